From an optimization exercise on the open Yosys and OpenROAD flow, aimed at small area and a short achievable clock period; shortcuts taken in it are not production practice.
RTL that was checked went through simulation tests only; none was proved equivalent to the original.
Runs are listed by start time; runs that overlapped did not see each other's results, and the first one shown may already differ from the original design.
The series may have gaps, and a smaller design here may also do less where the tests do not look.
For run 1, only the layout was checked, not whether the RTL still works.
Power is estimated from default activity; no workload was simulated.

$ cat design.v
`default_nettype none
package cpu_pkg;
	localparam logic [5:0] OP_SPECIAL = 6'h00;
	localparam logic [5:0] OP_J       = 6'h02;
	localparam logic [5:0] OP_BEQ     = 6'h04;
	localparam logic [5:0] OP_BNE     = 6'h05;
	localparam logic [5:0] OP_ADDIU   = 6'h09;
	localparam logic [5:0] OP_SLTI    = 6'h0a;
	localparam logic [5:0] OP_ANDI    = 6'h0c;
	localparam logic [5:0] OP_ORI     = 6'h0d;
	localparam logic [5:0] OP_XORI    = 6'h0e;
	localparam logic [5:0] OP_LUI     = 6'h0f;
	localparam logic [5:0] OP_LW      = 6'h23;
	localparam logic [5:0] OP_SW      = 6'h2b;
	localparam logic [5:0] FN_ADDU = 6'h21;
	localparam logic [5:0] FN_SUBU = 6'h23;
	localparam logic [5:0] FN_AND  = 6'h24;
	localparam logic [5:0] FN_OR   = 6'h25;
	localparam logic [5:0] FN_XOR  = 6'h26;
	localparam logic [5:0] FN_NOR  = 6'h27;
	localparam logic [5:0] FN_SLT  = 6'h2a;
	localparam logic [5:0] FN_SLTU = 6'h2b;
	typedef struct packed {
		logic b_is_rt;       
		logic b_sext;        
		logic b_upper;       
		logic sub;           
		logic sel_add;       
		logic sel_and;
		logic sel_or;
		logic sel_xor;
		logic sel_nor;
		logic sel_slt;       
		logic sel_sltu;      
		logic sel_b;         
		logic dst_is_rd;
		logic reg_write;
		logic mem_read;
		logic mem_write;
		logic beq;
		logic bne;
		logic jump;
	} ctrl_t;
endpackage
`default_nettype wire
`timescale 1ns/10ps
`default_nettype none
module cpu_decoder (
	input  wire logic [32-1:0] instr_i,
	output cpu_pkg::ctrl_t          ctrl_o
);
	logic [5:0] op;
	logic [5:0] fn;
	assign op = instr_i[31:26];
	assign fn = instr_i[5:0];
	always_comb begin
		ctrl_o = '0;
		case (op)
			cpu_pkg::OP_SPECIAL: begin
				ctrl_o.b_is_rt   = 1'b1;
				ctrl_o.dst_is_rd = 1'b1;
				ctrl_o.reg_write = 1'b1;
				case (fn)
					cpu_pkg::FN_ADDU: ctrl_o.sel_add = 1'b1;
					cpu_pkg::FN_SUBU: begin ctrl_o.sel_add = 1'b1; ctrl_o.sub = 1'b1; end
					cpu_pkg::FN_AND:  ctrl_o.sel_and = 1'b1;
					cpu_pkg::FN_OR:   ctrl_o.sel_or  = 1'b1;
					cpu_pkg::FN_XOR:  ctrl_o.sel_xor = 1'b1;
					cpu_pkg::FN_NOR:  ctrl_o.sel_nor = 1'b1;
					cpu_pkg::FN_SLT:  begin ctrl_o.sel_slt  = 1'b1; ctrl_o.sub = 1'b1; end
					cpu_pkg::FN_SLTU: begin ctrl_o.sel_sltu = 1'b1; ctrl_o.sub = 1'b1; end
					default:          ctrl_o.reg_write = 1'b0;
				endcase
			end
			cpu_pkg::OP_ADDIU: begin
				ctrl_o.b_sext = 1'b1; ctrl_o.sel_add = 1'b1; ctrl_o.reg_write = 1'b1;
			end
			cpu_pkg::OP_SLTI: begin
				ctrl_o.b_sext = 1'b1; ctrl_o.sub = 1'b1; ctrl_o.sel_slt = 1'b1; ctrl_o.reg_write = 1'b1;
			end
			cpu_pkg::OP_ANDI: begin ctrl_o.sel_and = 1'b1; ctrl_o.reg_write = 1'b1; end
			cpu_pkg::OP_ORI:  begin ctrl_o.sel_or  = 1'b1; ctrl_o.reg_write = 1'b1; end
			cpu_pkg::OP_XORI: begin ctrl_o.sel_xor = 1'b1; ctrl_o.reg_write = 1'b1; end
			cpu_pkg::OP_LUI: begin
				ctrl_o.b_upper = 1'b1; ctrl_o.sel_b = 1'b1; ctrl_o.reg_write = 1'b1;
			end
			cpu_pkg::OP_LW: begin ctrl_o.mem_read = 1'b1; ctrl_o.reg_write = 1'b1; end
			cpu_pkg::OP_SW:  ctrl_o.mem_write = 1'b1;
			cpu_pkg::OP_BEQ: ctrl_o.beq  = 1'b1;
			cpu_pkg::OP_BNE: ctrl_o.bne  = 1'b1;
			cpu_pkg::OP_J:   ctrl_o.jump = 1'b1;
			default: ;
		endcase
	end
endmodule
`default_nettype wire
`timescale 1ns/10ps
`default_nettype none
module cpu_regfile (
	input  wire logic               clk_i,
	input  wire logic               rst_i,
	input  wire logic [5-1:0] rs_idx_i,
	input  wire logic [5-1:0] rt_idx_i,
	output      logic [32-1:0] rs_data_o,
	output      logic [32-1:0] rt_data_o,
	input  wire logic [5-1:0] wr_idx_i,
	input  wire logic [32-1:0] wr_data_i,
	input  wire logic               wr_en_i
);
	logic [32-1:1][32-1:0] regs;
	logic [32-1:1]              wen;
	logic [32-1:1]              rs_sel;
	logic [32-1:1]              rt_sel;
	logic [32-1:0]                 wdata;
	assign wdata = rst_i ? '0 : wr_data_i;
	for (genvar r = 1; r < 32; r++) begin : g_reg
		assign wen[r]    = rst_i | (wr_en_i & (wr_idx_i == r));
		assign rs_sel[r] = (rs_idx_i == r);
		assign rt_sel[r] = (rt_idx_i == r);
		always_ff @(posedge clk_i) begin
			if (wen[r])
				regs[r] <= wdata;
		end
	end
	cpu_rdport u_rs (.regs_i(regs), .sel_i(rs_sel), .data_o(rs_data_o));
	cpu_rdport u_rt (.regs_i(regs), .sel_i(rt_sel), .data_o(rt_data_o));
endmodule
`default_nettype wire
`default_nettype none
module cpu_rdport (
	input  wire logic [32-1:1][32-1:0] regs_i,
	input  wire logic [32-1:1]              sel_i,
	output      logic [32-1:0]                 data_o
);
	always_comb begin
		data_o = '0;
		for (int r = 1; r < 32; r++)
			data_o = data_o | (regs_i[r] & {32{sel_i[r]}});
	end
endmodule
`default_nettype wire
`timescale 1ns/10ps
`default_nettype none
module cpu_alu (
	input  cpu_pkg::ctrl_t          ctrl_i,
	input  wire logic [32-1:0] a_i,
	input  wire logic [32-1:0] b_i,
	output      logic [32-1:0] result_o
);
	logic [32-1:0] sum;
	logic               cout;
	logic               lt_s;
	logic               lt_u;
	cpu_add #(.W(32), .ARCH(1)) u_add (
		.a_i    (a_i),
		.b_i    (b_i ^ {32{ctrl_i.sub}}),
		.cin_i  (ctrl_i.sub),
		.s_o    (sum),
		.cout_o (cout)
	);
	assign lt_u = ~cout;
	assign lt_s = (a_i[32-1] ^ b_i[32-1]) ? a_i[32-1] : ~cout;
	assign result_o = ({32{ctrl_i.sel_add}} & sum)
	                | ({32{ctrl_i.sel_and}} & (a_i & b_i))
	                | ({32{ctrl_i.sel_or}}  & (a_i | b_i))
	                | ({32{ctrl_i.sel_xor}} & (a_i ^ b_i))
	                | ({32{ctrl_i.sel_nor}} & ~(a_i | b_i))
	                | ({32{ctrl_i.sel_b}}   & b_i)
	                | {{(32-1){1'b0}}, (ctrl_i.sel_slt & lt_s) | (ctrl_i.sel_sltu & lt_u)};
endmodule
`default_nettype wire
`default_nettype none
module cpu_add #(
	parameter int W    = 32,
	parameter int ARCH = 0
) (
	input  wire logic [W-1:0] a_i,
	input  wire logic [W-1:0] b_i,
	input  wire logic         cin_i,
	output      logic [W-1:0] s_o,
	output      logic         cout_o
);
	localparam int N = W + 1;            
	localparam int L = $clog2(N);
	logic [N-1:0] g [0:2*L];
	logic [N-1:0] p [0:2*L];
	logic [W-1:0] hp;                    
	assign hp   = a_i ^ b_i;
	assign g[0] = {a_i & b_i, cin_i};
	assign p[0] = {hp, 1'b0};
	if (ARCH == 0) begin : g_ks
		for (genvar l = 0; l < L; l++) begin : g_lvl
			for (genvar i = 0; i < N; i++) begin : g_pos
				if (i >= (1 << l)) begin : g_op
					assign g[l+1][i] = g[l][i] | (p[l][i] & g[l][i-(1<<l)]);
					assign p[l+1][i] = p[l][i] & p[l][i-(1<<l)];
				end else begin : g_cp
					assign g[l+1][i] = g[l][i];
					assign p[l+1][i] = p[l][i];
				end
			end
		end
		for (genvar l = L; l < 2*L; l++) begin : g_fill
			assign g[l+1] = g[l];
			assign p[l+1] = p[l];
		end
	end else if (ARCH == 2) begin : g_sk
		for (genvar l = 0; l < L; l++) begin : g_lvl
			for (genvar i = 0; i < N; i++) begin : g_pos
				if ((i >> l) & 1) begin : g_op
					localparam int J = ((i >> l) << l) - 1;
					assign g[l+1][i] = g[l][i] | (p[l][i] & g[l][J]);
					assign p[l+1][i] = p[l][i] & p[l][J];
				end else begin : g_cp
					assign g[l+1][i] = g[l][i];
					assign p[l+1][i] = p[l][i];
				end
			end
		end
		for (genvar l = L; l < 2*L; l++) begin : g_fill
			assign g[l+1] = g[l];
			assign p[l+1] = p[l];
		end
	end else begin : g_bk
		for (genvar l = 0; l < L; l++) begin : g_up
			for (genvar i = 0; i < N; i++) begin : g_pos
				if (((i + 1) % (2 << l)) == 0) begin : g_op
					assign g[l+1][i] = g[l][i] | (p[l][i] & g[l][i-(1<<l)]);
					assign p[l+1][i] = p[l][i] & p[l][i-(1<<l)];
				end else begin : g_cp
					assign g[l+1][i] = g[l][i];
					assign p[l+1][i] = p[l][i];
				end
			end
		end
		for (genvar k = 0; k < L; k++) begin : g_dn
			localparam int D = 1 << (L - 1 - k);
			for (genvar i = 0; i < N; i++) begin : g_pos
				if ((i >= 2*D) && (((i + 1) % (2*D)) == D)) begin : g_op
					assign g[L+k+1][i] = g[L+k][i] | (p[L+k][i] & g[L+k][i-D]);
					assign p[L+k+1][i] = p[L+k][i] & p[L+k][i-D];
				end else begin : g_cp
					assign g[L+k+1][i] = g[L+k][i];
					assign p[L+k+1][i] = p[L+k][i];
				end
			end
		end
	end
	assign s_o    = hp ^ g[2*L][W-1:0];
	assign cout_o = g[2*L][W];
endmodule
`default_nettype wire
`timescale 1ns/10ps
`default_nettype none
module cpu_pc (
	input  wire logic               clk_i,
	input  wire logic               rst_i,
	input  wire logic               beq_i,
	input  wire logic               bne_i,
	input  wire logic               jump_i,
	input  wire logic               eq_i,        
	input  wire logic [15:0]        imm_i,       
	input  wire logic [25:0]        target_i,    
	output      logic [32-1:0] pc_o
);
	logic [32-3:0] pc_q;
	logic [32-3:0] pc_plus1;
	logic [32-3:0] pc_branch;
	logic [32-3:0] pc_other;
	logic               taken;
	assign pc_plus1  = pc_q + 1'b1;
	logic               br_cout;
	cpu_add #(.W(32-2), .ARCH(1)) u_br (
		.a_i    (pc_q),
		.b_i    ({{(32-18){imm_i[15]}}, imm_i}),
		.cin_i  (1'b1),
		.s_o    (pc_branch),
		.cout_o (br_cout)
	);
	assign pc_other  = jump_i ? {pc_plus1[32-3:32-6], target_i} : pc_plus1;
	assign taken     = (beq_i & eq_i) | (bne_i & ~eq_i);
	always_ff @(posedge clk_i) begin
		if (rst_i)
			pc_q <= '0;
		else
			pc_q <= taken ? pc_branch : pc_other;
	end
	assign pc_o = {pc_q, 2'b00};
endmodule
`default_nettype wire
`timescale 1ns/10ps
`default_nettype none
module cpu_core (
	input  wire logic               clk_i,
	input  wire logic               rst_i,
	output      logic [32-1:0] imem_addr_o,
	input  wire logic [32-1:0] imem_data_i,     
	output      logic [32-1:0] dmem_addr_o,
	output      logic [32-1:0] dmem_wdata_o,
	input  wire logic [32-1:0] dmem_rdata_i,    
	output      logic               dmem_wr_o,       
	output      logic               dmem_rd_o
);
	cpu_pkg::ctrl_t ctrl;
	logic [5-1:0] rs_idx;
	logic [5-1:0] rt_idx;
	logic [5-1:0] rd_idx;
	logic [5-1:0] dst_idx;
	logic [15:0]        imm;
	logic [25:0]        target;
	logic [32-1:0] rs_data;
	logic [32-1:0] rt_data;
	logic [32-1:0] src_b;
	logic [32-1:0] alu_result;
	logic [32-1:0] wb_data;
	assign rs_idx = imem_data_i[25:21];
	assign rt_idx = imem_data_i[20:16];
	assign rd_idx = imem_data_i[15:11];
	assign imm    = imem_data_i[15:0];
	assign target = imem_data_i[25:0];
	cpu_decoder u_decoder (
		.instr_i (imem_data_i),
		.ctrl_o  (ctrl)
	);
	cpu_pc u_pc (
		.clk_i    (clk_i),
		.rst_i    (rst_i),
		.beq_i    (ctrl.beq),
		.bne_i    (ctrl.bne),
		.jump_i   (ctrl.jump),
		.eq_i     (rs_data == rt_data),
		.imm_i    (imm),
		.target_i (target),
		.pc_o     (imem_addr_o)
	);
	assign dst_idx = ctrl.dst_is_rd ? rd_idx : rt_idx;
	assign wb_data = ctrl.mem_read ? dmem_rdata_i : alu_result;
	cpu_regfile u_regfile (
		.clk_i     (clk_i),
		.rst_i     (rst_i),
		.rs_idx_i  (rs_idx),
		.rt_idx_i  (rt_idx),
		.rs_data_o (rs_data),
		.rt_data_o (rt_data),
		.wr_idx_i  (dst_idx),
		.wr_data_i (wb_data),
		.wr_en_i   (ctrl.reg_write)
	);
	always_comb begin
		if (ctrl.b_is_rt)      src_b = rt_data;
		else if (ctrl.b_sext)  src_b = {{(32-16){imm[15]}}, imm};
		else if (ctrl.b_upper) src_b = {imm, 16'h0000};
		else                   src_b = {{(32-16){1'b0}}, imm};
	end
	cpu_alu u_alu (
		.ctrl_i   (ctrl),
		.a_i      (rs_data),
		.b_i      (src_b),
		.result_o (alu_result)
	);
	logic addr_cout;
	cpu_add #(.W(32), .ARCH(0)) u_addr (
		.a_i    (rs_data),
		.b_i    ({{(32-16){imm[15]}}, imm}),
		.cin_i  (1'b0),
		.s_o    (dmem_addr_o),
		.cout_o (addr_cout)
	);
	assign dmem_wdata_o = rt_data;
	assign dmem_rd_o    = ctrl.mem_read;
	assign dmem_wr_o    = ctrl.mem_write & ~rst_i;
endmodule
`default_nettype wire
$ cat run.sh
#!/bin/bash
# synth_recipe.tcl (not shown) runs the flow's synth.tcl, then flattens the netlist and writes it again
# the make line also repeats each setting of config.mk as NAME=value (left out here)
make -C /OpenROAD-flow-scripts/flow DESIGN_CONFIG=/design/flow/config.mk WORK_HOME=/design/flow/orfs CLKGATE_MAP_FILE= SYNTH_SCRIPT=/design/flow/synth_recipe.tcl finish
$ cat config.mk
export PLATFORM = sky130hd
export DESIGN_NAME = cpu_core
export DESIGN_NICKNAME = cpu_core
export VERILOG_FILES = /design/flow/design.v
export SDC_FILE = /design/flow/constraint.sdc
export NUM_CORES = 4
export LEC_CHECK = 0
export CAP_MARGIN = 20
export CORE_MARGIN = 2
export CORE_UTILIZATION = 60
export SETUP_SLACK_MARGIN = 3
export SLEW_MARGIN = 20
export SYNTH_HIERARCHICAL = 1
$ cat constraint.sdc
create_clock -name core_clock -period 11.0 [get_ports {clk_i}]
set_input_delay 2.2000 -clock core_clock [delete_from_list [all_inputs] [get_ports {clk_i}]]
set_output_delay 2.2000 -clock core_clock [all_outputs]
set_load 0.01 [all_outputs]
==> results of run 1 <==
-- layout make-up --
type                            instances  area [um2]
Sequential cell                      1022       30390
Fill cell                            5564       22920
Multi-Input combinational cell       2599       22250
Timing Repair Buffer                  586        5708
Clock buffer                          127        2710
Tap cell                             1155        1445
Inverter                              156       585.6
Clock inverter                         62       580.6
Antenna cell                           11       27.53
-- layer usage --
metal  share of wire (%)  track usage (%)  vias to the layer above
li1                    -                -                    17530
met1                  32            58.19                    21920
met2                  41            68.78                     4797
met3                  18            22.98                     1317
met4                 8.9            33.42                       32
met5                0.18           0.8995                        -
-- sequential cells by signal, summed over array words and instances (netlist names) --
name	count
u_pc.pc_q	30
u_regfile.regs	992
-- stage by stage --
step | hold WS (ns) | cell area, um2 | setup WS [ns]
floorplan | 0.5490 | 52310 | 3.079
global placement | 0.5378 | 56290 | 0.8668
detailed placement | 0.5617 | 56300 | 0.7638
CTS | 0.5753 | 62360 | 2.705
global route | 0.6016 | 63670 | 2.496
finish | 0.5714 | 63700 | 2.459
-- worst min-delay path: stages (launching register included) --
cell	delay, ns
dfxtp_1	0.36
o31ai_1	0.09
a311oi_1	0.08
-- timing repair --
| action | CTS | global route |
|---|---|---|
| hold endpoints to repair | 0 | 0 |
| setup buffers | 117 | 79 |
| gates cloned | 9 | 5 |
| pin swaps | 103 | 139 |
| setup endpoints to repair | 884 | 593 |
| resized for setup | 438 | 142 |
-- power breakdown --
part / internal, mW / total, mW / leakage [nW] / switching, mW
combinational: 0.627 / 1.68 / 11.3 / 1.06
sequential: 4.46 / 4.57 / 10.5 / 0.118
clock: 1.96 / 3.49 / 1.60 / 1.53
total: 7.04 / 9.74 / 23.4 / 2.70
-- placed cells by master (no fill, tap or decap), types with 27 or more instances in the layout --
| master | n |
|---|---|
| edfxtp_1 | 992 |
| a22oi_1 | 795 |
| buf_4 | 329 |
| nand3_1 | 179 |
| inv_1 | 156 |
| nand4_1 | 146 |
| ha_1 | 130 |
| nand2_1 | 128 |
| clkdlybuf4s50_1 | 118 |
| clkbuf_16 | 109 |
| xor2_1 | 82 |
| a22o_1 | 68 |
| a222oi_1 | 65 |
| a221oi_2 | 62 |
| a21oi_1 | 55 |
| buf_12 | 46 |
| nor2_1 | 45 |
| or4_4 | 43 |
| xnor2_1 | 39 |
| buf_6 | 37 |
| nor2_4 | 34 |
| fa_1 | 33 |
| or4_1 | 33 |
| mux2_2 | 32 |
| mux2i_1 | 31 |
| dfxtp_1 | 30 |
| nor2b_2 | 28 |
| a21o_1 | 27 |
| a22oi_2 | 27 |
-- worst max path at each step --
stage	slack, ns	startpoint	endpoint	depth (start not counted)
final	2.46	imem_data_i[22]	dmem_addr_o[29]	20
after global placement	0.87	imem_data_i[24]	dmem_addr_o[27]	17
after detailed placement	0.76	imem_data_i[24]	dmem_addr_o[18]	17
after floorplan	3.08	imem_data_i[24]	dmem_addr_o[27]	17
after CTS	2.70	imem_data_i[24]	dmem_addr_o[29]	18
after global routing	2.50	imem_data_i[22]	dmem_addr_o[31]	21
==> results.yml, run 1 <==
status:
  outcome: "finished clean"
final_layout:
  drive_gt1_share_pct: 23.53
  num-nets-final: 4723
  final_util_pct: 73.54
  final-instance-count-excl-fill: 5718
  areaGrowthSynthToFinish_pct: 21.80
setup_path:
  crit_fanout: 10
  critPathArrivalTime_ns: 6.34
  r2r-end: "u_regfile.regs[813]$_DFFE_PP_"
  critPathBufInv: 7
  crit_required_ns: 8.80
  reg2reg_setup_slack_ns: 5.13
  slowest_stage: "nor2_4"
  crit_type: "in2out"
  cp_top_family: "simple AND/OR/NAND/NOR gates"
  cp-start-kind: "input port"
  reg2reg_depth: 23
  r2r-start: "u_regfile.regs[35]$_DFFE_PP_"
  end_kind: "output port"
  crit_path_max_incr_delay_ns: 0.58
  path_common_cell: "buf_4"
  path_cells: "buf_12, nand3b_1, buf_4, buf_4, nor2_4, clkbuf_8, buf_4, a22oi_1, nand4_1, or4_4, ha_4, nand4_1, nor2_2, a211oi_2, and4bb_2, buf_6, o21ai_4, nand4b_1, o311ai_4, buf_2"
drt:
  drt-pass1-iter-count: 15
  via_per_inst: 7.973
  wl_per_cell_um: 39.21
  via_count: 45590
  wl_um: 224200
  route.detailed.drc: 0
  drtIter0Drc: 8767
  ant_nets: 0
timing:
  worstMarginPinSlew_ns: 1.221
  finalCriticalPeriod_ns: 8.541
  fin_crit_sh_pct: 77.65
  slew_headroom_pct: 18.57
  slew_viol_final: 0
  fin_tns_setup_ns: 0
  rsz0062_at_grt: "yes"
  hold_viol_final: 0
  max_freq_mhz: 117.1
  skew_ns: 0.03143
  finalSetupViolCount: 0
die:
  rows: 108
  dieArea_um2: 89540
  die_h_um: 299.2
  start_util_pct: 60.38
  io_pins: 164
  fp.dieW_um: 299.2
  core_area_um2: 86620
clock_tree:
  clkSlewWorstSetupHoldPaths_ns: 0.06
  cts.sinks: 1022
  numCtsBuffers: 103
  cts-hold-fix-buffers: 0
  cts_root_buffer: "clkbuf_16"
  clkLatencyLatePin_ns: 0.73
  clockBufferDepth: 3
  cts-htree-levels: 3
  cts_tree: "done"
worst_hold_path:
  hold_path_end: "u_pc.pc_q[26]$_SDFF_PP0_"
  hold_path.class: "reg2reg"
  min_path_cells: 2
  hp-start: "u_pc.pc_q[26]$_SDFF_PP0_"
placed_design:
  io_buffers: 161
  globalplace.congestion: 1.016
  dp_cells: 5308
  dp_hpwl_um: 137200
power:
  finalPower_mw: 9.744
  p_per_area_nw_per_um2: 153.0
  leakage_nw: 23.43
  peakVddDrop_mv: 0.1771
logic_synthesis:
  syn_area_um2: 52300
  syn_area_per_cell_um2: 12.91
  syn_inst: 4051
  ys_warn_count: 20
grt:
  overflow: 0
  antenna_found_initial: 26
  grt_pass1_wl_um: 307100
  grt_start_max_net_pins: 42
  grt_pass1_vias: 43170
  grtUsageTotal_pct: 48.40
run:
  drv_cap: 0
==> inputs of run 2 (changes only) <==
--- a/design.v
+++ b/design.v
@@ -152,4 +152,7 @@
 	logic               lt_s;
 	logic               lt_u;
+	logic [32-1:0] x_ab;       
+	logic [32-1:0] a_ab;       
+	logic [32-1:0] o_ab;
 	cpu_add #(.W(32), .ARCH(1)) u_add (
 		.a_i    (a_i),
@@ -157,13 +160,16 @@
 		.cin_i  (ctrl_i.sub),
 		.s_o    (sum),
-		.cout_o (cout)
+		.cout_o (cout),
+		.p_o    (x_ab),
+		.g_o    (a_ab)
 	);
+	assign o_ab = x_ab | a_ab;
 	assign lt_u = ~cout;
 	assign lt_s = (a_i[32-1] ^ b_i[32-1]) ? a_i[32-1] : ~cout;
 	assign result_o = ({32{ctrl_i.sel_add}} & sum)
-	                | ({32{ctrl_i.sel_and}} & (a_i & b_i))
-	                | ({32{ctrl_i.sel_or}}  & (a_i | b_i))
-	                | ({32{ctrl_i.sel_xor}} & (a_i ^ b_i))
-	                | ({32{ctrl_i.sel_nor}} & ~(a_i | b_i))
+	                | ({32{ctrl_i.sel_and}} & a_ab)
+	                | ({32{ctrl_i.sel_or}}  & o_ab)
+	                | ({32{ctrl_i.sel_xor}} & x_ab)
+	                | ({32{ctrl_i.sel_nor}} & ~o_ab)
 	                | ({32{ctrl_i.sel_b}}   & b_i)
 	                | {{(32-1){1'b0}}, (ctrl_i.sel_slt & lt_s) | (ctrl_i.sel_sltu & lt_u)};
@@ -179,13 +185,17 @@
 	input  wire logic         cin_i,
 	output      logic [W-1:0] s_o,
-	output      logic         cout_o
+	output      logic         cout_o,
+	output      logic [W-1:0] p_o,           
+	output      logic [W-1:0] g_o            
 );
 	localparam int N = W + 1;            
-	localparam int L = $clog2(N);
+	localparam int L = (N <= 16) ? 4 : (N <= 32) ? 5 : 6;     
 	logic [N-1:0] g [0:2*L];
 	logic [N-1:0] p [0:2*L];
 	logic [W-1:0] hp;                    
 	assign hp   = a_i ^ b_i;
-	assign g[0] = {a_i & b_i, cin_i};
+	assign p_o  = hp;
+	assign g_o  = a_i & b_i;
+	assign g[0] = {g_o, cin_i};
 	assign p[0] = {hp, 1'b0};
 	if (ARCH == 0) begin : g_ks
@@ -269,6 +279,13 @@
 	logic [32-3:0] pc_other;
 	logic               taken;
-	assign pc_plus1  = pc_q + 1'b1;
+	assign inc_c[0] = 1'b1;
+	for (genvar i = 1; i < 32-2; i++) begin : g_inc
+		assign inc_c[i] = inc_c[i-1] & pc_q[i-1];
+	end
+	assign pc_plus1 = pc_q ^ inc_c;
 	logic               br_cout;
+	logic [32-3:0] br_p;
+	logic [32-3:0] br_g;
+	logic [32-3:0] inc_c;      
 	cpu_add #(.W(32-2), .ARCH(1)) u_br (
 		.a_i    (pc_q),
@@ -276,5 +293,7 @@
 		.cin_i  (1'b1),
 		.s_o    (pc_branch),
-		.cout_o (br_cout)
+		.cout_o (br_cout),
+		.p_o    (br_p),
+		.g_o    (br_g)
 	);
 	assign pc_other  = jump_i ? {pc_plus1[32-3:32-6], target_i} : pc_plus1;
@@ -359,5 +378,7 @@
 		.result_o (alu_result)
 	);
-	logic addr_cout;
+	logic               addr_cout;
+	logic [32-1:0] addr_p;
+	logic [32-1:0] addr_g;
 	cpu_add #(.W(32), .ARCH(0)) u_addr (
 		.a_i    (rs_data),
@@ -365,5 +386,7 @@
 		.cin_i  (1'b0),
 		.s_o    (dmem_addr_o),
-		.cout_o (addr_cout)
+		.cout_o (addr_cout),
+		.p_o    (addr_p),
+		.g_o    (addr_g)
 	);
 	assign dmem_wdata_o = rt_data;
--- a/config.mk
+++ b/config.mk
@@ -8,6 +8,6 @@
 export CAP_MARGIN = 20
 export CORE_MARGIN = 2
-export CORE_UTILIZATION = 60
-export SETUP_SLACK_MARGIN = 3
+export CORE_UTILIZATION = 50
+export SETUP_SLACK_MARGIN = 1.5
 export SLEW_MARGIN = 20
 export SYNTH_HIERARCHICAL = 1
==> results.yml, run 2 <==
placed_design:
  globalplace.congestion: 0.9829
  dp_hpwl_um: 135400
  dp_cells: 5251
  io_buffers: 161
logic_synthesis:
  syn_area_um2: 50820
  syn_area_per_cell_um2: 13.30
  ys_warn_count: 20
  syn_inst: 3822
setup_path:
  end_kind: "output port"
  critPathArrivalTime_ns: 7.29
  crit_type: "in2out"
  reg2reg_depth: 21
  cp-start-kind: "input port"
  crit_fanout: 17
  crit_start: "imem_data_i[21]"
  crit_required_ns: 8.80
  r2r-start: "u_regfile.regs[56]$_DFFE_PP_"
die:
  dieArea_um2: 104200
  rows: 116
  fp.dieW_um: 322.8
  core_area_um2: 100400
  start_util_pct: 50.60
  io_pins: 164
  die_h_um: 322.8
power:
  clkPwrFrac_pct: 37.9
  internal_power_mw: 6.981
  finalPower_mw: 9.546
  p_seq_share_pct: 47.8
  peakVddDrop_mv: 0.1291
  p_sw_share_pct: 26.87
  p_sw_mw: 2.565
  p_per_area_nw_per_um2: 161.1
  p_comb_share_pct: 14.4
  leakage_nw: 21.46
drt:
  drt-pass1-iter-count: 10
  via_per_inst: 7.348
  wl_per_cell_um: 37.25
  route.detailed.drc: 0
  wl_um: 204600
  via_count: 40360
  drtIter0Drc: 6920
  ant_nets: 0
final_layout:
  layout_common_cells: "992 x edfxtp_1, 800 x a22oi_1, 190 x buf_4, 152 x nand2_1, 150 x clkdlybuf4s50_1"
  top_regs: "u_regfile.regs: 992 flops, u_pc.pc_q: 30 flops"
  drive_gt1_share_pct: 17.40
  layout_commonest_cell: "edfxtp_1"
  areaGrowthSynthToFinish_pct: 16.63
  regMostFlops: "u_regfile.regs"
  largest_reg_flops: 992
  final-instance-count-excl-fill: 5492
  num-nets-final: 4263
clock_tree:
  numCtsBuffers: 106
  cts.sinks: 1022
  clkSlewWorstSetupHoldPaths_ns: 0.06
  cts-htree-levels: 3
  clkLatencyLatePin_ns: 0.73
  clockBufferDepth: 3
  cts_tree: "done"
  cts_root_buffer: "clkbuf_16"
grt:
  grt_use_met1_pct: 49.62
  grtUsageTotal_pct: 38.70
  grt_start_max_net_pins: 71
  antenna_found_initial: 7
  grt_pass1_wl_um: 285200
  met2_usage_pct: 57.29
  overflow: 0
  grt-busiest-layer: "met2"
  grt_pass1_vias: 38860
  met3_usage_pct: 9.770
status:
  outcome: "finished clean"
timing:
  slew_viol_final: 0
  slew_headroom_pct: 23.44
  rsz0062_at_grt: "yes"
  fin_crit_sh_pct: 86.26
  max_freq_mhz: 105.4
  finalCriticalPeriod_ns: 9.488
  worstMarginPinSlew_ns: 1.146
  skew_ns: 0.07490
  whs_ns: 0.5722
  fin_tns_setup_ns: 0
  finalSetupViolCount: 0
  hold_viol_final: 0
run:
  drv_cap: 0
worst_hold_path:
  min_path_cells: 2
  hp-start: "u_pc.pc_q[29]$_SDFF_PP0_"
  hold_path.class: "reg2reg"
run 2: repair_timing:
action,4_1_cts,5_1_grt
gates cloned,3,0
gates resized for setup,49,56
hold buffers,0,0
setup buffers,33,3
endpoints found under the setup margin,26,334
hold endpoints to repair,0,0
pin swaps,14,18
run 2: layout make-up:
class                      count  area (um2)
antenna                        3       7.507
clock buffer                 119        2701
clock inverter                78       765.7
fill                        7882       41170
inverter                      83       311.5
multi-input combinational   2457       19950
sequential                  1022       30390
tap                         1357        1698
timing repair buffer         373        3448
run 2: through the flow:
step / utilization [%] / setup WS [ns] / area, um2
after CTS: 58.75 / 1.510 / 59000
after floorplan: - / 2.994 / 50830
after global routing: 59.00 / 1.474 / 59260
after global placement: 54.78 / 0.6786 / 55020
after detailed placement: 54.78 / 0.6917 / 55020
final: 59.01 / 1.512 / 59270
run 2: power by group through the flow:
stage	registers [mW]	clock network, mW	logic [mW]
floorplan	4.61	0	0.648
global placement	4.62	0	1.27
detailed placement	4.63	0	1.29
CTS	4.55	3.64	1.32
global route	4.57	3.79	1.43
finish	4.56	3.62	1.37
run 2: critical path: stages:
cell and delay, ns:
clkdlybuf4s50_1 0.44, buf_8 0.18, nand3b_1 0.17, buf_12 0.18, nor2_2 0.15, buf_8 0.19, a22o_1 0.20, a221oi_2 0.35
nand3_2 0.31, or4_4 0.73, ha_1 0.31, a21o_1 0.19, a21o_1 0.16, a21oi_1 0.38, a21oi_1 0.12, a31oi_1 0.17
nand3_1 0.10, o31ai_1 0.11, clkdlybuf4s50_1 0.61
run 2: final timing paths:
kind                                       end  slack [ns]
setup / recovery               dmem_addr_o[30]        1.51
hold / removal        u_pc.pc_q[29]$_SDFF_PP0_        0.57
setup reg to reg  u_regfile.regs[63]$_DFFE_PP_        4.48
hold reg to reg       u_pc.pc_q[29]$_SDFF_PP0_        0.57
run 2: routing by layer:
layer	vias up	wire, um
met5	-	39
met4	6	17240
met3	685	25560
met2	3180	89110
met1	20160	72630
li1	16330	-
==> inputs of run 3 (changes only) <==
==> flow/run.sh (new file) <==
#!/bin/bash
# Own layout flow: the standard ORFS flow, with the two register-file
# read ports mapped by hand (flow/gen_rdport.py) instead of by ABC.
# Every tool's output goes to a log file in this folder.
set -euo pipefail
W=$(pwd)

# hand-mapped read port cells
python3 flow/gen_rdport.py "$W/rdport_cells.v" > "$W/gen_rdport.log" 2>&1

# The standard flow's synthesis script, with the read port module swapped before flattening
python3 - "$W" <<'PY' > "$W/my_synth.log" 2>&1
import sys
w = sys.argv[1]
s = open(f"{w}/synth_recipe.tcl").read()
swap = (
    "yosys delete cpu_rdport\n"
    f"yosys read_verilog {w}/rdport_cells.v\n"
    "yosys hierarchy -top $::env(DESIGN_NAME)\n"
)
key = "setattr -mod -unset keep_hierarchy"
assert key in s
s = s.replace(key, swap + key, 1)
open(f"{w}/my_synth.tcl", "w").write(s)
print(s)
PY

bash standard.sh SYNTH_SCRIPT="$W/my_synth.tcl" BUFFER_PORTS_ARGS="-buffer_cell sky130_fd_sc_hd__buf_2" finish > "$W/make_finish.log" 2>&1
==> flow/gen_rdport.py (new file) <==
#!/usr/bin/env python3
"""Writes rdport_cells.v: the cpu_rdport read-port module (31 registers by
one-hot select, 32 bits) as sky130_fd_sc_hd cells: a222oi groups of three
registers, then a nand tree and an or3 per bit."""
W, R = 32, 31
o = []
o.append("module cpu_rdport (regs_i, sel_i, data_o);")
o.append(f"  input [{R*W-1}:0] regs_i;")
o.append(f"  input [{R-1}:0] sel_i;")
o.append(f"  output [{W-1}:0] data_o;")
for b in range(W):
    def d(r):  # register r (1..31), bit b; packed [31:1] puts r1 at the bottom
        return f"regs_i[{(r-1)*W + b}]"
    def s(r):
        return f"sel_i[{r-1}]"
    t = []
    for k in range(10):
        r0 = 3*k + 1
        n = f"rp_t{b}_{k}"
        o.append(f"  wire {n};")
        o.append(f"  sky130_fd_sc_hd__a222oi_1 rp_a{b}_{k} (.A1({s(r0)}), .A2({d(r0)}), .B1({s(r0+1)}), .B2({d(r0+1)}), .C1({s(r0+2)}), .C2({d(r0+2)}), .Y({n}));")
        t.append(n)
    n = f"rp_t{b}_10"
    o.append(f"  wire {n};")
    o.append(f"  sky130_fd_sc_hd__nand2_1 rp_n{b}_10 (.A({s(31)}), .B({d(31)}), .Y({n}));")
    t.append(n)
    for j, (grp, cell) in enumerate([(t[0:4], "nand4_1"), (t[4:8], "nand4_1"), (t[8:11], "nand3_1")]):
        n = f"rp_u{b}_{j}"
        o.append(f"  wire {n};")
        pins = "".join(f".{p}({x}), " for p, x in zip("ABCD", grp))
        o.append(f"  sky130_fd_sc_hd__{cell} rp_m{b}_{j} ({pins}.Y({n}));")
    o.append(f"  sky130_fd_sc_hd__or3_1 rp_o{b} (.A(rp_u{b}_0), .B(rp_u{b}_1), .C(rp_u{b}_2), .X(data_o[{b}]));")
o.append("endmodule")
open(__import__("sys").argv[1] if len(__import__("sys").argv) > 1 else "rdport_cells.v", "w").write("\n".join(o) + "\n")
==> standard.sh (new file) <==
#!/bin/bash
# synth_recipe.tcl (not shown) runs the flow's synth.tcl, then flattens the netlist and writes it again
# the make line also repeats each setting of config.mk as NAME=value (left out here)
make -C /OpenROAD-flow-scripts/flow DESIGN_CONFIG=/design/flow/config.mk WORK_HOME=/design/flow/orfs CLKGATE_MAP_FILE= SYNTH_SCRIPT=/design/flow/synth_recipe.tcl "${@:-finish}"
removed: run.sh
==> results.yml, run 3 <==
grt:
  grt_pass1_wl_um: 269100
  grt_start_max_net_pins: 71
  grtUsageTotal_pct: 38.24
  antenna_found_initial: 13
  overflow: 0
  grt_pass1_vias: 36950
die:
  fp.dieW_um: 314.9
  dieArea_um2: 99170
  start_util_pct: 50.20
  die_h_um: 314.9
  rows: 114
  io_pins: 164
  core_area_um2: 96280
clock_tree:
  clkSlewWorstSetupHoldPaths_ns: 0.06
  clkLatencyLatePin_ns: 0.73
  clockBufferDepth: 3
  cts_tree: "done"
  cts-hold-fix-buffers: 0
  cts.sinks: 1022
  numCtsBuffers: 105
  cts_root_buffer: "clkbuf_16"
  cts-htree-levels: 3
run:
  drv_cap: 0
status:
  outcome: "finished clean"
final_layout:
  num-nets-final: 3871
  final_area_um2: 55610
  drive_gt1_share_pct: 18.45
  top_regs: "u_regfile.regs: 992 flops, u_pc.pc_q: 30 flops"
  layout_commonest_cell: "edfxtp_1"
  regMostFlops: "u_regfile.regs"
  regArea_um2: 30390
  multi_input_area_um2: 17950
  largest_reg_flops: 992
  nFillCells: 7577
  layout_common_cells: "992 x edfxtp_1, 672 x a222oi_1, 217 x nand2_1, 159 x buf_2, 146 x nand4_1"
  areaGrowthSynthToFinish_pct: 15.06
timing:
  max_freq_mhz: 104.1
  slew_headroom_pct: 16.41
  finalSetupViolCount: 0
  finalCriticalPeriod_ns: 9.605
  slew_viol_final: 0
  fin_tns_setup_ns: 0
  skew_ns: 0.06541
  fin_crit_sh_pct: 87.32
  worstMarginPinSlew_ns: 1.251
  hold_viol_final: 0
  rsz0062_at_grt: "yes"
drt:
  route.detailed.drc: 0
  via_count: 38810
  wl_um: 194000
  drtIter0Drc: 9861
  drt-pass1-iter-count: 14
  ant_nets: 0
  wl_per_cell_um: 38.63
  via_per_inst: 7.728
setup_path:
  cp-start-kind: "input port"
  path_cells: "buf_2, or3_1, nor2_4, buf_4, a222oi_1, nand4_1, or3_1, ha_1, o211ai_1, o21ai_1, o31ai_4, o221a_1, nor2_2, a2111oi_1, a2111oi_2, buf_2"
  end_kind: "output port"
  critPathArrivalTime_ns: 7.41
  reg2reg_depth: 19
  crit_fanout: 22
  crit_required_ns: 8.80
  cp_top_family: "simple AND/OR/NAND/NOR gates"
  path_depth: 16
  critPathBufInv: 3
  crit_path_max_incr_delay_ns: 0.82
  slowest_stage: "nor2_4"
  crit_type: "in2out"
placed_design:
  dp_hpwl_um: 122400
  io_buffers: 161
  globalplace.congestion: 0.9605
  placed_cell_area_um2: 52030
power:
  internal_power_mw: 6.825
  p_sw_mw: 2.520
  p_seq_share_pct: 48.7
  peakVddDrop_mv: 0.1368
  p_per_area_nw_per_um2: 168.1
  leakage_nw: 20.49
  p_sw_share_pct: 26.97
  clkPwrFrac_pct: 38.4
  finalPower_mw: 9.345
  p_comb_share_pct: 12.9
worst_hold_path:
  hold_path.class: "reg2reg"
  min_path_cells: 2
logic_synthesis:
  syn_area_per_cell_um2: 14.58
  ys_warn_count: 20
  syn_area_um2: 48330
  syn_inst: 3316
==> run 3: cell type report <==
class	instances	share of cell area, %
Antenna cell	6	0.02700
Clock buffer	125	4.860
Clock inverter	71	1.323
Inverter	83	0.5603
Multi-Input combinational cell	2134	32.29
Sequential cell	1022	54.65
Tap cell	1276	2.871
Timing Repair Buffer	305	3.425
==> run 3: timing repair <==
action | 4_1_cts | 5_1_grt
endpoints found under the hold margin | 0 | 0
pin swaps | 2 | 2
setup endpoints to repair | 4 | 3
resized for setup | 5 | 9
setup buffers | 5 | 0
==> run 3: worst paths after layout <==
check	start	end	slack, ns
worst min register to register	u_pc.pc_q[29]$_SDFF_PP0_	u_pc.pc_q[29]$_SDFF_PP0_	0.59
worst max-delay path	imem_data_i[25]	dmem_addr_o[29]	1.39
worst max register to register	u_regfile.regs[579]$_DFFE_PP_	u_regfile.regs[597]$_DFFE_PP_	4.55
worst min-delay path	u_pc.pc_q[29]$_SDFF_PP0_	u_pc.pc_q[29]$_SDFF_PP0_	0.59
==> run 3: per-layer routing <==
layer | wire length (um) | track usage [%]
met3 | 29140 | 10.14
met2 | 84580 | 57.35
met5 | 108 | 0
met4 | 13590 | 23.07
met1 | 66560 | 49.98
==> run 3: worst reg2reg max path, cell delays in order (launching register included) <==
cell and delay [ns]:
edfxtp_1 0.44, a222oi_1 0.48, nand4_1 0.50, or3_1 0.67, nand2_1 0.13, o21ai_1 0.10, xor2_1 0.22, ha_1 0.37
o211ai_1 0.11, a21oi_2 0.19, o2111ai_2 0.26, o41ai_4 0.51, o21ai_2 0.17, o21ai_0 0.29, fa_1 0.48, a222oi_1 0.37
nand2_1 0.08, mux2_2 0.26, nor2b_2 0.19, buf_4 0.31
==> run 3: power by group through the flow <==
stage / Sequential (mW) / Clock, mW / Combinational [mW]
finish: 4.55 / 3.59 / 1.20
global route: 4.57 / 3.76 / 1.25
CTS: 4.55 / 3.61 / 1.16
detailed placement: 4.63 / 0 / 1.16
global placement: 4.62 / 0 / 1.14
floorplan: 4.60 / 0 / 0.635
==> run 3: through the flow <==
step / hold slack (ns) / util, % / std cells / setup slack, ns
floorplan: 0.5798 / - / 3318 / 2.248
global placement: 0.5709 / 54.03 / 4815 / 1.192
detailed placement: 0.5822 / 54.04 / 4815 / 1.253
CTS: 0.5981 / 57.68 / 5016 / 1.519
global route: 0.6314 / 57.74 / 5016 / 1.486
finish: 0.5933 / 57.76 / 5022 / 1.395
==> inputs of run 4 (changes only) <==
--- a/design.v
+++ b/design.v
@@ -378,15 +378,8 @@
 		.result_o (alu_result)
 	);
-	logic               addr_cout;
-	logic [32-1:0] addr_p;
-	logic [32-1:0] addr_g;
-	cpu_add #(.W(32), .ARCH(0)) u_addr (
-		.a_i    (rs_data),
-		.b_i    ({{(32-16){imm[15]}}, imm}),
-		.cin_i  (1'b0),
-		.s_o    (dmem_addr_o),
-		.cout_o (addr_cout),
-		.p_o    (addr_p),
-		.g_o    (addr_g)
+	cpu_addr_add u_addr (
+		.a_i   (rs_data),
+		.imm_i (imm),
+		.s_o   (dmem_addr_o)
 	);
 	assign dmem_wdata_o = rt_data;
@@ -395,2 +388,22 @@
 endmodule
 `default_nettype wire
+`default_nettype none
+module cpu_addr_add (
+	input  wire logic [32-1:0] a_i,
+	input  wire logic [15:0]        imm_i,
+	output      logic [32-1:0] s_o
+);
+	logic       cout;
+	logic [32-1:0] p;
+	logic [32-1:0] g;
+	cpu_add #(.W(32), .ARCH(0)) u_add (
+		.a_i    (a_i),
+		.b_i    ({{(32-16){imm_i[15]}}, imm_i}),
+		.cin_i  (1'b0),
+		.s_o    (s_o),
+		.cout_o (cout),
+		.p_o    (p),
+		.g_o    (g)
+	);
+endmodule
+`default_nettype wire
==> flow/run.sh (replaced) <==
#!/bin/bash
# Own layout flow: the standard ORFS flow, with two modules mapped by
# hand instead of by ABC: the register-file read ports (flow/gen_rdport.py)
# and the load/store address adder (flow/gen_addr.py). Ports get buf_2
# buffers. Every tool's output goes to a log file in this folder.
set -euo pipefail
W=$(pwd)

# hand-mapped cells
python3 flow/gen_rdport.py "$W/rdport_cells.v" > "$W/gen_rdport.log" 2>&1
python3 flow/gen_addr.py "$W/addr_cells.v" > "$W/gen_addr.log" 2>&1

# The standard flow's synthesis script, with those modules swapped before flattening
python3 - "$W" <<'PY' > "$W/my_synth.log" 2>&1
import sys
w = sys.argv[1]
s = open(f"{w}/synth_recipe.tcl").read()
swap = (
    "yosys delete cpu_rdport cpu_addr_add\n"
    f"yosys read_verilog {w}/rdport_cells.v\n"
    f"yosys read_verilog {w}/addr_cells.v\n"
    "yosys hierarchy -top $::env(DESIGN_NAME)\n"
)
key = "setattr -mod -unset keep_hierarchy"
assert key in s
s = s.replace(key, swap + key, 1)
open(f"{w}/my_synth.tcl", "w").write(s)
print(s)
PY

bash standard.sh SYNTH_SCRIPT="$W/my_synth.tcl" BUFFER_PORTS_ARGS="-buffer_cell sky130_fd_sc_hd__buf_2" finish > "$W/make_finish.log" 2>&1
==> flow/gen_addr.py (new file) <==
#!/usr/bin/env python3
"""Writes the cpu_addr_add module (s = a + sext(imm), 32 bits) as
sky130_fd_sc_hd cells: a Kogge-Stone carry tree of alternating
o21ai/a21oi levels, with inverters only where a finished carry meets a
level of the other polarity."""
import sys
W = 32
out = sys.argv[1] if len(sys.argv) > 1 else "addr_cells.v"
o = ["module cpu_addr_add (a_i, imm_i, s_o);",
     f"  input [{W-1}:0] a_i;", "  input [15:0] imm_i;", f"  output [{W-1}:0] s_o;"]
n = [0]
def cell(typ, pins):
    n[0] += 1
    y = f"aa_w{n[0]}"
    o.append(f"  wire {y};")
    o.append(f"  sky130_fd_sc_hd__{typ} aa_c{n[0]} (" + ", ".join(f".{p}({s})" for p, s in pins) + f", .Y({y}));")
    return y
def b(i):
    return f"imm_i[{min(i, 15)}]"
# level 0: active-low generate and transmit per bit
G = {}; T = {}   # position -> (signal, polarity) ; polarity 1 = active high
for i in range(W):
    G[i] = (cell("nand2_1", [("A", f"a_i[{i}]"), ("B", b(i))]), 0)
    T[i] = (cell("nor2_1", [("A", f"a_i[{i}]"), ("B", b(i))]), 0)
P = [cell("xnor2_1", [("A", f"a_i[{i}]"), ("B", b(i))]) for i in range(W)]   # ~(a ^ b)
inv_cache = {}
def as_pol(sig, pol, want):
    if pol == want:
        return sig
    if sig not in inv_cache:
        inv_cache[sig] = cell("inv_1", [("A", sig)])
    return inv_cache[sig]
# prefix levels: G[i] covers bits max(0, i-2^l+1)..i
l = 0
while (1 << l) < W:
    d = 1 << l
    nG = dict(G); nT = dict(T)
    for i in range(d, W):
        gh, ph = G[i]; th, _ = T[i]
        gl = as_pol(G[i - d][0], G[i - d][1], ph)
        full = (i - d) < d      # the low group reaches bit 0: it is a finished carry, no T needed
        if ph == 0:     # inputs active low -> o21ai gives active-high G
            nG[i] = (cell("o21ai_0", [("A1", th), ("A2", gl), ("B1", gh)]), 1)
            if not (i < 2 * d):
                tl = as_pol(T[i - d][0], T[i - d][1], 0)
                nT[i] = (cell("nor2_1", [("A", th), ("B", tl)]), 1)
        else:           # inputs active high -> a21oi gives active-low G
            nG[i] = (cell("a21oi_1", [("A1", th), ("A2", gl), ("B1", gh)]), 0)
            if not (i < 2 * d):
                tl = as_pol(T[i - d][0], T[i - d][1], 1)
                nT[i] = (cell("nand2_1", [("A", th), ("B", tl)]), 0)
        if i < 2 * d:
            nT.pop(i, None)
    G, T = nG, nT
    l += 1
# sums: s0 = p0, si = p_i ^ G[i-1]
for i in range(W):
    if i == 0:
        o.append(f"  sky130_fd_sc_hd__inv_1 aa_s0 (.A({P[0]}), .Y(s_o[0]));")
        continue
    c, pol = G[i - 1]
    # P holds ~p: s = p ^ c = ~P ^ c ; xnor(P, c) = ~(P ^ c) = p ^ c when c active high
    if pol == 1:
        o.append(f"  sky130_fd_sc_hd__xnor2_1 aa_s{i} (.A({P[i]}), .B({c}), .Y(s_o[{i}]));")
    else:
        o.append(f"  sky130_fd_sc_hd__xor2_1 aa_s{i} (.A({P[i]}), .B({c}), .X(s_o[{i}]));")
o.append("endmodule")
open(out, "w").write("\n".join(o) + "\n")
--- a/flow/gen_rdport.py
+++ b/flow/gen_rdport.py
@@ -32,3 +32,3 @@
     o.append(f"  sky130_fd_sc_hd__or3_1 rp_o{b} (.A(rp_u{b}_0), .B(rp_u{b}_1), .C(rp_u{b}_2), .X(data_o[{b}]));")
 o.append("endmodule")
-open(__import__("sys").argv[1] if len(__import__("sys").argv) > 1 else "rdport_cells.v", "w").write("\n".join(o) + "\n")
+open("rdport_cells.v", "w").write("\n".join(o) + "\n")
--- a/config.mk
+++ b/config.mk
@@ -8,6 +8,8 @@
 export CAP_MARGIN = 20
 export CORE_MARGIN = 2
-export CORE_UTILIZATION = 50
-export SETUP_SLACK_MARGIN = 1.5
+export CORE_UTILIZATION = 45
+export CTS_BUF_LIST = sky130_fd_sc_hd__clkbuf_8
+export SETUP_SLACK_MARGIN = 4
 export SLEW_MARGIN = 20
 export SYNTH_HIERARCHICAL = 1
+export TNS_END_PERCENT = 5
==> results.yml, run 4 <==
clock_tree:
  cts-hold-fix-buffers: 0
  cts_tree: "done"
  clkSlewWorstSetupHoldPaths_ns: 0.06
  cts_root_buffer: "clkbuf_8"
  clockBufferDepth: 3
  cts-htree-levels: 4
  clkLatencyLatePin_ns: 0.90
  cts.sinks: 1022
  numCtsBuffers: 169
setup_path:
  slowest_stage: "or3_4"
  path_cells: "buf_16, or3b_4, nor3_4, buf_6, buf_12, buf_16, a222oi_1, nand4_1, or3_4, nor2_4, nor2_1, a21oi_2, o21ai_2, a21oi_1, o21ai_1, xnor2_1, buf_2"
  crit_fanout: 8
  end_kind: "output port"
  cp-start-kind: "input port"
  crit_type: "in2out"
  critPathBufInv: 5
  crit_path_max_incr_delay_ns: 0.60
  crit_required_ns: 8.80
  path_common_cell: "buf_16"
  cp_top_family: "simple AND/OR/NAND/NOR gates"
  critPathArrivalTime_ns: 5.81
timing:
  finalSetupViolCount: 0
  hold_viol_final: 0
  worstMarginPinSlew_ns: 1.233
  finalCriticalPeriod_ns: 8.013
  slew_headroom_pct: 17.74
  slew_viol_final: 0
  fin_crit_sh_pct: 72.84
  fin_tns_setup_ns: 0
  rsz0062_at_grt: "yes"
  skew_ns: 0.06082
  setup_slack_ns: 2.987
  max_freq_mhz: 124.8
die:
  rows: 120
  start_util_pct: 45.27
  die_h_um: 331.7
  dieArea_um2: 110000
  io_pins: 164
  fp.dieW_um: 331.7
  core_area_um2: 106800
grt:
  grtUsageTotal_pct: 37.57
  grt_pass1_wl_um: 292500
  antenna_found_initial: 8
  grt_pass1_vias: 38890
  grt_start_max_net_pins: 75
  overflow: 0
logic_synthesis:
  ys_warn_count: 20
  syn_inst: 3409
  syn_area_um2: 48330
  syn_area_per_cell_um2: 14.18
drt:
  ant_nets: 0
  via_count: 42050
  drtIter0Drc: 10570
  route.detailed.drc: 0
  via_per_inst: 7.420
  drt-pass1-iter-count: 15
  wl_um: 217100
  wl_per_cell_um: 38.31
placed_design:
  dp_hpwl_um: 122200
  io_buffers: 161
  globalplace.congestion: 1.012
  dpl_worst_slack_ns: 1.653
power:
  clkPwrFrac_pct: 33.6
  leakage_nw: 22.47
  p_sw_mw: 2.685
  peakVddDrop_mv: 0.1127
  p_sw_share_pct: 29.32
  p_per_area_nw_per_um2: 151.6
  p_comb_share_pct: 16.7
  internal_power_mw: 6.472
  p_seq_share_pct: 49.7
worst_hold_path:
  hold_path.class: "reg2reg"
final_layout:
  drive_gt1_share_pct: 28.94
  nFillCells: 8448
  largest_reg_flops: 992
  num-nets-final: 4308
  areaGrowthSynthToFinish_pct: 24.98
  layout_common_cells: "992 x edfxtp_1, 672 x a222oi_1, 309 x buf_4, 241 x nand2_1, 170 x clkbuf_8"
  top_regs: "u_regfile.regs: 992 flops, u_pc.pc_q: 30 flops"
  layout_commonest_cell: "edfxtp_1"
  regMostFlops: "u_regfile.regs"
status:
  outcome: "finished clean"
run:
  drv_cap: 0
run 4: layout make-up:
class                      count  area, um2  area share, %
sequential                  1022      30390          50.31
timing repair buffer         584       5268          8.721
inverter                      88      330.3         0.5468
multi-input combinational   2256      19610          32.46
clock inverter               137      698.2          1.156
tap                         1403       1755          2.906
clock buffer                 170       2340          3.873
antenna                        7      17.52        0.02900
run 4: per-stage QoR:
| stage | utilization (%) | hold slack [ns] | cell area (um2) | power, mW | instances |
|---|---|---|---|---|---|
| after floorplan | - | 0.5798 | 48840 | 5.240 | 3410 |
| after detailed placement | 49.09 | 0.5690 | 52400 | 5.774 | 5030 |
| after global routing | 56.57 | 0.6033 | 60390 | 9.381 | 5662 |
| final | 56.58 | 0.5748 | 60400 | 9.157 | 5667 |
| after CTS | 55.59 | 0.5785 | 59340 | 9.033 | 5598 |
| after global placement | 49.05 | 0.5519 | 52370 | 5.763 | 5029 |
run 4: timing repair:
action / 4_1_cts / 5_1_grt
pin swaps: 249 / 101
gates resized for setup: 407 / 82
setup buffers: 231 / 54
gates cloned: 30 / 8
setup endpoints to repair: 994 / 907
run 4: worst paths after layout:
path,slack (ns),from,end,cells after the start
worst max-delay path,2.99,imem_data_i[21],dmem_addr_o[21],17
worst min-delay path,0.57,u_pc.pc_q[29]$_SDFF_PP0_,u_pc.pc_q[29]$_SDFF_PP0_,2
worst max register to register,4.99,u_pc.pc_q[0]$_SDFF_PP0_,u_pc.pc_q[29]$_SDFF_PP0_,30
worst min register to register,0.57,u_pc.pc_q[29]$_SDFF_PP0_,u_pc.pc_q[29]$_SDFF_PP0_,2
run 4: tightest hold or removal path: cells and delay by family, from the launching register on:
kind,cells,cell delay (ns)
xor+xnor,1,0.14
compound gates,1,0.06
flops,1,0.33
run 4: per-layer routing:
metal,part of all wire (%),global-route usage (%),vias to the layer above
met5,0.067,0.5645,-
met4,8.4,26.77,12
met3,16,15.26,837
met2,42,54.02,3976
met1,33,45.78,20670
li1,-,-,16550
run 4: power groups by stage:
stage | Sequential (mW) | Combinational (mW) | Clock [mW]
CTS | 4.55 | 1.39 | 3.10
detailed placement | 4.63 | 1.15 | 0
finish | 4.55 | 1.53 | 3.08
floorplan | 4.60 | 0.636 | 0
global placement | 4.62 | 1.14 | 0
global route | 4.57 | 1.55 | 3.26
==> inputs of run 5 (changes only) <==
--- a/design.v
+++ b/design.v
@@ -153,7 +153,8 @@
 	logic               lt_u;
 	logic [32-1:0] x_ab;       
-	logic [32-1:0] a_ab;       
+	logic [32-1:0] n_ab;       
+	logic [32-1:0] a_ab;
 	logic [32-1:0] o_ab;
-	cpu_add #(.W(32), .ARCH(1)) u_add (
+	cpu_alu_add u_add (
 		.a_i    (a_i),
 		.b_i    (b_i ^ {32{ctrl_i.sub}}),
@@ -162,6 +163,7 @@
 		.cout_o (cout),
 		.p_o    (x_ab),
-		.g_o    (a_ab)
+		.gn_o   (n_ab)
 	);
+	assign a_ab = ~n_ab;
 	assign o_ab = x_ab | a_ab;
 	assign lt_u = ~cout;
@@ -176,4 +178,27 @@
 endmodule
 `default_nettype wire
+`default_nettype none
+module cpu_alu_add (
+	input  wire logic [32-1:0] a_i,
+	input  wire logic [32-1:0] b_i,
+	input  wire logic               cin_i,
+	output      logic [32-1:0] s_o,
+	output      logic               cout_o,
+	output      logic [32-1:0] p_o,         
+	output      logic [32-1:0] gn_o         
+);
+	logic [32-1:0] g;
+	cpu_add #(.W(32), .ARCH(0)) u_add (
+		.a_i    (a_i),
+		.b_i    (b_i),
+		.cin_i  (cin_i),
+		.s_o    (s_o),
+		.cout_o (cout_o),
+		.p_o    (p_o),
+		.g_o    (g)
+	);
+	assign gn_o = ~g;
+endmodule
+`default_nettype wire
 `default_nettype none
 module cpu_add #(
--- a/flow/run.sh
+++ b/flow/run.sh
@@ -1,6 +1,7 @@
 #!/bin/bash
 # Own layout flow: the standard ORFS flow, with two modules mapped by
-# hand instead of by ABC: the register-file read ports (flow/gen_rdport.py)
-# and the load/store address adder (flow/gen_addr.py). Ports get buf_2
+# hand instead of by ABC: the register-file read ports (flow/gen_rdport.py),
+# the load/store address adder (flow/gen_addr.py) and the alu adder
+# (flow/gen_alu_add.py). Ports get buf_2
 # buffers. Every tool's output goes to a log file in this folder.
 set -euo pipefail
@@ -10,4 +11,5 @@
 python3 flow/gen_rdport.py "$W/rdport_cells.v" > "$W/gen_rdport.log" 2>&1
 python3 flow/gen_addr.py "$W/addr_cells.v" > "$W/gen_addr.log" 2>&1
+python3 flow/gen_alu_add.py "$W/alu_add_cells.v" > "$W/gen_alu_add.log" 2>&1
 
 # The standard flow's synthesis script, with those modules swapped before flattening
@@ -17,7 +19,8 @@
 s = open(f"{w}/synth_recipe.tcl").read()
 swap = (
-    "yosys delete cpu_rdport cpu_addr_add\n"
+    "yosys delete cpu_rdport cpu_addr_add cpu_alu_add\n"
     f"yosys read_verilog {w}/rdport_cells.v\n"
     f"yosys read_verilog {w}/addr_cells.v\n"
+    f"yosys read_verilog {w}/alu_add_cells.v\n"
     "yosys hierarchy -top $::env(DESIGN_NAME)\n"
 )
==> flow/gen_alu_add.py (new file) <==
#!/usr/bin/env python3
"""Writes the cpu_alu_add module (s = a + b + cin, 32 bits, with the carry
out, the half sums p = a ^ b and the inverted generates gn = ~(a & b)) as
sky130_fd_sc_hd cells: a Kogge-Stone carry tree of alternating o21ai/a21oi
levels over the carry-in and the 32 bits, with inverters only where a
finished carry meets a level of the other polarity."""
import sys
W = 32
out = sys.argv[1] if len(sys.argv) > 1 else "alu_add_cells.v"
o = ["module cpu_alu_add (a_i, b_i, cin_i, s_o, cout_o, p_o, gn_o);",
     f"  input [{W-1}:0] a_i;", f"  input [{W-1}:0] b_i;", "  input cin_i;",
     f"  output [{W-1}:0] s_o;", "  output cout_o;",
     f"  output [{W-1}:0] p_o;", f"  output [{W-1}:0] gn_o;"]
n = [0]
def cell(typ, pins, y=None, outpin="Y"):
    n[0] += 1
    if y is None:
        y = f"ka_w{n[0]}"
        o.append(f"  wire {y};")
    o.append(f"  sky130_fd_sc_hd__{typ} ka_c{n[0]} (" + ", ".join(f".{p}({s})" for p, s in pins) + f", .{outpin}({y}));")
    return y
N = W + 1                       # position 0 is the carry-in, position k+1 is bit k
G = {}; T = {}                  # position -> (signal, polarity); polarity 1 = active high
G[0] = (cell("inv_1", [("A", "cin_i")]), 0)
for k in range(W):
    G[k + 1] = (cell("nand2_1", [("A", f"a_i[{k}]"), ("B", f"b_i[{k}]")], y=f"gn_o[{k}]"), 0)
    T[k + 1] = (cell("nor2_1", [("A", f"a_i[{k}]"), ("B", f"b_i[{k}]")]), 0)
P = [cell("xor2_1", [("A", f"a_i[{k}]"), ("B", f"b_i[{k}]")], y=f"p_o[{k}]", outpin="X") for k in range(W)]
inv_cache = {}
def as_pol(sig, pol, want):
    if pol == want:
        return sig
    if sig not in inv_cache:
        inv_cache[sig] = cell("inv_1", [("A", sig)])
    return inv_cache[sig]
l = 0
while (1 << l) < N:
    d = 1 << l
    nG = dict(G); nT = dict(T)
    for i in range(d, N):
        gh, ph = G[i]; th = T[i][0]
        gl = as_pol(G[i - d][0], G[i - d][1], ph)
        if ph == 0:
            nG[i] = (cell("o21ai_0", [("A1", th), ("A2", gl), ("B1", gh)]), 1)
        else:
            nG[i] = (cell("a21oi_1", [("A1", th), ("A2", gl), ("B1", gh)]), 0)
        if i >= 2 * d:          # the group does not reach position 0 yet: it still needs its transmit
            tl = as_pol(T[i - d][0], T[i - d][1], ph)
            nT[i] = (cell("nor2_1" if ph == 0 else "nand2_1", [("A", th), ("B", tl)]), 1 - ph)
        else:
            nT.pop(i, None)
    G, T = nG, nT
    l += 1
# carry into bit k is G[k] (positions 0..k); s_k = p_k ^ c_k
for k in range(W):
    c, pol = G[k]
    if pol == 1:
        cell("xor2_1", [("A", P[k]), ("B", c)], y=f"s_o[{k}]", outpin="X")
    else:
        cell("xnor2_1", [("A", P[k]), ("B", c)], y=f"s_o[{k}]")
c, pol = G[W]
if pol == 1:
    cell("buf_1", [("A", c)], y="cout_o", outpin="X")
else:
    cell("inv_1", [("A", c)], y="cout_o")
o.append("endmodule")
open(out, "w").write("\n".join(o) + "\n")
--- a/config.mk
+++ b/config.mk
@@ -9,5 +9,7 @@
 export CORE_MARGIN = 2
 export CORE_UTILIZATION = 45
-export CTS_BUF_LIST = sky130_fd_sc_hd__clkbuf_8
+export CTS_BUF_LIST = sky130_fd_sc_hd__clkbuf_16
+export CTS_CLUSTER_DIAMETER = 100
+export CTS_CLUSTER_SIZE = 20
 export SETUP_SLACK_MARGIN = 4
 export SLEW_MARGIN = 20
==> results.yml, run 5 <==
grt:
  overflow: 0
  antenna_found_initial: 5
  grtUsageTotal_pct: 36.14
  grt_start_max_net_pins: 71
  grt_pass1_vias: 38090
  grt_pass1_wl_um: 286200
final_layout:
  top_regs: "u_regfile.regs: 992 flops, u_pc.pc_q: 30 flops"
  layout_common_cells: "992 x edfxtp_1, 672 x a222oi_1, 297 x buf_4, 274 x nand2_1, 150 x nor2_1"
  final_util_pct: 54.63
  largest_reg_flops: 992
  layout_commonest_cell: "edfxtp_1"
  nFillCells: 8899
  num-nets-final: 4277
  areaGrowthSynthToFinish_pct: 20.12
  drive_gt1_share_pct: 25.82
  regMostFlops: "u_regfile.regs"
clock_tree:
  cts_root_buffer: "clkbuf_16"
  clkSlewWorstSetupHoldPaths_ns: 0.08
  cts-htree-levels: 2
  cts.sinks: 1022
  cts_tree: "done"
  clockBufferDepth: 3
  clkLatencyLatePin_ns: 0.68
  numCtsBuffers: 58
  cts-hold-fix-buffers: 0
setup_path:
  crit_required_ns: 8.80
  slowest_stage: "or3_4"
  crit_path_max_incr_delay_ns: 0.60
  cp_top_family: "simple AND/OR/NAND/NOR gates"
  end_kind: "output port"
  critPathArrivalTime_ns: 5.72
  crit_type: "in2out"
  path_cells: "buf_16, or3b_4, buf_12, buf_12, buf_4, nor2_4, a222oi_1, nand4_1, or3_4, nor2_4, o21ai_2, a21oi_1, o21ai_1, a21oi_1, o21ai_1, xnor2_1, buf_2"
  crit_fanout: 6
  cp-start-kind: "input port"
  critPathBufInv: 5
die:
  dieArea_um2: 111000
  fp.dieW_um: 333.1
  core_area_um2: 107200
  die_h_um: 333.1
  rows: 120
  io_pins: 164
  start_util_pct: 45.48
drt:
  wl_per_cell_um: 37.89
  drtIter0Drc: 11070
  ant_nets: 0
  via_count: 41800
  drt-pass1-iter-count: 13
  via_per_inst: 7.515
  wl_um: 210800
  route.detailed.drc: 0
placed_design:
  globalplace.congestion: 0.9981
  dp_hpwl_um: 126000
  io_buffers: 161
power:
  leakage_nw: 20.78
  p_sw_mw: 2.391
  p_comb_share_pct: 18.6
  p_sw_share_pct: 28.81
  internal_power_mw: 5.908
  p_per_area_nw_per_um2: 141.7
  peakVddDrop_mv: 0.1235
  clkPwrFrac_pct: 26.7
  p_seq_share_pct: 54.7
logic_synthesis:
  ys_warn_count: 17
  syn_inst: 3590
  syn_area_per_cell_um2: 13.58
  syn_area_um2: 48750
timing:
  worstMarginPinSlew_ns: 1.214
  slew_headroom_pct: 19.10
  skew_ns: 0.03202
  finalCriticalPeriod_ns: 7.921
  max_freq_mhz: 126.2
  fin_crit_sh_pct: 72.01
  finalSetupViolCount: 0
  fin_tns_setup_ns: 0
  rsz0062_at_grt: "yes"
  hold_viol_final: 0
  slew_viol_final: 0
run:
  drv_cap: 0
worst_hold_path:
  hold_path.class: "reg2reg"
status:
  outcome: "finished clean"
[run 5: final timing paths]
path                                               start                        to  slack [ns]  depth (start not counted)
worst min register to register  u_pc.pc_q[29]$_SDFF_PP0_  u_pc.pc_q[29]$_SDFF_PP0_        0.58                          2
worst max register to register   u_pc.pc_q[1]$_SDFF_PP0_  u_pc.pc_q[28]$_SDFF_PP0_        4.91                         30
worst min-delay path            u_pc.pc_q[29]$_SDFF_PP0_  u_pc.pc_q[29]$_SDFF_PP0_        0.58                          2
worst max-delay path                     imem_data_i[21]           dmem_addr_o[26]        3.08                         17
[run 5: worst min-delay path, delay by kind of cell, from the launching register on]
family / cells / cell delay (ns)
flops: 1 / 0.34
xor+xnor: 1 / 0.14
compound gates: 1 / 0.06
[run 5: final cells by class]
type | instances | area (um2) | share of cell area [%]
sequential | 1022 | 30390 | 51.89
multi-input combinational | 2458 | 20130 | 34.37
timing repair buffer | 538 | 4476 | 7.643
tap | 1403 | 1755 | 2.998
clock buffer | 59 | 1476 | 2.521
inverter | 61 | 229.0 | 0.3910
clock inverter | 17 | 98.84 | 0.1688
antenna | 4 | 10.01 | 0.01709
[run 5: repair_timing]
item	4_1_cts	5_1_grt
setup buffers	181	62
gates resized for setup	333	176
endpoints found under the setup margin	1061	953
cloned	20	2
pin swaps	229	149
[run 5: power groups by stage]
stage	sequential (mW)	clock [mW]	combinational (mW)
after floorplan	4.60	0	0.668
after global placement	4.62	0	1.22
after detailed placement	4.63	0	1.22
after CTS	4.54	2.21	1.40
after global routing	4.56	2.34	1.58
final	4.54	2.21	1.54
[run 5: routing by layer]
metal	vias to the layer above	GRT usage (%)	wire, um
met5	-	0	17
met4	2	23.17	17320
met3	690	10.72	33140
met2	3766	53.79	89240
met1	20550	46.12	71040
li1	16790	-	-
[run 5: through the flow]
stage          power (mW)  instances  instance area [um2]  worst slack [ns]  hold WS (ns)
2_1_floorplan       5.273       3591                49230             3.807        0.5798
3_3_place_gp        5.836       5217                52880             1.573        0.5574
3_5_place_dp        5.845       5217                52890             1.486        0.5739
4_1_cts             8.146       5494                57280             3.319        0.5948
5_1_grt             8.483       5558                58550             3.107        0.6364
6_report            8.298       5562                58560             3.079        0.5821
==> inputs of run 6 (changes only) <==
--- a/design.v
+++ b/design.v
@@ -104,4 +104,5 @@
 	output      logic [32-1:0] rs_data_o,
 	output      logic [32-1:0] rt_data_o,
+	output      logic [32-1:0] rs_data_n_o,    
 	input  wire logic [5-1:0] wr_idx_i,
 	input  wire logic [32-1:0] wr_data_i,
@@ -123,6 +124,7 @@
 		end
 	end
-	cpu_rdport u_rs (.regs_i(regs), .sel_i(rs_sel), .data_o(rs_data_o));
-	cpu_rdport u_rt (.regs_i(regs), .sel_i(rt_sel), .data_o(rt_data_o));
+	logic [32-1:0] rt_data_n;
+	cpu_rdport u_rs (.regs_i(regs), .sel_i(rs_sel), .data_o(rs_data_o), .data_n_o(rs_data_n_o));
+	cpu_rdport u_rt (.regs_i(regs), .sel_i(rt_sel), .data_o(rt_data_o), .data_n_o(rt_data_n));
 endmodule
 `default_nettype wire
@@ -131,5 +133,6 @@
 	input  wire logic [32-1:1][32-1:0] regs_i,
 	input  wire logic [32-1:1]              sel_i,
-	output      logic [32-1:0]                 data_o
+	output      logic [32-1:0]                 data_o,
+	output      logic [32-1:0]                 data_n_o       
 );
 	always_comb begin
@@ -138,4 +141,5 @@
 			data_o = data_o | (regs_i[r] & {32{sel_i[r]}});
 	end
+	assign data_n_o = ~data_o;
 endmodule
 `default_nettype wire
@@ -355,4 +359,5 @@
 	logic [32-1:0] rs_data;
 	logic [32-1:0] rt_data;
+	logic [32-1:0] rs_data_n;
 	logic [32-1:0] src_b;
 	logic [32-1:0] alu_result;
@@ -387,4 +392,5 @@
 		.rs_data_o (rs_data),
 		.rt_data_o (rt_data),
+		.rs_data_n_o (rs_data_n),
 		.wr_idx_i  (dst_idx),
 		.wr_data_i (wb_data),
@@ -404,5 +410,5 @@
 	);
 	cpu_addr_add u_addr (
-		.a_i   (rs_data),
+		.a_n_i (rs_data_n),
 		.imm_i (imm),
 		.s_o   (dmem_addr_o)
@@ -415,5 +421,5 @@
 `default_nettype none
 module cpu_addr_add (
-	input  wire logic [32-1:0] a_i,
+	input  wire logic [32-1:0] a_n_i,       
 	input  wire logic [15:0]        imm_i,
 	output      logic [32-1:0] s_o
@@ -423,5 +429,5 @@
 	logic [32-1:0] g;
 	cpu_add #(.W(32), .ARCH(0)) u_add (
-		.a_i    (a_i),
+		.a_i    (~a_n_i),
 		.b_i    ({{(32-16){imm_i[15]}}, imm_i}),
 		.cin_i  (1'b0),
--- a/flow/gen_addr.py
+++ b/flow/gen_addr.py
@@ -1,4 +1,4 @@
 #!/usr/bin/env python3
-"""Writes the cpu_addr_add module (s = a + sext(imm), 32 bits) as
+"""Writes the cpu_addr_add module (s = ~a_n + sext(imm), 32 bits) as
 sky130_fd_sc_hd cells: a Kogge-Stone carry tree of alternating
 o21ai/a21oi levels, with inverters only where a finished carry meets a
@@ -7,12 +7,12 @@
 W = 32
 out = sys.argv[1] if len(sys.argv) > 1 else "addr_cells.v"
-o = ["module cpu_addr_add (a_i, imm_i, s_o);",
-     f"  input [{W-1}:0] a_i;", "  input [15:0] imm_i;", f"  output [{W-1}:0] s_o;"]
+o = ["module cpu_addr_add (a_n_i, imm_i, s_o);",
+     f"  input [{W-1}:0] a_n_i;", "  input [15:0] imm_i;", f"  output [{W-1}:0] s_o;"]
 n = [0]
-def cell(typ, pins):
+def cell(typ, pins, outpin="Y"):
     n[0] += 1
     y = f"aa_w{n[0]}"
     o.append(f"  wire {y};")
-    o.append(f"  sky130_fd_sc_hd__{typ} aa_c{n[0]} (" + ", ".join(f".{p}({s})" for p, s in pins) + f", .Y({y}));")
+    o.append(f"  sky130_fd_sc_hd__{typ} aa_c{n[0]} (" + ", ".join(f".{p}({s})" for p, s in pins) + f", .{outpin}({y}));")
     return y
 def b(i):
@@ -21,7 +21,7 @@
 G = {}; T = {}   # position -> (signal, polarity) ; polarity 1 = active high
 for i in range(W):
-    G[i] = (cell("nand2_1", [("A", f"a_i[{i}]"), ("B", b(i))]), 0)
-    T[i] = (cell("nor2_1", [("A", f"a_i[{i}]"), ("B", b(i))]), 0)
-P = [cell("xnor2_1", [("A", f"a_i[{i}]"), ("B", b(i))]) for i in range(W)]   # ~(a ^ b)
+    G[i] = (cell("nand2b_1", [("A_N", f"a_n_i[{i}]"), ("B", b(i))]), 0)        # ~(a & b)
+    T[i] = (cell("nor2b_1", [("A", b(i)), ("B_N", f"a_n_i[{i}]")]), 0)         # ~(a | b)
+P = [cell("xor2_1", [("A", f"a_n_i[{i}]"), ("B", b(i))], outpin="X") for i in range(W)]   # ~(a ^ b)
 inv_cache = {}
 def as_pol(sig, pol, want):
--- a/flow/gen_rdport.py
+++ b/flow/gen_rdport.py
@@ -1,12 +1,14 @@
 #!/usr/bin/env python3
 """Writes rdport_cells.v: the cpu_rdport read-port module (31 registers by
-one-hot select, 32 bits) as sky130_fd_sc_hd cells: a222oi groups of three
-registers, then a nand tree and an or3 per bit."""
+one-hot select, 32 bits, out both ways) as sky130_fd_sc_hd cells: a222oi
+groups of three registers, then a nand tree, a nor3 for the inverted data
+and an inverter for the data, per bit."""
 W, R = 32, 31
 o = []
-o.append("module cpu_rdport (regs_i, sel_i, data_o);")
+o.append("module cpu_rdport (regs_i, sel_i, data_o, data_n_o);")
 o.append(f"  input [{R*W-1}:0] regs_i;")
 o.append(f"  input [{R-1}:0] sel_i;")
 o.append(f"  output [{W-1}:0] data_o;")
+o.append(f"  output [{W-1}:0] data_n_o;")
 for b in range(W):
     def d(r):  # register r (1..31), bit b; packed [31:1] puts r1 at the bottom
@@ -30,5 +32,6 @@
         pins = "".join(f".{p}({x}), " for p, x in zip("ABCD", grp))
         o.append(f"  sky130_fd_sc_hd__{cell} rp_m{b}_{j} ({pins}.Y({n}));")
-    o.append(f"  sky130_fd_sc_hd__or3_1 rp_o{b} (.A(rp_u{b}_0), .B(rp_u{b}_1), .C(rp_u{b}_2), .X(data_o[{b}]));")
+    o.append(f"  sky130_fd_sc_hd__nor3_1 rp_o{b} (.A(rp_u{b}_0), .B(rp_u{b}_1), .C(rp_u{b}_2), .Y(data_n_o[{b}]));")
+    o.append(f"  sky130_fd_sc_hd__inv_2 rp_i{b} (.A(data_n_o[{b}]), .Y(data_o[{b}]));")
 o.append("endmodule")
-open("rdport_cells.v", "w").write("\n".join(o) + "\n")
+open(__import__("sys").argv[1] if len(__import__("sys").argv) > 1 else "rdport_cells.v", "w").write("\n".join(o) + "\n")
==> results.yml, run 6 <==
status:
  outcome: "finished clean"
timing:
  slew_viol_final: 0
  worstMarginPinSlew_ns: 1.169
  hold_viol_final: 0
  fin_tns_setup_ns: 0
  whs_ns: 0.5862
  setup_slack_ns: 2.934
  finalCriticalPeriod_ns: 8.066
  slew_headroom_pct: 22.06
  rsz0062_at_grt: "yes"
  skew_ns: 0.05110
  fin_crit_sh_pct: 73.32
  max_freq_mhz: 124.0
  finalSetupViolCount: 0
grt:
  grt_start_max_net_pins: 71
  antenna_found_initial: 11
  overflow: 0
  grtUsageTotal_pct: 36.80
  grt_pass1_wl_um: 290700
  grt_pass1_vias: 39020
power:
  p_sw_share_pct: 29.05
  p_per_area_nw_per_um2: 143.0
  p_comb_share_pct: 18.6
  clkPwrFrac_pct: 27.5
  internal_power_mw: 5.989
  p_sw_mw: 2.452
  leakage_nw: 21.25
  peakVddDrop_mv: 0.1269
  p_seq_share_pct: 53.8
  finalPower_mw: 8.441
drt:
  drt-pass1-iter-count: 15
  wl_per_cell_um: 37.86
  via_count: 41660
  drtIter0Drc: 10140
  via_per_inst: 7.409
  wl_um: 212900
  route.detailed.drc: 0
  ant_nets: 0
setup_path:
  r2r-end: "u_pc.pc_q[29]$_SDFF_PP0_"
  r2r-start: "u_pc.pc_q[0]$_SDFF_PP0_"
  crit_fanout: 8
  reg2reg_setup_slack_ns: 5.01
  crit_required_ns: 8.80
  crit_start: "imem_data_i[21]"
  reg2reg_depth: 30
  endpoint: "dmem_addr_o[31]"
  crit_type: "in2out"
  end_kind: "output port"
  critPathArrivalTime_ns: 5.87
  cp-start-kind: "input port"
clock_tree:
  numCtsBuffers: 59
  cts_tree: "done"
  cts_root_buffer: "clkbuf_16"
  clkSlewWorstSetupHoldPaths_ns: 0.08
  cts-htree-levels: 2
  clockBufferDepth: 3
  clkLatencyLatePin_ns: 0.74
  cts.sinks: 1022
final_layout:
  nFillCells: 8936
  drive_gt1_share_pct: 26.71
  layout_common_cells: "992 x edfxtp_1, 672 x a222oi_1, 290 x buf_4, 250 x nand2_1, 150 x xor2_1"
  areaGrowthSynthToFinish_pct: 20.28
  top_regs: "u_regfile.regs: 992 flops, u_pc.pc_q: 30 flops"
  layout_commonest_cell: "edfxtp_1"
  final_area_um2: 59030
  regMostFlops: "u_regfile.regs"
  largest_reg_flops: 992
  num-nets-final: 4323
run:
  drv_cap: 0
logic_synthesis:
  syn_area_um2: 49070
  syn_area_per_cell_um2: 13.44
  ys_warn_count: 17
  syn_inst: 3651
worst_hold_path:
  hp-start: "u_pc.pc_q[29]$_SDFF_PP0_"
  hold_path.class: "reg2reg"
  min_path_cells: 2
placed_design:
  placed_cell_area_um2: 53390
  globalplace.congestion: 0.9888
  dp_hpwl_um: 132800
  io_buffers: 161
  dpl_worst_slack_ns: 1.689
die:
  core_area_um2: 108600
  rows: 121
  fp.dieW_um: 334.2
  dieArea_um2: 111700
  die_h_um: 334.2
  start_util_pct: 45.21
  io_pins: 164
run 6: cell count changes in the layout (fill, tap and decap cells not counted), sizes merged, moves of 3 or more:
cell	previous run	this run
xor2	133	165
a21oi	126	123
nor2	272	235
buf	536	526
nor2b	44	76
or3	69	5
nor3	24	86
nand2	296	265
xnor2	73	41
inv	75	142
nand2b	16	45
run 6: worst min-delay path by stage:
stage	endpoint	slack [ns]
after floorplan	u_pc.pc_q[29]$_SDFF_PP0_	0.58
after global placement	u_pc.pc_q[29]$_SDFF_PP0_	0.56
after detailed placement	u_pc.pc_q[29]$_SDFF_PP0_	0.58
after CTS	u_pc.pc_q[29]$_SDFF_PP0_	0.59
after global routing	u_pc.pc_q[29]$_SDFF_PP0_	0.63
final	u_pc.pc_q[29]$_SDFF_PP0_	0.59
run 6: final cells by class:
type / count / area (um2) / share of cell area, %
antenna: 4 / 10.01 / 0.01696
clock buffer: 60 / 1501 / 2.544
clock inverter: 21 / 197.7 / 0.3349
inverter: 126 / 475.5 / 0.8055
multi-input combinational: 2447 / 20340 / 34.46
sequential: 1022 / 30390 / 51.48
tap: 1414 / 1769 / 2.997
timing repair buffer: 529 / 4344 / 7.360
run 6: what timing repair did:
action                                  in CTS  in global routing
gates resized for setup                    336                168
hold endpoints to repair                     0                  0
pin swaps                                  176                119
hold buffers                                 0                  0
endpoints found under the setup margin    1086                947
setup buffers                              170                 42
cloned                                      15                  2
run 6: critical path, cell delays in order:
cell      delay [ns]
buf_16          0.12
or3b_4          0.31
nor2_4          0.09
buf_12          0.15
a222oi_1        0.48
nand4_1         0.61
nor3_4          0.47
buf_4           0.17
nand2b_4        0.15
o21ai_4         0.09
a21oi_4         0.19
o21ai_2         0.12
a21oi_2         0.18
o21ai_1         0.09
xnor2_1         0.22
buf_2           0.18
run 6: power groups by stage:
| stage | logic [mW] | registers (mW) | clock network (mW) |
|---|---|---|---|
| after global routing | 1.62 | 4.56 | 2.47 |
| final | 1.57 | 4.55 | 2.32 |
| after floorplan | 0.680 | 4.60 | 0 |
| after global placement | 1.26 | 4.62 | 0 |
| after detailed placement | 1.26 | 4.63 | 0 |
| after CTS | 1.44 | 4.54 | 2.34 |
run 6: routing by layer:
| metal | track usage (%) | wire (um) | vias up |
|---|---|---|---|
| met1 | 46.18 | 73620 | 20500 |
| met2 | 54.74 | 90510 | 3647 |
| li1 | - | - | 16830 |
| met3 | 11.94 | 31850 | 676 |
| met4 | 23.73 | 16760 | 10 |
| met5 | 0.7816 | 117 | - |
run 6: through the flow:
stage / utilization, % / std cells
floorplan: - / 3652
global placement: 49.17 / 5309
detailed placement: 49.18 / 5309
CTS: 53.38 / 5575
global route: 54.37 / 5619
finish: 54.38 / 5623
==> inputs of run 7 (changes only) <==
--- a/config.mk
+++ b/config.mk
@@ -12,5 +12,5 @@
 export CTS_CLUSTER_DIAMETER = 100
 export CTS_CLUSTER_SIZE = 20
-export SETUP_SLACK_MARGIN = 4
+export SETUP_SLACK_MARGIN = 3.5
 export SLEW_MARGIN = 20
 export SYNTH_HIERARCHICAL = 1
==> results.yml, run 7 <==
die:
  core_area_um2: 108600
  fp.dieW_um: 334.2
  die_h_um: 334.2
  dieArea_um2: 111700
  io_pins: 164
  rows: 121
  start_util_pct: 45.21
placed_design:
  dpl_worst_slack_ns: 1.543
  placed_cell_area_um2: 53340
  dp_hpwl_um: 131100
  globalplace.congestion: 0.9652
  io_buffers: 161
  dp_cells: 5312
power:
  p_per_area_nw_per_um2: 142.3
  peakVddDrop_mv: 0.1538
  leakage_nw: 21.28
final_layout:
  layout_commonest_cell: "edfxtp_1"
  layout_common_cells: "992 x edfxtp_1, 672 x a222oi_1, 263 x buf_4, 261 x nand2_1, 159 x xor2_1"
  top_regs: "u_regfile.regs: 992 flops, u_pc.pc_q: 30 flops"
  regMostFlops: "u_regfile.regs"
  final-instance-count-excl-fill: 5606
  largest_reg_flops: 992
  areaGrowthSynthToFinish_pct: 20.02
  final_area_um2: 58900
  num-nets-final: 4310
  drive_gt1_share_pct: 25.33
timing:
  whs_ns: 0.5737
  skew_ns: 0.05066
  slew_headroom_pct: 21.81
  rsz0062_at_grt: "yes"
  max_freq_mhz: 125.5
  fin_tns_setup_ns: 0
  hold_viol_final: 0
  finalSetupViolCount: 0
  finalCriticalPeriod_ns: 7.971
  worstMarginPinSlew_ns: 1.173
  setup_slack_ns: 3.029
  fin_crit_sh_pct: 72.47
  slew_viol_final: 0
logic_synthesis:
  syn_area_per_cell_um2: 13.44
  ys_warn_count: 17
  syn_area_um2: 49070
  syn_inst: 3651
clock_tree:
  clockBufferDepth: 3
  cts.sinks: 1022
  cts_root_buffer: "clkbuf_16"
  clkSlewWorstSetupHoldPaths_ns: 0.08
  cts_tree: "done"
  numCtsBuffers: 59
  cts-htree-levels: 2
  clkLatencyLatePin_ns: 0.73
grt:
  overflow: 0
  grt_start_max_net_pins: 71
  antenna_found_initial: 2
  grt_pass1_vias: 38360
  grt_pass1_wl_um: 287700
  grtUsageTotal_pct: 36.21
worst_hold_path:
  hold_path.class: "reg2reg"
drt:
  drtIter0Drc: 9455
  ant_nets: 0
  wl_um: 208900
  route.detailed.drc: 0
  wl_per_cell_um: 37.26
  drt-pass1-iter-count: 14
  via_count: 41370
  via_per_inst: 7.379
status:
  outcome: "finished clean"
setup_path:
  cp-start-kind: "input port"
  crit_type: "in2out"
  end_kind: "output port"
  critPathArrivalTime_ns: 5.77
  crit_required_ns: 8.80
  crit_fanout: 13
run:
  drv_cap: 0
-- run 7: changes by cell type in the layout (fill, tap and decap cells not counted), moves of 10 or more --
cell,previous run,this run
nor2_1,143,158
nand2_1,250,261
buf_6,42,28
nor2_2,40,24
buf_12,33,57
buf_4,290,263
nand2_2,11,1
-- run 7: path summary, 6_finish.rpt --
path	from	end	slack, ns	depth (start not counted)
hold reg to reg	u_pc.pc_q[29]$_SDFF_PP0_	u_pc.pc_q[29]$_SDFF_PP0_	0.57	2
setup / recovery	imem_data_i[23]	dmem_addr_o[27]	3.03	18
setup reg to reg	u_pc.pc_q[1]$_SDFF_PP0_	u_pc.pc_q[29]$_SDFF_PP0_	4.96	30
hold / removal	u_pc.pc_q[29]$_SDFF_PP0_	u_pc.pc_q[29]$_SDFF_PP0_	0.57	2
-- run 7: timing repair --
item,CTS,global route
hold buffers,0,0
pin swaps,187,91
gates resized for setup,351,111
cloned,15,2
setup endpoints to repair,958,906
setup buffers,155,41
-- run 7: final cells by class --
class                      count  area [um2]
fill                        8893       49650
sequential                  1022       30390
multi-input combinational   2446       20050
timing repair buffer         517        4554
tap                         1414        1769
clock buffer                  60        1501
inverter                     126       473.0
clock inverter                18       155.1
antenna                        3       7.507
-- run 7: report_power, final --
| group | internal [mW] | switching (mW) |
|---|---|---|
| Clock | 1.01 | 1.27 |
| Combinational | 0.499 | 1.06 |
| Sequential | 4.45 | 0.0937 |
-- run 7: per-stage QoR --
step                      utilization (%)  power, mW
after floorplan                         -      5.275
after global placement              49.12      5.878
after detailed placement            49.14      5.884
after CTS                           53.43      8.269
after global routing                54.25      8.573
final                               54.26      8.381
-- run 7: critical path: stages --
cell and delay (ns):
buf_12 0.12, nand2b_4 0.20, buf_12 0.12, buf_4 0.11, nor2_4 0.04, buf_12 0.15
a222oi_1 0.37, nand4_1 0.56, nor3_4 0.46, nor2b_4 0.27, nor2_2 0.08, a21oi_4 0.19
buf_4 0.14, inv_1 0.04, a21oi_2 0.15, o21ai_1 0.10, xnor2_1 0.24, buf_2 0.19
-- run 7: routing by layer --
metal  routed length (um)  up-vias  share of wire (%)  track usage [%]
li1                     -    16830                  -                -
met1                72790    20500                 35            45.44
met2                91950     3420                 44            55.06
met3                28780      612                 14            10.69
met4                15280        2                7.3            22.58
met5                   57        -              0.027           0.3474
==> inputs of run 8 (changes only) <==
--- a/design.v
+++ b/design.v
@@ -104,5 +104,4 @@
 	output      logic [32-1:0] rs_data_o,
 	output      logic [32-1:0] rt_data_o,
-	output      logic [32-1:0] rs_data_n_o,    
 	input  wire logic [5-1:0] wr_idx_i,
 	input  wire logic [32-1:0] wr_data_i,
@@ -124,7 +123,6 @@
 		end
 	end
-	logic [32-1:0] rt_data_n;
-	cpu_rdport u_rs (.regs_i(regs), .sel_i(rs_sel), .data_o(rs_data_o), .data_n_o(rs_data_n_o));
-	cpu_rdport u_rt (.regs_i(regs), .sel_i(rt_sel), .data_o(rt_data_o), .data_n_o(rt_data_n));
+	cpu_rdport u_rs (.regs_i(regs), .sel_i(rs_sel), .data_o(rs_data_o));
+	cpu_rdport u_rt (.regs_i(regs), .sel_i(rt_sel), .data_o(rt_data_o));
 endmodule
 `default_nettype wire
@@ -133,6 +131,5 @@
 	input  wire logic [32-1:1][32-1:0] regs_i,
 	input  wire logic [32-1:1]              sel_i,
-	output      logic [32-1:0]                 data_o,
-	output      logic [32-1:0]                 data_n_o       
+	output      logic [32-1:0]                 data_o
 );
 	always_comb begin
@@ -141,5 +138,4 @@
 			data_o = data_o | (regs_i[r] & {32{sel_i[r]}});
 	end
-	assign data_n_o = ~data_o;
 endmodule
 `default_nettype wire
@@ -359,5 +355,4 @@
 	logic [32-1:0] rs_data;
 	logic [32-1:0] rt_data;
-	logic [32-1:0] rs_data_n;
 	logic [32-1:0] src_b;
 	logic [32-1:0] alu_result;
@@ -392,5 +387,4 @@
 		.rs_data_o (rs_data),
 		.rt_data_o (rt_data),
-		.rs_data_n_o (rs_data_n),
 		.wr_idx_i  (dst_idx),
 		.wr_data_i (wb_data),
@@ -410,5 +404,5 @@
 	);
 	cpu_addr_add u_addr (
-		.a_n_i (rs_data_n),
+		.a_i   (rs_data),
 		.imm_i (imm),
 		.s_o   (dmem_addr_o)
@@ -421,5 +415,5 @@
 `default_nettype none
 module cpu_addr_add (
-	input  wire logic [32-1:0] a_n_i,       
+	input  wire logic [32-1:0] a_i,
 	input  wire logic [15:0]        imm_i,
 	output      logic [32-1:0] s_o
@@ -429,5 +423,5 @@
 	logic [32-1:0] g;
 	cpu_add #(.W(32), .ARCH(0)) u_add (
-		.a_i    (~a_n_i),
+		.a_i    (a_i),
 		.b_i    ({{(32-16){imm_i[15]}}, imm_i}),
 		.cin_i  (1'b0),
--- a/flow/gen_addr.py
+++ b/flow/gen_addr.py
@@ -1,4 +1,4 @@
 #!/usr/bin/env python3
-"""Writes the cpu_addr_add module (s = ~a_n + sext(imm), 32 bits) as
+"""Writes the cpu_addr_add module (s = a + sext(imm), 32 bits) as
 sky130_fd_sc_hd cells: a Kogge-Stone carry tree of alternating
 o21ai/a21oi levels, with inverters only where a finished carry meets a
@@ -7,12 +7,12 @@
 W = 32
 out = sys.argv[1] if len(sys.argv) > 1 else "addr_cells.v"
-o = ["module cpu_addr_add (a_n_i, imm_i, s_o);",
-     f"  input [{W-1}:0] a_n_i;", "  input [15:0] imm_i;", f"  output [{W-1}:0] s_o;"]
+o = ["module cpu_addr_add (a_i, imm_i, s_o);",
+     f"  input [{W-1}:0] a_i;", "  input [15:0] imm_i;", f"  output [{W-1}:0] s_o;"]
 n = [0]
-def cell(typ, pins, outpin="Y"):
+def cell(typ, pins):
     n[0] += 1
     y = f"aa_w{n[0]}"
     o.append(f"  wire {y};")
-    o.append(f"  sky130_fd_sc_hd__{typ} aa_c{n[0]} (" + ", ".join(f".{p}({s})" for p, s in pins) + f", .{outpin}({y}));")
+    o.append(f"  sky130_fd_sc_hd__{typ} aa_c{n[0]} (" + ", ".join(f".{p}({s})" for p, s in pins) + f", .Y({y}));")
     return y
 def b(i):
@@ -21,7 +21,7 @@
 G = {}; T = {}   # position -> (signal, polarity) ; polarity 1 = active high
 for i in range(W):
-    G[i] = (cell("nand2b_1", [("A_N", f"a_n_i[{i}]"), ("B", b(i))]), 0)        # ~(a & b)
-    T[i] = (cell("nor2b_1", [("A", b(i)), ("B_N", f"a_n_i[{i}]")]), 0)         # ~(a | b)
-P = [cell("xor2_1", [("A", f"a_n_i[{i}]"), ("B", b(i))], outpin="X") for i in range(W)]   # ~(a ^ b)
+    G[i] = (cell("nand2_1", [("A", f"a_i[{i}]"), ("B", b(i))]), 0)
+    T[i] = (cell("nor2_1", [("A", f"a_i[{i}]"), ("B", b(i))]), 0)
+P = [cell("xnor2_1", [("A", f"a_i[{i}]"), ("B", b(i))]) for i in range(W)]   # ~(a ^ b)
 inv_cache = {}
 def as_pol(sig, pol, want):
==> flow/gen_rdport.py (replaced) <==
#!/usr/bin/env python3
"""Writes rdport_cells.v: the cpu_rdport read-port module (31 registers by
one-hot select, 32 bits) as sky130_fd_sc_hd cells: a222oi groups of three
registers, then a nand tree and an or3 per bit."""
W, R = 32, 31
o = []
o.append("module cpu_rdport (regs_i, sel_i, data_o);")
o.append(f"  input [{R*W-1}:0] regs_i;")
o.append(f"  input [{R-1}:0] sel_i;")
o.append(f"  output [{W-1}:0] data_o;")
for b in range(W):
    def d(r):  # register r (1..31), bit b; packed [31:1] puts r1 at the bottom
        return f"regs_i[{(r-1)*W + b}]"
    def s(r):
        return f"sel_i[{r-1}]"
    t = []
    for k in range(10):
        r0 = 3*k + 1
        n = f"rp_t{b}_{k}"
        o.append(f"  wire {n};")
        o.append(f"  sky130_fd_sc_hd__a222oi_1 rp_a{b}_{k} (.A1({s(r0)}), .A2({d(r0)}), .B1({s(r0+1)}), .B2({d(r0+1)}), .C1({s(r0+2)}), .C2({d(r0+2)}), .Y({n}));")
        t.append(n)
    n = f"rp_t{b}_10"
    o.append(f"  wire {n};")
    o.append(f"  sky130_fd_sc_hd__nand2_1 rp_n{b}_10 (.A({s(31)}), .B({d(31)}), .Y({n}));")
    t.append(n)
    for j, (grp, cell) in enumerate([(t[0:4], "nand4_1"), (t[4:8], "nand4_1"), (t[8:11], "nand3_1")]):
        n = f"rp_u{b}_{j}"
        o.append(f"  wire {n};")
        pins = "".join(f".{p}({x}), " for p, x in zip("ABCD", grp))
        o.append(f"  sky130_fd_sc_hd__{cell} rp_m{b}_{j} ({pins}.Y({n}));")
    o.append(f"  sky130_fd_sc_hd__or3_1 rp_o{b} (.A(rp_u{b}_0), .B(rp_u{b}_1), .C(rp_u{b}_2), .X(data_o[{b}]));")
o.append("endmodule")
open("rdport_cells.v", "w").write("\n".join(o) + "\n")
==> results.yml, run 8 <==
drt:
  route.detailed.drc: 0
  ant_nets: 0
  via_per_inst: 7.550
  drt-pass1-iter-count: 15
  wl_um: 215300
  wl_per_cell_um: 38.78
  via_count: 41910
  drtIter0Drc: 10180
final_layout:
  drive_gt1_share_pct: 24.44
  num-nets-final: 4268
  layout_commonest_cell: "edfxtp_1"
  layout_common_cells: "992 x edfxtp_1, 672 x a222oi_1, 282 x nand2_1, 277 x buf_4, 164 x nor2_1"
  largest_reg_flops: 992
  areaGrowthSynthToFinish_pct: 19.92
  top_regs: "u_regfile.regs: 992 flops, u_pc.pc_q: 30 flops"
  regMostFlops: "u_regfile.regs"
  final_area_um2: 58460
  final_util_pct: 54.53
setup_path:
  reg2reg_setup_slack_ns: 4.86
  crit_fanout: 6
  crit_type: "in2out"
  critPathArrivalTime_ns: 5.90
  crit_required_ns: 8.80
  path_common_cell: "nor2_4"
  r2r-start: "u_pc.pc_q[0]$_SDFF_PP0_"
  end_kind: "output port"
  slowest_stage: "or3_4"
  cp_top_family: "simple AND/OR/NAND/NOR gates"
  crit_path_max_incr_delay_ns: 0.70
  critPathBufInv: 5
  path_cells: "buf_16, or3b_4, buf_6, nor2_4, buf_12, buf_6, a222oi_1, nand4_1, or3_4, nor2_4, nor2_4, a21oi_4, o21ai_1, a21oi_1, xor2_1, buf_2"
  r2r-end: "u_pc.pc_q[29]$_SDFF_PP0_"
  cp-start-kind: "input port"
  reg2reg_depth: 30
logic_synthesis:
  syn_area_per_cell_um2: 13.58
  syn_inst: 3590
  syn_area_um2: 48750
  ys_warn_count: 17
placed_design:
  dp_hpwl_um: 126100
  io_buffers: 161
  globalplace.congestion: 1.037
  placed_cell_area_um2: 52860
worst_hold_path:
  min_path_cells: 2
  hold_path_end: "u_pc.pc_q[29]$_SDFF_PP0_"
  hold_path.class: "reg2reg"
  hp-start: "u_pc.pc_q[29]$_SDFF_PP0_"
timing:
  skew_ns: 0.03511
  rsz0062_at_grt: "yes"
  max_freq_mhz: 123.5
  finalCriticalPeriod_ns: 8.100
  fin_crit_sh_pct: 73.64
  finalSetupViolCount: 0
  slew_viol_final: 0
  whs_ns: 0.5683
  hold_viol_final: 0
  slew_headroom_pct: 19.86
  worstMarginPinSlew_ns: 1.202
  fin_tns_setup_ns: 0
power:
  peakVddDrop_mv: 0.1348
  p_per_area_nw_per_um2: 141.9
  leakage_nw: 20.79
die:
  core_area_um2: 107200
  die_h_um: 333.1
  rows: 120
  start_util_pct: 45.48
  dieArea_um2: 111000
  fp.dieW_um: 333.1
  io_pins: 164
grt:
  overflow: 0
  grt_pass1_wl_um: 291300
  grt_pass1_vias: 38650
  grt_start_max_net_pins: 71
  antenna_found_initial: 15
  grtUsageTotal_pct: 36.99
run:
  drv_cap: 0
clock_tree:
  clockBufferDepth: 3
  clkSlewWorstSetupHoldPaths_ns: 0.08
  numCtsBuffers: 58
  cts-hold-fix-buffers: 0
  clkLatencyLatePin_ns: 0.71
  cts.sinks: 1022
  cts_root_buffer: "clkbuf_16"
  cts_tree: "done"
  cts-htree-levels: 2
status:
  outcome: "finished clean"
[run 8: timing repair]
| action | 4_1_cts | 5_1_grt |
|---|---|---|
| setup buffers | 171 | 40 |
| gates cloned | 33 | 4 |
| setup endpoints to repair | 939 | 912 |
| pin swaps | 188 | 62 |
| gates resized for setup | 345 | 92 |
[run 8: stage by stage]
step | setup slack, ns | power (mW) | std cells
after CTS | 3.240 | 8.162 | 5504
after detailed placement | 1.786 | 5.837 | 5225
after floorplan | 3.497 | 5.257 | 3591
final | 2.900 | 8.296 | 5551
after global placement | 1.804 | 5.827 | 5224
after global routing | 2.953 | 8.470 | 5548
[run 8: metal layers]
| layer | GRT usage (%) | share of wire [%] |
|---|---|---|
| met5 | 0 | 0.028 |
| met4 | 24.83 | 8.3 |
| met3 | 11.74 | 15 |
| met2 | 54.66 | 43 |
| met1 | 46.57 | 34 |
[run 8: where the power goes]
part	switching (mW)	leakage, nW	internal (mW)
combinational	1.05	9.49	0.481
sequential	0.0924	10.5	4.45
clock	1.27	0.807	0.953
total	2.41	20.8	5.88
[run 8: worst max-delay path by stage]
stage	slack, ns	start	to	depth (start not counted)
2_1_floorplan	3.50	imem_data_i[24]	dmem_addr_o[24]	12
3_3_place_gp	1.80	imem_data_i[21]	dmem_addr_o[20]	15
3_5_place_dp	1.79	imem_data_i[21]	dmem_addr_o[24]	14
4_1_cts	3.24	imem_data_i[21]	dmem_addr_o[20]	17
5_1_grt	2.95	imem_data_i[22]	dmem_addr_o[29]	17
6_report	2.90	imem_data_i[21]	dmem_addr_o[16]	16
[run 8: cell type report]
class	count	area (um2)
tap	1403	1755
fill	8827	48740
antenna	3	7.507
multi-input combinational	2466	19920
sequential	1022	30390
clock inverter	17	118.9
clock buffer	58	1451
inverter	61	229.0
timing repair buffer	521	4589
[run 8: tightest hold or removal path: stages (launching register included)]
cell,delay (ns)
dfxtp_1,0.34
xnor2_1,0.13
a211oi_1,0.06
==> inputs of run 9 (changes only) <==
--- a/design.v
+++ b/design.v
@@ -104,4 +104,5 @@
 	output      logic [32-1:0] rs_data_o,
 	output      logic [32-1:0] rt_data_o,
+	output      logic [32-1:0] rs_data_n_o,    
 	input  wire logic [5-1:0] wr_idx_i,
 	input  wire logic [32-1:0] wr_data_i,
@@ -123,6 +124,7 @@
 		end
 	end
-	cpu_rdport u_rs (.regs_i(regs), .sel_i(rs_sel), .data_o(rs_data_o));
-	cpu_rdport u_rt (.regs_i(regs), .sel_i(rt_sel), .data_o(rt_data_o));
+	logic [32-1:0] rt_data_n;
+	cpu_rdport u_rs (.regs_i(regs), .sel_i(rs_sel), .data_o(rs_data_o), .data_n_o(rs_data_n_o));
+	cpu_rdport u_rt (.regs_i(regs), .sel_i(rt_sel), .data_o(rt_data_o), .data_n_o(rt_data_n));
 endmodule
 `default_nettype wire
@@ -131,5 +133,6 @@
 	input  wire logic [32-1:1][32-1:0] regs_i,
 	input  wire logic [32-1:1]              sel_i,
-	output      logic [32-1:0]                 data_o
+	output      logic [32-1:0]                 data_o,
+	output      logic [32-1:0]                 data_n_o       
 );
 	always_comb begin
@@ -138,4 +141,5 @@
 			data_o = data_o | (regs_i[r] & {32{sel_i[r]}});
 	end
+	assign data_n_o = ~data_o;
 endmodule
 `default_nettype wire
@@ -355,4 +359,5 @@
 	logic [32-1:0] rs_data;
 	logic [32-1:0] rt_data;
+	logic [32-1:0] rs_data_n;
 	logic [32-1:0] src_b;
 	logic [32-1:0] alu_result;
@@ -387,4 +392,5 @@
 		.rs_data_o (rs_data),
 		.rt_data_o (rt_data),
+		.rs_data_n_o (rs_data_n),
 		.wr_idx_i  (dst_idx),
 		.wr_data_i (wb_data),
@@ -404,5 +410,5 @@
 	);
 	cpu_addr_add u_addr (
-		.a_i   (rs_data),
+		.a_n_i (rs_data_n),
 		.imm_i (imm),
 		.s_o   (dmem_addr_o)
@@ -415,5 +421,5 @@
 `default_nettype none
 module cpu_addr_add (
-	input  wire logic [32-1:0] a_i,
+	input  wire logic [32-1:0] a_n_i,       
 	input  wire logic [15:0]        imm_i,
 	output      logic [32-1:0] s_o
@@ -423,5 +429,5 @@
 	logic [32-1:0] g;
 	cpu_add #(.W(32), .ARCH(0)) u_add (
-		.a_i    (a_i),
+		.a_i    (~a_n_i),
 		.b_i    ({{(32-16){imm_i[15]}}, imm_i}),
 		.cin_i  (1'b0),
--- a/flow/run.sh
+++ b/flow/run.sh
@@ -1,4 +1,4 @@
 #!/bin/bash
-# Own layout flow: the standard ORFS flow, with two modules mapped by
+# Own layout flow: the standard ORFS flow, with three modules mapped by
 # hand instead of by ABC: the register-file read ports (flow/gen_rdport.py),
 # the load/store address adder (flow/gen_addr.py) and the alu adder
--- a/flow/gen_addr.py
+++ b/flow/gen_addr.py
@@ -1,4 +1,4 @@
 #!/usr/bin/env python3
-"""Writes the cpu_addr_add module (s = a + sext(imm), 32 bits) as
+"""Writes the cpu_addr_add module (s = ~a_n + sext(imm), 32 bits) as
 sky130_fd_sc_hd cells: a Kogge-Stone carry tree of alternating
 o21ai/a21oi levels, with inverters only where a finished carry meets a
@@ -7,12 +7,12 @@
 W = 32
 out = sys.argv[1] if len(sys.argv) > 1 else "addr_cells.v"
-o = ["module cpu_addr_add (a_i, imm_i, s_o);",
-     f"  input [{W-1}:0] a_i;", "  input [15:0] imm_i;", f"  output [{W-1}:0] s_o;"]
+o = ["module cpu_addr_add (a_n_i, imm_i, s_o);",
+     f"  input [{W-1}:0] a_n_i;", "  input [15:0] imm_i;", f"  output [{W-1}:0] s_o;"]
 n = [0]
-def cell(typ, pins):
+def cell(typ, pins, outpin="Y"):
     n[0] += 1
     y = f"aa_w{n[0]}"
     o.append(f"  wire {y};")
-    o.append(f"  sky130_fd_sc_hd__{typ} aa_c{n[0]} (" + ", ".join(f".{p}({s})" for p, s in pins) + f", .Y({y}));")
+    o.append(f"  sky130_fd_sc_hd__{typ} aa_c{n[0]} (" + ", ".join(f".{p}({s})" for p, s in pins) + f", .{outpin}({y}));")
     return y
 def b(i):
@@ -21,7 +21,7 @@
 G = {}; T = {}   # position -> (signal, polarity) ; polarity 1 = active high
 for i in range(W):
-    G[i] = (cell("nand2_1", [("A", f"a_i[{i}]"), ("B", b(i))]), 0)
-    T[i] = (cell("nor2_1", [("A", f"a_i[{i}]"), ("B", b(i))]), 0)
-P = [cell("xnor2_1", [("A", f"a_i[{i}]"), ("B", b(i))]) for i in range(W)]   # ~(a ^ b)
+    G[i] = (cell("nand2b_1", [("A_N", f"a_n_i[{i}]"), ("B", b(i))]), 0)        # ~(a & b)
+    T[i] = (cell("nor2b_1", [("A", b(i)), ("B_N", f"a_n_i[{i}]")]), 0)         # ~(a | b)
+P = [cell("xor2_1", [("A", f"a_n_i[{i}]"), ("B", b(i))], outpin="X") for i in range(W)]   # ~(a ^ b)
 inv_cache = {}
 def as_pol(sig, pol, want):
--- a/flow/gen_rdport.py
+++ b/flow/gen_rdport.py
@@ -1,12 +1,14 @@
 #!/usr/bin/env python3
 """Writes rdport_cells.v: the cpu_rdport read-port module (31 registers by
-one-hot select, 32 bits) as sky130_fd_sc_hd cells: a222oi groups of three
-registers, then a nand tree and an or3 per bit."""
+one-hot select, 32 bits, out both ways) as sky130_fd_sc_hd cells: a222oi
+groups of three registers, then a nand tree, a nor3 for the inverted data
+and an inverter for the data, per bit."""
 W, R = 32, 31
 o = []
-o.append("module cpu_rdport (regs_i, sel_i, data_o);")
+o.append("module cpu_rdport (regs_i, sel_i, data_o, data_n_o);")
 o.append(f"  input [{R*W-1}:0] regs_i;")
 o.append(f"  input [{R-1}:0] sel_i;")
 o.append(f"  output [{W-1}:0] data_o;")
+o.append(f"  output [{W-1}:0] data_n_o;")
 for b in range(W):
     def d(r):  # register r (1..31), bit b; packed [31:1] puts r1 at the bottom
@@ -30,5 +32,6 @@
         pins = "".join(f".{p}({x}), " for p, x in zip("ABCD", grp))
         o.append(f"  sky130_fd_sc_hd__{cell} rp_m{b}_{j} ({pins}.Y({n}));")
-    o.append(f"  sky130_fd_sc_hd__or3_1 rp_o{b} (.A(rp_u{b}_0), .B(rp_u{b}_1), .C(rp_u{b}_2), .X(data_o[{b}]));")
+    o.append(f"  sky130_fd_sc_hd__nor3_1 rp_o{b} (.A(rp_u{b}_0), .B(rp_u{b}_1), .C(rp_u{b}_2), .Y(data_n_o[{b}]));")
+    o.append(f"  sky130_fd_sc_hd__inv_2 rp_i{b} (.A(data_n_o[{b}]), .Y(data_o[{b}]));")
 o.append("endmodule")
-open("rdport_cells.v", "w").write("\n".join(o) + "\n")
+open(__import__("sys").argv[1] if len(__import__("sys").argv) > 1 else "rdport_cells.v", "w").write("\n".join(o) + "\n")
--- a/config.mk
+++ b/config.mk
@@ -12,4 +12,5 @@
 export CTS_CLUSTER_DIAMETER = 100
 export CTS_CLUSTER_SIZE = 20
+export GPL_ROUTABILITY_DRIVEN = 0
 export SETUP_SLACK_MARGIN = 3.5
 export SLEW_MARGIN = 20
==> results.yml, run 9 <==
status:
  outcome: "finished clean"
final_layout:
  areaGrowthSynthToFinish_pct: 17.96
  layout_common_cells: "992 x edfxtp_1, 672 x a222oi_1, 287 x buf_4, 260 x nand2_1, 162 x nor2_1"
  regMostFlops: "u_regfile.regs"
  drive_gt1_share_pct: 24.44
  num-nets-final: 4290
  top_regs: "u_regfile.regs: 992 flops, u_pc.pc_q: 30 flops"
  layout_commonest_cell: "edfxtp_1"
  largest_reg_flops: 992
setup_path:
  crit_fanout: 20
  crit_required_ns: 8.80
  r2r-end: "u_pc.pc_q[29]$_SDFF_PP0_"
  crit_type: "in2out"
  reg2reg_depth: 30
  r2r-start: "u_pc.pc_q[0]$_SDFF_PP0_"
  cp-start-kind: "input port"
  critPathArrivalTime_ns: 5.78
  end_kind: "output port"
  reg2reg_setup_slack_ns: 4.86
die:
  io_pins: 164
  dieArea_um2: 111700
  fp.dieW_um: 334.2
  start_util_pct: 45.21
  core_area_um2: 108600
  rows: 121
  die_h_um: 334.2
timing:
  worstMarginPinSlew_ns: 1.148
  fin_crit_sh_pct: 72.58
  setup_slack_ns: 3.016
  skew_ns: 0.03146
  max_freq_mhz: 125.3
  rsz0062_at_grt: "yes"
  finalCriticalPeriod_ns: 7.984
  finalSetupViolCount: 0
  hold_viol_final: 0
  slew_headroom_pct: 23.49
  slew_viol_final: 0
  fin_tns_setup_ns: 0
clock_tree:
  cts-hold-fix-buffers: 0
  clkSlewWorstSetupHoldPaths_ns: 0.09
  cts-htree-levels: 2
  cts_tree: "done"
  cts_root_buffer: "clkbuf_16"
  clockBufferDepth: 3
  numCtsBuffers: 58
  cts.sinks: 1022
  clkLatencyLatePin_ns: 0.69
power:
  p_sw_share_pct: 28.68
  peakVddDrop_mv: 0.1387
  p_comb_share_pct: 18.1
  clkPwrFrac_pct: 26.9
  internal_power_mw: 5.888
  p_per_area_nw_per_um2: 142.6
  leakage_nw: 20.91
  p_sw_mw: 2.368
  p_seq_share_pct: 55.0
drt:
  ant_nets: 0
  wl_per_cell_um: 36.20
  route.detailed.drc: 0
  via_per_inst: 7.421
  via_count: 41420
  wl_um: 202000
  drtIter0Drc: 9878
  drt-pass1-iter-count: 11
logic_synthesis:
  syn_inst: 3651
  ys_warn_count: 17
  syn_area_per_cell_um2: 13.44
  syn_area_um2: 49070
grt:
  grt_pass1_wl_um: 276800
  overflow: 0
  grt_pass1_vias: 37920
  grt_start_max_net_pins: 69
  grtUsageTotal_pct: 34.46
  antenna_found_initial: 2
placed_design:
  dpl_worst_slack_ns: 1.665
  dp_hpwl_um: 127100
  io_buffers: 161
run:
  drv_cap: 0
worst_hold_path:
  min_path_cells: 2
  hold_path_end: "u_pc.pc_q[29]$_SDFF_PP0_"
  hp-start: "u_pc.pc_q[29]$_SDFF_PP0_"
  hold_path.class: "reg2reg"
[run 9: cell type report]
cell class              instances  area (um2)
diodes                          1       2.502
well taps                    1414        1769
multi-input cells            2443       19840
flip-flops and latches       1022       30390
clock buffers                  59        1476
fillers                      9020       50660
repair buffers                501        3847
inverters                     126       473.0
clock inverters                15       87.58
[run 9: stage by stage]
step	util [%]	power, mW	instance area (um2)	cells	hold slack, ns
3_3_place_gp	49.08	5.846	53280	5305	0.5557
2_1_floorplan	-	5.275	49280	3652	0.5798
5_1_grt	53.33	8.446	57890	5580	0.6221
4_1_cts	52.72	8.160	57230	5533	0.5832
6_report	53.33	8.255	57890	5581	0.5781
3_5_place_dp	49.12	5.859	53320	5306	0.5690
[run 9: what timing repair did]
action	CTS	global route
gates cloned	3	5
pin swaps	147	70
setup endpoints to repair	940	894
setup buffers	150	42
gates resized for setup	309	70
[run 9: routing by layer]
metal  track usage [%]  up-vias  routed length [um]
met5                 0        -                  13
met4             22.22        2               16400
met3             8.512      694               28650
met2             51.86     3685               87130
met1             44.56    20290               69850
li1                  -    16750                   -
[run 9: power by group through the flow]
| stage | combinational (mW) | sequential [mW] | clock [mW] |
|---|---|---|---|
| 6_report | 1.50 | 4.54 | 2.22 |
| 5_1_grt | 1.54 | 4.56 | 2.35 |
| 4_1_cts | 1.40 | 4.54 | 2.23 |
| 3_5_place_dp | 1.23 | 4.63 | 0 |
| 3_3_place_gp | 1.23 | 4.62 | 0 |
| 2_1_floorplan | 0.670 | 4.60 | 0 |
[run 9: worst max-delay path, cell delays in order]
cell and delay [ns]:
buf_8 0.13, nand2b_4 0.18, buf_4 0.15, nor3_4 0.06, buf_8 0.18, a222oi_1 0.47
nand4_1 0.51, nor3_4 0.39, nor2b_4 0.23, o21ai_1 0.11, a21oi_1 0.19, o21ai_1 0.12
a21oi_1 0.25, o21ai_1 0.13, xnor2_1 0.25, buf_2 0.19
[run 9: worst max path at each step]
stage | start | to | cells past startpoint
final | imem_data_i[24] | dmem_addr_o[25] | 16
after global routing | imem_data_i[21] | dmem_addr_o[15] | 18
after CTS | imem_data_i[21] | dmem_addr_o[23] | 18
after detailed placement | imem_data_i[24] | dmem_addr_o[31] | 15
after global placement | imem_data_i[24] | dmem_addr_o[31] | 15
after floorplan | imem_data_i[23] | dmem_addr_o[24] | 12
==> inputs of run 10 (changes only) <==
--- a/design.v
+++ b/design.v
@@ -104,5 +104,4 @@
 	output      logic [32-1:0] rs_data_o,
 	output      logic [32-1:0] rt_data_o,
-	output      logic [32-1:0] rs_data_n_o,    
 	input  wire logic [5-1:0] wr_idx_i,
 	input  wire logic [32-1:0] wr_data_i,
@@ -124,7 +123,6 @@
 		end
 	end
-	logic [32-1:0] rt_data_n;
-	cpu_rdport u_rs (.regs_i(regs), .sel_i(rs_sel), .data_o(rs_data_o), .data_n_o(rs_data_n_o));
-	cpu_rdport u_rt (.regs_i(regs), .sel_i(rt_sel), .data_o(rt_data_o), .data_n_o(rt_data_n));
+	cpu_rdport u_rs (.regs_i(regs), .sel_i(rs_sel), .data_o(rs_data_o));
+	cpu_rdport u_rt (.regs_i(regs), .sel_i(rt_sel), .data_o(rt_data_o));
 endmodule
 `default_nettype wire
@@ -133,6 +131,5 @@
 	input  wire logic [32-1:1][32-1:0] regs_i,
 	input  wire logic [32-1:1]              sel_i,
-	output      logic [32-1:0]                 data_o,
-	output      logic [32-1:0]                 data_n_o       
+	output      logic [32-1:0]                 data_o
 );
 	always_comb begin
@@ -141,5 +138,4 @@
 			data_o = data_o | (regs_i[r] & {32{sel_i[r]}});
 	end
-	assign data_n_o = ~data_o;
 endmodule
 `default_nettype wire
@@ -359,5 +355,4 @@
 	logic [32-1:0] rs_data;
 	logic [32-1:0] rt_data;
-	logic [32-1:0] rs_data_n;
 	logic [32-1:0] src_b;
 	logic [32-1:0] alu_result;
@@ -392,5 +387,4 @@
 		.rs_data_o (rs_data),
 		.rt_data_o (rt_data),
-		.rs_data_n_o (rs_data_n),
 		.wr_idx_i  (dst_idx),
 		.wr_data_i (wb_data),
@@ -410,5 +404,5 @@
 	);
 	cpu_addr_add u_addr (
-		.a_n_i (rs_data_n),
+		.a_i   (rs_data),
 		.imm_i (imm),
 		.s_o   (dmem_addr_o)
@@ -421,5 +415,5 @@
 `default_nettype none
 module cpu_addr_add (
-	input  wire logic [32-1:0] a_n_i,       
+	input  wire logic [32-1:0] a_i,
 	input  wire logic [15:0]        imm_i,
 	output      logic [32-1:0] s_o
@@ -429,5 +423,5 @@
 	logic [32-1:0] g;
 	cpu_add #(.W(32), .ARCH(0)) u_add (
-		.a_i    (~a_n_i),
+		.a_i    (a_i),
 		.b_i    ({{(32-16){imm_i[15]}}, imm_i}),
 		.cin_i  (1'b0),
--- a/flow/gen_addr.py
+++ b/flow/gen_addr.py
@@ -1,4 +1,4 @@
 #!/usr/bin/env python3
-"""Writes the cpu_addr_add module (s = ~a_n + sext(imm), 32 bits) as
+"""Writes the cpu_addr_add module (s = a + sext(imm), 32 bits) as
 sky130_fd_sc_hd cells: a Kogge-Stone carry tree of alternating
 o21ai/a21oi levels, with inverters only where a finished carry meets a
@@ -7,12 +7,12 @@
 W = 32
 out = sys.argv[1] if len(sys.argv) > 1 else "addr_cells.v"
-o = ["module cpu_addr_add (a_n_i, imm_i, s_o);",
-     f"  input [{W-1}:0] a_n_i;", "  input [15:0] imm_i;", f"  output [{W-1}:0] s_o;"]
+o = ["module cpu_addr_add (a_i, imm_i, s_o);",
+     f"  input [{W-1}:0] a_i;", "  input [15:0] imm_i;", f"  output [{W-1}:0] s_o;"]
 n = [0]
-def cell(typ, pins, outpin="Y"):
+def cell(typ, pins):
     n[0] += 1
     y = f"aa_w{n[0]}"
     o.append(f"  wire {y};")
-    o.append(f"  sky130_fd_sc_hd__{typ} aa_c{n[0]} (" + ", ".join(f".{p}({s})" for p, s in pins) + f", .{outpin}({y}));")
+    o.append(f"  sky130_fd_sc_hd__{typ} aa_c{n[0]} (" + ", ".join(f".{p}({s})" for p, s in pins) + f", .Y({y}));")
     return y
 def b(i):
@@ -21,7 +21,7 @@
 G = {}; T = {}   # position -> (signal, polarity) ; polarity 1 = active high
 for i in range(W):
-    G[i] = (cell("nand2b_1", [("A_N", f"a_n_i[{i}]"), ("B", b(i))]), 0)        # ~(a & b)
-    T[i] = (cell("nor2b_1", [("A", b(i)), ("B_N", f"a_n_i[{i}]")]), 0)         # ~(a | b)
-P = [cell("xor2_1", [("A", f"a_n_i[{i}]"), ("B", b(i))], outpin="X") for i in range(W)]   # ~(a ^ b)
+    G[i] = (cell("nand2_1", [("A", f"a_i[{i}]"), ("B", b(i))]), 0)
+    T[i] = (cell("nor2_1", [("A", f"a_i[{i}]"), ("B", b(i))]), 0)
+P = [cell("xnor2_1", [("A", f"a_i[{i}]"), ("B", b(i))]) for i in range(W)]   # ~(a ^ b)
 inv_cache = {}
 def as_pol(sig, pol, want):
==> flow/gen_rdport.py (replaced) <==
#!/usr/bin/env python3
"""Writes rdport_cells.v: the cpu_rdport read-port module (31 registers by
one-hot select, 32 bits) as sky130_fd_sc_hd cells: a222oi groups of three
registers, then a nand tree and an or3 per bit."""
W, R = 32, 31
o = []
o.append("module cpu_rdport (regs_i, sel_i, data_o);")
o.append(f"  input [{R*W-1}:0] regs_i;")
o.append(f"  input [{R-1}:0] sel_i;")
o.append(f"  output [{W-1}:0] data_o;")
for b in range(W):
    def d(r):  # register r (1..31), bit b; packed [31:1] puts r1 at the bottom
        return f"regs_i[{(r-1)*W + b}]"
    def s(r):
        return f"sel_i[{r-1}]"
    t = []
    for k in range(10):
        r0 = 3*k + 1
        n = f"rp_t{b}_{k}"
        o.append(f"  wire {n};")
        o.append(f"  sky130_fd_sc_hd__a222oi_1 rp_a{b}_{k} (.A1({s(r0)}), .A2({d(r0)}), .B1({s(r0+1)}), .B2({d(r0+1)}), .C1({s(r0+2)}), .C2({d(r0+2)}), .Y({n}));")
        t.append(n)
    n = f"rp_t{b}_10"
    o.append(f"  wire {n};")
    o.append(f"  sky130_fd_sc_hd__nand2_1 rp_n{b}_10 (.A({s(31)}), .B({d(31)}), .Y({n}));")
    t.append(n)
    for j, (grp, cell) in enumerate([(t[0:4], "nand4_1"), (t[4:8], "nand4_1"), (t[8:11], "nand3_1")]):
        n = f"rp_u{b}_{j}"
        o.append(f"  wire {n};")
        pins = "".join(f".{p}({x}), " for p, x in zip("ABCD", grp))
        o.append(f"  sky130_fd_sc_hd__{cell} rp_m{b}_{j} ({pins}.Y({n}));")
    o.append(f"  sky130_fd_sc_hd__or3_1 rp_o{b} (.A(rp_u{b}_0), .B(rp_u{b}_1), .C(rp_u{b}_2), .X(data_o[{b}]));")
o.append("endmodule")
open("rdport_cells.v", "w").write("\n".join(o) + "\n")
==> results.yml, run 10 <==
die:
  fp.dieW_um: 333.1
  io_pins: 164
  dieArea_um2: 111000
  rows: 120
  die_h_um: 333.1
  core_area_um2: 107200
  start_util_pct: 45.48
clock_tree:
  clockBufferDepth: 3
  cts.sinks: 1022
  clkLatencyLatePin_ns: 0.68
  numCtsBuffers: 58
  clkSlewWorstSetupHoldPaths_ns: 0.09
  cts_tree: "done"
  cts-htree-levels: 2
  cts_root_buffer: "clkbuf_16"
final_layout:
  areaGrowthSynthToFinish_pct: 18.50
  largest_reg_flops: 992
  top_regs: "u_regfile.regs: 992 flops, u_pc.pc_q: 30 flops"
  regMostFlops: "u_regfile.regs"
  layout_commonest_cell: "edfxtp_1"
  num-nets-final: 4230
  layout_common_cells: "992 x edfxtp_1, 672 x a222oi_1, 286 x nand2_1, 273 x buf_4, 167 x nor2_1"
  drive_gt1_share_pct: 23.59
worst_hold_path:
  min_path_cells: 2
  hp-start: "u_pc.pc_q[29]$_SDFF_PP0_"
  hold_path_end: "u_pc.pc_q[29]$_SDFF_PP0_"
  hold_path.class: "reg2reg"
drt:
  ant_nets: 0
  route.detailed.drc: 0
  via_per_inst: 7.600
  met1Wirelength_um: 70890
  wl_per_cell_um: 38.24
  via_count: 41900
  drtIter0Drc: 9568
  drt-pass1-iter-count: 14
  top_layer: "met5"
  wl_met2_um: 88730
  wl_um: 210800
  dr_wl_met3_um: 33400
setup_path:
  cp-start-kind: "input port"
  crit_required_ns: 8.80
  path_cells: "buf_6, nand2b_4, nor2_4, buf_4, a222oi_1, nand4_1, or3_4, nor2_4, o21ai_2, a21oi_4, inv_1, a21oi_2, o21ai_1, xnor2_1, buf_2"
  crit_fanout: 32
  critPathArrivalTime_ns: 5.86
  reg2reg_setup_slack_ns: 4.88
  r2r-end: "u_pc.pc_q[29]$_SDFF_PP0_"
  reg2reg_depth: 30
  r2r-start: "u_pc.pc_q[0]$_SDFF_PP0_"
  path_common_cell: "nor2_4"
  slowest_stage: "or3_4"
  end_kind: "output port"
  crit_type: "in2out"
  crit_path_max_incr_delay_ns: 0.62
timing:
  finalCriticalPeriod_ns: 8.060
  fin_crit_sh_pct: 73.27
  fin_tns_setup_ns: 0
  skew_ns: 0.03384
  hold_viol_final: 0
  slew_viol_final: 0
  worstMarginPinSlew_ns: 1.252
  slew_headroom_pct: 16.56
  rsz0062_at_grt: "yes"
  whs_ns: 0.5868
  finalSetupViolCount: 0
  max_freq_mhz: 124.1
  setup_slack_ns: 2.940
grt:
  overflow: 0
  grt_pass1_wl_um: 286300
  antenna_found_initial: 6
  grt_pass1_vias: 38510
  grtUsageTotal_pct: 36.13
  grt_start_max_net_pins: 71
logic_synthesis:
  syn_area_per_cell_um2: 13.58
  syn_inst: 3590
  syn_area_um2: 48750
  ys_warn_count: 17
status:
  outcome: "finished clean"
run:
  drv_cap: 0
placed_design:
  dpl_worst_slack_ns: 1.692
  io_buffers: 161
  dp_hpwl_um: 124800
power:
  peakVddDrop_mv: 0.1180
  p_per_area_nw_per_um2: 143.8
  leakage_nw: 20.50
run 10: area by class of cell:
cell class                 count  area (um2)
inverter                      61       229.0
clock buffer                  61        1526
fill                        8863       49430
timing repair buffer         491        4003
antenna                        2       5.005
multi-input combinational   2458       19780
sequential                  1022       30390
tap                         1403        1755
clock inverter                15       83.83
run 10: layer usage:
layer | vias up | global-route usage, %
li1 | 16670 | -
met5 | - | 0
met4 | 10 | 24.96
met2 | 3914 | 53.11
met3 | 757 | 11.22
met1 | 20550 | 45.63
run 10: power by group:
group	internal, mW	switching, mW	total, mW
logic	0.482	1.04	1.53
registers	4.45	0.0937	4.54
clock network	0.992	1.25	2.24
run 10: critical path: cells and delay by family:
family,cells,cell delay (ns)
and+or+nand+nor,5,1.59
AOI/OAI and AO/OA,5,1.00
xor gates and xnor gates,1,0.28
buffers and inverters,4,0.72
run 10: through the flow:
stage	cells	utilization, %	cell area [um2]	total power, mW
floorplan	3591	-	48990	5.257
global placement	5222	49.25	52800	5.826
detailed placement	5223	49.28	52830	5.836
CTS	5474	53.20	57030	8.166
global route	5511	53.88	57760	8.475
finish	5513	53.89	57770	8.308
run 10: how the worst max path moves through the flow:
stage / startpoint / to / slack (ns) / depth (start not counted)
after floorplan: imem_data_i[24] / dmem_addr_o[24] / 3.50 / 12
after global placement: imem_data_i[21] / dmem_addr_o[24] / 1.53 / 14
after detailed placement: imem_data_i[21] / dmem_addr_o[24] / 1.69 / 14
after CTS: imem_data_i[21] / dmem_addr_o[28] / 3.17 / 17
after global routing: imem_data_i[21] / dmem_addr_o[25] / 2.96 / 17
final: imem_data_i[22] / dmem_addr_o[28] / 2.94 / 15
run 10: timing repair:
action,4_1_cts,5_1_grt
resized for setup,290,124
endpoints found under the setup margin,987,866
pin swaps,156,109
hold buffers,0,0
gates cloned,21,3
setup buffers,154,33

separate check: timing with driven ports:
Ports are ideal in the flow. The routed layouts listed here were re-timed in OpenROAD. Step 1: set_driving_cell puts a clkbuf_16 on clk_i and a buf_2 on each other input, an assumption about the parent block. Step 2 also shifts input and output timing later by t, the mid clock arrival at the registers, as if the neighbouring blocks saw the same clock. a / b / c = ideal / step 1 / step 2; a / b = the first two.
| run | t (ns) | setup slack, ns | slew at the worst register clock pin (ns) | pins driven straight from the clock port |
|---|---|---|---|---|
| run 1 | 0.791 | 2.459 / 2.398 / 2.172 | 0.07 / 0.07 | 1 |
| run 2 | 0.774 | 1.512 / 1.483 / 0.961 | 0.07 / 0.07 | 1 |
| run 3 | 0.768 | 1.395 / 1.375 / 1.119 | 0.07 / 0.07 | 1 |
| run 4 | 0.951 | 2.987 / 2.857 / 2.379 | 0.07 / 0.07 | 1 |
| run 5 | 0.739 | 3.079 / 3.007 / 2.745 | 0.10 / 0.10 | 1 |
| run 6 | 0.782 | 2.934 / 2.871 / 2.558 | 0.09 / 0.09 | 1 |
| run 7 | 0.792 | 3.029 / 2.916 / 2.568 | 0.09 / 0.09 | 1 |
| run 8 | 0.760 | 2.900 / 2.761 / 2.467 | 0.09 / 0.09 | 1 |
| run 9 | 0.749 | 3.016 / 2.960 / 2.519 | 0.09 / 0.09 | 1 |
| run 10 | 0.740 | 2.940 / 2.765 / 2.454 | 0.09 / 0.09 | 1 |
After both steps setup and hold are still met in every run listed. The setup slack of run 4, which loses most, moves by -0.130 ns with the drivers and by -0.608 ns with both steps.
